Context: an optimization exercise on an open-source flow, tuned for small area and a short achievable clock period. The choices shown serve that exercise and are no tape-out recipe. RTL that was checked went through simulation tests only; none was proved equivalent to the original. Order is by start time. A run may have started before the one above it ended, and the first run may already hold edits. The series may have gaps, and a smaller design here may also do less where the tests do not look. Only the layout flow was run in runs 2 to 7; the RTL was not checked for function there. Power and IR drop assume default switching activity.

**flow/run.sh**
```bash
#!/bin/bash
# synth_recipe.tcl (not shown) runs the flow's synth.tcl, then flattens the netlist and writes it again
# the make line also repeats each setting of config.mk as NAME=value (left out here)
make -C /OpenROAD-flow-scripts/flow DESIGN_CONFIG=/design/flow/config.mk WORK_HOME=/design/flow/orfs CLKGATE_MAP_FILE= SYNTH_SCRIPT=/design/flow/synth_recipe.tcl finish
```
**flow/config.mk**
```make
export PLATFORM = sky130hd
export DESIGN_NAME = imem_fetch_unit
export DESIGN_NICKNAME = imem_fetch_unit
export VERILOG_FILES = /design/flow/design.v
export SDC_FILE = /design/flow/constraint.sdc
export NUM_CORES = 4
export LEC_CHECK = 0
export CAP_MARGIN = 20
export CORE_MARGIN = 2
export CORE_UTILIZATION = 50
export SLEW_MARGIN = 20
```
**flow/constraint.sdc**
```tcl
create_clock -name core_clock -period 4.0 [get_ports {clk}]
set_input_delay 0.8000 -clock core_clock [delete_from_list [all_inputs] [get_ports {clk}]]
set_output_delay 0.8000 -clock core_clock [all_outputs]
set_load 0.01 [all_outputs]
```
**flow/design.v**
```verilog
module imem_fetch_unit #(
  parameter int          DEPTH    = 64,
  parameter int          IDX_W    = 6,
  parameter logic [31:0] NOP_WORD = 32'h0000_0000
) (
  input  logic             clk,
  input  logic             rst_n,
  input  logic             load_start,
  input  logic             load_valid,
  input  logic [31:0]      load_data,
  input  logic             load_last,
  output logic             load_ready,
  input  logic [31:0]      pc_in,
  output logic [31:0]      instr,
  output logic             instr_valid,
  output logic             fetch_err,
  output logic             fetch_stall,
  output logic [IDX_W:0]   load_count
);
  localparam logic [IDX_W:0] FULL = (IDX_W+1)'(DEPTH);
  localparam logic [IDX_W:0] LAST = (IDX_W+1)'(DEPTH - 1);
  typedef enum logic [1:0] {
    IDLE,
    LOAD,
    RUN
  } state_t;
  state_t           state;
  state_t           state_nx;
  logic [IDX_W:0]   ptr;
  logic [31:0]      mem [DEPTH];
  logic             full;
  logic             accept;
  logic             hit;
  logic [IDX_W-1:0] idx;
  assign full        = ptr == FULL;
  assign load_ready  = (state == LOAD) && !full && !load_start;
  assign accept      = load_valid && load_ready;
  assign fetch_stall = state != RUN;
  assign idx         = pc_in[IDX_W+1:2];
  assign hit = (pc_in[1:0] == 2'b00) &&
               ({2'b00, pc_in[31:2]} < 32'(load_count));
  always_comb begin
    state_nx = state;
    unique case (state)
      IDLE: if (load_start) state_nx = LOAD;
      LOAD: begin
        if (load_start)
          state_nx = LOAD;
        else if (full)
          state_nx = RUN;
        else if (accept && (load_last || ptr == LAST))
          state_nx = RUN;
      end
      RUN:  if (load_start) state_nx = LOAD;
      default: state_nx = IDLE;
    endcase
  end
  always_ff @(posedge clk or negedge rst_n) begin
    if (!rst_n) state <= IDLE;
    else        state <= state_nx;
  end
  always_ff @(posedge clk or negedge rst_n) begin
    if (!rst_n) begin
      ptr         <= '0;
      load_count  <= '0;
      instr       <= NOP_WORD;
      instr_valid <= 1'b0;
      fetch_err   <= 1'b0;
    end else if (load_start) begin
      ptr         <= '0;
      load_count  <= '0;
      instr       <= NOP_WORD;
      instr_valid <= 1'b0;
      fetch_err   <= 1'b0;
    end else if (accept) begin
      ptr         <= ptr + 1'b1;
      load_count  <= ptr + 1'b1;
    end else if (state == RUN) begin
      instr_valid <= 1'b1;
      instr       <= hit ? mem[idx] : NOP_WORD;
      fetch_err   <= !hit;
    end
  end
  always_ff @(posedge clk) begin
    if (accept) mem[ptr[IDX_W-1:0]] <= load_data;
  end
endmodule
```
==> flow_summary.json, run 1 <==
{
  "tritoncts": "built",
  "die_w_um": 406,
  "cp_max_fo": 10,
  "final_area_um2": 93600,
  "drtAntennaViolNets": 0,
  "cts_hold_buf": 0,
  "h-tree-depth": 4,
  "cts_root_buf": "clkbuf_16",
  "clock-sinks": 2091,
  "finalSetupTns_ns": 0,
  "powerDensity_nw_per_um2": 481,
  "place_area_um2": 87100,
  "final-hold-violation-count": 0,
  "grt_first_pass_wirelength_mm": 323,
  "fin_crit_sh": 0.919,
  "critPathCaptureType": "output port",
  "switching_share": 0.211,
  "p_clk_frac": 0.413,
  "status": "no timing/DRC/antenna violations",
  "ir_worst_vdd_mv": 0.469,
  "ys_warn_count": 1,
  "start_util": 0.503,
  "hpwl_mm": 137,
  "fmax_ghz": 0.272,
  "async_flop_share": 0.0206,
  "num_vias": 41500,
  "overflow": 0,
  "cts-buffers-inserted": 205,
  "power_frac_comb": 0.051,
  "p_int_mw": 35.5,
  "synth_area_leaders": "edfxtp_1 76%, mux4_2 13%, mux2i_1 2.4%",
  "nets": 4173,
  "final_cell_mix": "2,048 x edfxtp_1, 478 x mux4_2, 239 x buf_4",
  "drc": 0,
  "min_path_type": "input port to asynchronous set/reset pin",
  "drive_above_1_share": 0.280,
  "yosysSeqAreaShare": 0.776,
  "dp.cells": 6049,
  "clk_pin_slew_ns": 0.06,
  "io_buffer_count": 111,
  "yosysUniqueCellTypes": 65,
  "grt_pass1_vias": 40300,
  "syn-cell-area_um2": 80600,
  "worstSetupPathType": "flop to output port",
  "first_iter_violations": 5791,
  "antenna_found_initial": 11,
  "syn_nets": 3746,
  "critPathArrivalTime_ns": 2.87,
  "dieHeight_um": 406,
  "routed_via_density": 6.45,
  "setup_ws_ns": 0.326,
  "grt_max_degree": 65,
  "gp_congestion": 0.837,
  "power_switching_mw": 9.48,
  "mostFrequentLayoutCell": "edfxtp_1",
  "tightest_slew_ns": 1.07,
  "seqPwrFrac": 0.535,
  "reg2regPathDepth": 8,
  "min_period_ns": 3.67,
  "die-area_um2": 164000,
  "syn-mean-instance-area_um2": 22.0,
  "worst_slew_margin_rel": 0.286,
  "startpoint": "load_count[5]",
  "drv_cap": 0,
  "p_leak_nw": 29.9,
  "setup_viol": 0,
  "synthCells": 3669,
  "clock_skew_ns": 0.0205,
  "ctsResizeCount": 0,
  "drt_wl_total_mm": 233,
  "clk_latency_ns": 0.84,
  "synth_seq_cells": 2091,
  "rows": 147,
  "synth-main-ff-cell": "edfxtp_1",
  "synth_edf_count": 2048,
  "worst_r2r_endpoint": "instr[6]",
  "timing.rr.start": "load_count[5]",
  "slew_viol_final": 0,
  "drt_first_pass_iters": 6,
  "synth_top_area_frac": 0.763,
  "rsz0062_at_grt": "no",
  "rrSetupSlack_ns": 0.70,
  "core_area_um2": 160000,
  "post_cts_buffers": 0,
  "place_ws_ns": 0.0903,
  "synth_top_area_cell": "edfxtp_1",
  "wl_per_cell_um": 36.3,
  "start_kind": "flop",
  "final_cells": 6429,
  "clockBufferDepth": 3,
  "required_ns": 3.20,
  "grt.total_usage": 0.287,
  "area_delta_synth_final_pct": 16.1,
  "io_pins": 112
}
-- worst max-delay path: stages (launching register included) --
cell and delay, ns:
dfrtp_1 0.51, or3_1 0.41, buf_4 0.23, o31a_1 0.39
clkdlybuf4s50_1 0.51
-- layer usage --
layer  up-vias  GRT usage  share of wire
li1      16400          -              -
met1     22700      0.413           0.41
met2      2050      0.458           0.48
met3       329     0.0519          0.086
met4         2     0.0745          0.025
met5         -          0       0.000056
-- through the flow --
stage	power [mW]	hold slack [ns]	util
after CTS	45.2	0.0862	0.583
after global routing	46.1	0.105	0.584
after global placement	26.8	0.481	0.543
final	45.0	0.118	0.584
after floorplan	25.7	0.504	-
after detailed placement	26.9	0.500	0.543
-- cell type report --
class,instances,area (um^2)
antenna,6,15.0
clock buffer,273,5650
clock inverter,101,764
fill,11700,66800
inverter,14,52.6
multi-input combinational,1369,17300
sequential,2091,62600
tap,2160,2700
timing repair buffer,415,4500
-- flip-flops by register name, summed over array words and instances, names as in the netlist --
name and count:
mem 2048, instr 32, load_count 7, state 2, fetch_err 1, instr_valid 1
-- how the worst max path moves through the flow --
stage	to	slack, ns
final	load_ready	0.33
after global routing	load_ready	0.24
after detailed placement	instr[25]	0.09
after CTS	load_ready	0.28
after floorplan	mem[59][0]	0.56
after global placement	instr[25]	0.11
-- power groups by stage --
stage | logic, mW | registers, mW | clock network [mW]
after floorplan | 1.16 | 24.6 | 0
after global placement | 2.27 | 24.6 | 0
after detailed placement | 2.29 | 24.6 | 0
after CTS | 2.29 | 24.1 | 18.8
after global routing | 2.42 | 24.1 | 19.6
final | 2.31 | 24.1 | 18.6
-- cells by family after synthesis --
family / synth area share
AND/OR/NAND/NOR: 0.0207
AO/OA/AOI/OAI: 0.0262
XOR/XNOR: 0.000760
multiplexers: 0.160
flip-flops: 0.776
adder cells (fa/ha/maj): 0.00124
buffers and inverters: 0.0148
-- cells in the mapped netlist (37+ instances only) --
| cell type | count |
|---|---|
| mux2i_1 | 193 |
| dfrtp_1 | 43 |
| a22oi_1 | 57 |
| nor2_1 | 99 |
| buf_4 | 71 |
| nand2_1 | 120 |
| mux4_2 | 478 |
| buf_2 | 78 |
| o21ai_0 | 37 |
| nand3_1 | 46 |
| a21oi_1 | 43 |
| edfxtp_1 | 2048 |
==> run 2: changes to the inputs <==
==> flow/design.v (replaced) <==
module imem_fetch_unit #(
  parameter int          DEPTH    = 64,
  parameter int          IDX_W    = 6,
  parameter logic [31:0] NOP_WORD = 32'h0000_0000
) (
  input  logic             clk,
  input  logic             rst_n,
  input  logic             load_start,
  input  logic             load_valid,
  input  logic [31:0]      load_data,
  input  logic             load_last,
  output logic             load_ready,
  input  logic [31:0]      pc_in,
  output logic [31:0]      instr,
  output logic             instr_valid,
  output logic             fetch_err,
  output logic             fetch_stall,
  output logic [IDX_W:0]   load_count
);
  logic st_load;
  logic st_run;
  logic [DEPTH-1:0][31:0] mem;
  logic             full;
  logic             accept;
  logic             fetch;
  logic             pc_ok;
  logic [DEPTH-1:0] loaded;
  logic [DEPTH-1:0] dec;
  logic [DEPTH-1:0] sel;
  logic [31:0]      rd;
  logic             hit;
  assign full        = load_count[IDX_W];
  assign load_ready  = st_load && !full && !load_start;
  assign accept      = load_valid && load_ready;
  assign fetch_stall = !st_run;
  assign fetch       = st_run && !load_start;
  assign pc_ok = (pc_in[1:0] == 2'b00) && (pc_in[31:IDX_W+2] == '0);
  always_comb begin
    for (int i = 0; i < DEPTH; i++) begin
      loaded[i] = (IDX_W+1)'(i) < load_count;
      dec[i]    = pc_in[IDX_W+1:2] == IDX_W'(i);
      sel[i]    = dec[i] && loaded[i];
    end
  end
  assign hit = pc_ok && |sel;
  always_comb begin
    rd = '0;
    for (int i = 0; i < DEPTH; i++)
      rd = rd | ({32{sel[i]}} & mem[i]);
  end
  always_ff @(posedge clk or negedge rst_n) begin
    if (!rst_n) begin
      st_load <= 1'b0;
      st_run  <= 1'b0;
    end else if (load_start) begin
      st_load <= 1'b1;
      st_run  <= 1'b0;
    end else if (accept && (load_last || load_count == IDX_W'(DEPTH - 1))) begin
      st_load <= 1'b0;
      st_run  <= 1'b1;
    end
  end
  always_ff @(posedge clk or negedge rst_n) begin
    if (!rst_n)          load_count <= '0;
    else if (load_start) load_count <= '0;
    else if (accept)     load_count <= load_count + 1'b1;
  end
  always_ff @(posedge clk or negedge rst_n) begin
    if (!rst_n) begin
      instr       <= NOP_WORD;
      instr_valid <= 1'b0;
      fetch_err   <= 1'b0;
    end else begin
      instr       <= (fetch && pc_ok) ? (rd | ({32{!hit}} & NOP_WORD)) : NOP_WORD;
      instr_valid <= fetch;
      fetch_err   <= fetch && !hit;
    end
  end
  always_ff @(posedge clk) begin
    for (int i = 0; i < DEPTH; i++)
      if (accept && load_count[IDX_W-1:0] == IDX_W'(i)) mem[i] <= load_data;
  end
endmodule
==> flow_summary.json, run 2 <==
{
  "mostFrequentLayoutCell": "edfxtp_1",
  "required_ns": 4.71,
  "tritoncts": "built",
  "so_faults": "setup timing",
  "tightest_slew_ns": 1.17,
  "area_delta_synth_final_pct": 20.9,
  "io_pins": 112,
  "cts_root_buf": "clkbuf_16",
  "rrSetupSlack_ns": -0.03,
  "critPathBufInv": 3,
  "place_area_um2": 85200,
  "worst_r2r_endpoint": "instr[11]",
  "hpwl_mm": 165,
  "grt_first_pass_wirelength_mm": 379,
  "core_area_um2": 150000,
  "cp_cell_sequence": "o21ai_1 -> buf_4 -> a2111oi_4 -> buf_12 -> buf_4 -> a22oi_1 -> nand4_1 -> or4_1 -> o31a_1",
  "final_area_um2": 91500,
  "setup_viol": 1,
  "timing.rr.start": "load_count[1]",
  "synth-main-ff-cell": "edfxtp_1",
  "p_total_mw": 43.1,
  "clock-sinks": 2091,
  "largest_reg_flops": 2048,
  "final_cell_mix": "2,048 x edfxtp_1, 555 x a22oi_1, 354 x buf_4",
  "fin_crit_sh": 1.01,
  "grt_pass1_vias": 44400,
  "worst_slew_margin_rel": 0.212,
  "critical-path-top-delay-family": "compound AO/OA/AOI/OAI gates",
  "dieHeight_um": 393,
  "clock_skew_ns": 0.0417,
  "drt_first_pass_iters": 7,
  "min_path_type": "input port to asynchronous set/reset pin",
  "start_util": 0.504,
  "syn-mean-instance-area_um2": 19.1,
  "ir_worst_vdd_mv": 0.447,
  "synthCells": 3959,
  "cp_max_fo": 20,
  "p_leak_nw": 28.7,
  "grt.total_usage": 0.365,
  "rsz0062_at_grt": "no",
  "final-hold-violation-count": 0,
  "synth_seq_cells": 2091,
  "powerDensity_nw_per_um2": 471,
  "num_vias": 47500,
  "clk_pin_slew_ns": 0.06,
  "critPathArrivalTime_ns": 4.74,
  "cts-buffers-inserted": 201,
  "drive_above_1_share": 0.208,
  "async_flop_share": 0.0206,
  "die_w_um": 393,
  "wl_per_cell_um": 41.6,
  "setup_ws_ns": -0.0293,
  "yosys.cell_count.top_type": "edfxtp_1",
  "syn_nets": 4032,
  "cp_slowest_cell": "or4_1",
  "critPathCaptureType": "flop",
  "post_cts_buffers": 0,
  "ys_warn_count": 1,
  "drt_wl_total_mm": 280,
  "die-area_um2": 155000,
  "fillers": 10800,
  "cp_slowest_stage_delay_ns": 0.83,
  "syn-cell-area_um2": 75700,
  "rows": 142,
  "path_depth": 9,
  "routed_via_density": 7.05,
  "clk_latency_ns": 0.85,
  "synth_top_area_cell": "edfxtp_1",
  "h-tree-depth": 4,
  "gp_congestion": 0.916,
  "seq_area_um2": 62600,
  "drtAntennaViolNets": 0,
  "io_buffer_count": 111,
  "worstSetupPathType": "flop to flop",
  "grt_max_degree": 65,
  "synth_area_leaders": "edfxtp_1 81%, a22oi_1 5.5%, a22o_1 2.1%",
  "min_period_ns": 4.03,
  "fmax_ghz": 0.248,
  "yosysUniqueCellTypes": 64,
  "drv_cap": 0,
  "synth_edf_count": 2048,
  "hold_ws_ns": 0.0752,
  "synth_common_cells": "2,048 x edfxtp_1, 555 x a22oi_1, 179 x a22o_1",
  "nets": 4615,
  "clockBufferDepth": 3,
  "reg2regPathDepth": 9,
  "first_iter_violations": 8877,
  "drc": 0,
  "slew_viol_final": 0,
  "path_common_cell": "buf_4",
  "finalCoreUtilization": 0.610,
  "synth_top_area_frac": 0.813,
  "overflow": 0,
  "multi_input_area_um2": 13200,
  "antenna_found_initial": 15,
  "start_kind": "flop",
  "status": "complete, but fails checks",
  "yosysSeqAreaShare": 0.827
}
==> run 2: changes by cell type after synthesis, sizes merged, moves of 63 or more <==
cell	previous run	this run
a222oi	0	63
a22o	10	179
mux2i	193	0
mux4	478	0
clkbuf	36	119
a22oi	57	555
a221oi	15	167
nand4	11	139
nand2	120	47
==> run 2: how the worst max path moves through the flow <==
| stage | from | end |
|---|---|---|
| after floorplan | load_start | mem[1000] |
| after global placement | pc_in[7] | instr[16] |
| after detailed placement | pc_in[4] | instr[25] |
| after CTS | load_count[6] | instr[1] |
| after global routing | load_count[4] | instr[25] |
| final | load_count[1] | instr[11] |
==> run 2: worst reg2reg max path, delay by kind of cell (launching register included) <==
family	cells	cell delay [ns]
compound gates	4	1.32
simple gates	2	1.24
flops	1	0.64
buf+inv	3	0.73
==> run 2: kinds of logic (layout without fill, tap and decap cells) <==
| family | count (synthesis) | count (layout) | share of synthesized area |
|---|---|---|---|
| AOI/OAI and AO/OA | 1105 | 1105 | 0.120 |
| xor gates and xnor gates | 1 | 1 | 0.000116 |
| adders and majority gates | 4 | 4 | 0.000661 |
| buffers and inverters | 252 | 1008 | 0.0147 |
| DFF | 2091 | 2091 | 0.827 |
| other | 0 | 8 | 0 |
| and+or+nand+nor | 506 | 506 | 0.0378 |
==> run 2: where the power goes <==
part           internal (mW)  switching, mW  total [mW]
Sequential              24.1         0.0231        24.1
Clock                   10.1           8.22        18.3
Combinational          0.134          0.540       0.674
Total                   34.3           8.78        43.1
==> run 2: per-stage QoR <==
step	setup slack (ns)	std cells	setup TNS, ns
finish	-0.0293	6739	-0.0293
global route	0.00105	6734	0
CTS	0.130	6730	0
detailed placement	-0.632	6354	-5.71
global placement	-1.05	6348	-18.24
floorplan	0.0800	3959	0
==> run 2: cell type report <==
type                            instances  area share
Sequential cell                      2091       0.684
Multi-Input combinational cell       1616       0.144
Timing Repair Buffer                  623      0.0760
Clock buffer                          246      0.0571
Tap cell                             2016      0.0276
Clock inverter                        130      0.0111
Inverter                                9    0.000369
Antenna cell                            8    0.000219
==> run 2: what timing repair did <==
action | CTS | global route
endpoints found under the setup margin | 1 | 5
cloned | 0 | 0
hold buffers | 0 | 0
pin swaps | 0 | 0
gates resized for setup | 1 | 4
==> run 2: layer usage <==
layer | track usage | vias up | share of wire
met5 | 0 | - | 0.00012
met4 | 0.143 | 6 | 0.044
met3 | 0.0949 | 667 | 0.14
met2 | 0.551 | 4049 | 0.45
met1 | 0.511 | 24500 | 0.36
li1 | - | 18200 | -
==> run 3: changes to the inputs <==
--- a/flow/design.v
+++ b/flow/design.v
@@ -19,8 +19,8 @@
 );
   logic st_load;
   logic st_run;
+  logic stall;
   logic [DEPTH-1:0][31:0] mem;
-  logic             full;
   logic             accept;
   logic             fetch;
   logic             pc_ok;
@@ -29,10 +29,10 @@
   logic [DEPTH-1:0] sel;
   logic [31:0]      rd;
   logic             hit;
-  assign full        = load_count[IDX_W];
-  assign load_ready  = st_load && !full && !load_start;
+  assign load_ready  = st_load && !load_start;
   assign accept      = load_valid && load_ready;
-  assign fetch_stall = !st_run;
+  assign st_run      = !stall;
+  assign fetch_stall = stall;
   assign fetch       = st_run && !load_start;
   assign pc_ok = (pc_in[1:0] == 2'b00) && (pc_in[31:IDX_W+2] == '0);
   always_comb begin
@@ -51,13 +51,13 @@
   always_ff @(posedge clk or negedge rst_n) begin
     if (!rst_n) begin
       st_load <= 1'b0;
-      st_run  <= 1'b0;
+      stall   <= 1'b1;
     end else if (load_start) begin
       st_load <= 1'b1;
-      st_run  <= 1'b0;
+      stall   <= 1'b1;
     end else if (accept && (load_last || load_count == IDX_W'(DEPTH - 1))) begin
       st_load <= 1'b0;
-      st_run  <= 1'b1;
+      stall   <= 1'b0;
     end
   end
   always_ff @(posedge clk or negedge rst_n) begin
@@ -76,8 +76,14 @@
       fetch_err   <= fetch && !hit;
     end
   end
+  logic             beat;
+  logic [DEPTH-1:0] wsel;
+  assign beat = load_valid && !load_start;
+  always_comb
+    for (int i = 0; i < DEPTH; i++)
+      wsel[i] = st_load && load_count[IDX_W-1:0] == IDX_W'(i);
   always_ff @(posedge clk) begin
     for (int i = 0; i < DEPTH; i++)
-      if (accept && load_count[IDX_W-1:0] == IDX_W'(i)) mem[i] <= load_data;
+      if (beat && wsel[i]) mem[i] <= load_data;
   end
 endmodule
--- a/flow/config.mk
+++ b/flow/config.mk
@@ -5,7 +5,9 @@
 export SDC_FILE = /design/flow/constraint.sdc
 export NUM_CORES = 4
 export LEC_CHECK = 0
+export ABC_CLOCK_PERIOD_IN_PS = 1500
 export CAP_MARGIN = 20
 export CORE_MARGIN = 2
-export CORE_UTILIZATION = 50
+export CORE_UTILIZATION = 60
+export SETUP_SLACK_MARGIN = 1.5
 export SLEW_MARGIN = 20
==> flow_summary.json, run 3 <==
{
  "final-hold-violation-count": 0,
  "ys_warn_count": 1,
  "cp_slowest_stage_delay_ns": 0.61,
  "rsz0062_at_grt": "yes",
  "drc": 0,
  "grt.total_usage": 0.464,
  "cp_max_fo": 5,
  "tightest_slew_ns": 1.22,
  "nets": 4947,
  "worst_r2r_endpoint": "instr[6]",
  "grt_max_degree": 65,
  "start_kind": "flop",
  "io_buffer_count": 111,
  "clk_pin_slew_ns": 0.07,
  "setup_ws_ns": 0.587,
  "grt_first_pass_wirelength_mm": 397,
  "yosysSeqAreaShare": 0.829,
  "status": "no timing/DRC/antenna violations",
  "synthCells": 3964,
  "place_ws_ns": -0.543,
  "yosys.cell_count.top_type": "edfxtp_1",
  "dieHeight_um": 359,
  "drive_above_1_share": 0.309,
  "clockBufferDepth": 3,
  "dr_wl_met2_mm": 133,
  "finalCoreUtilization": 0.777,
  "wl_met3_mm": 47.2,
  "gp_congestion": 0.939,
  "overflow": 0,
  "reg2regPathDepth": 11,
  "cp_slowest_cell": "a222oi_1",
  "rrSetupSlack_ns": 0.59,
  "drt_first_pass_iters": 10,
  "routed.top_layer": "met5",
  "worstSetupPathType": "flop to flop",
  "tritoncts": "built",
  "synth_common_cells": "2,048 x edfxtp_1, 555 x a22oi_1, 184 x a22o_1",
  "p_total_mw": 43.4,
  "grt_pass1_vias": 47600,
  "syn-cell-area_um2": 75500,
  "min_period_ns": 3.41,
  "critPathArrivalTime_ns": 4.09,
  "core_area_um2": 125000,
  "timing.rr.start": "load_count[6]",
  "hpwl_mm": 168,
  "async_flop_share": 0.0206,
  "setup_viol": 0,
  "fmax_ghz": 0.293,
  "hold_ws_ns": 0.441,
  "powerDensity_nw_per_um2": 446,
  "path_common_cell": "buf_6",
  "seq_area_um2": 62600,
  "slew_viol_final": 0,
  "rows": 130,
  "yosysUniqueCellTypes": 64,
  "required_ns": 4.67,
  "critPathCaptureType": "flop",
  "cts_root_buf": "clkbuf_16",
  "h-tree-depth": 4,
  "synth_top_area_cell": "edfxtp_1",
  "wl_per_cell_um": 44.8,
  "syn_nets": 4037,
  "worst_slew_margin_rel": 0.184,
  "mostFrequentLayoutCell": "edfxtp_1",
  "clock-sinks": 2091,
  "cp_cell_sequence": "buf_8 -> nor4b_4 -> buf_6 -> buf_6 -> a2111oi_4 -> buf_12 -> a222oi_1 -> and4_1 -> nand4_1 -> nor4_1 -> a21oi_1",
  "drt_wl_total_mm": 300,
  "synth_seq_cells": 2091,
  "die-area_um2": 129000,
  "cts-buffers-inserted": 198,
  "p_leak_nw": 32.2,
  "antenna_found_initial": 14,
  "drtAntennaViolNets": 0,
  "startpoint": "load_count[6]",
  "clock_skew_ns": 0.0361,
  "finalSetupTns_ns": 0,
  "drt-met1-wl_mm": 98.0,
  "first_iter_violations": 9687,
  "largest_reg_flops": 2048,
  "die_w_um": 359,
  "num_vias": 50600,
  "synth_area_leaders": "edfxtp_1 81%, a22oi_1 5.5%, a22o_1 2.1%",
  "routed_via_density": 7.55,
  "synth-main-ff-cell": "edfxtp_1",
  "syn-mean-instance-area_um2": 19.1,
  "area_delta_synth_final_pct": 28.8,
  "synth_edf_count": 2048,
  "crit_end": "instr[6]",
  "multi_input_area_um2": 15000,
  "final_cell_mix": "2,048 x edfxtp_1, 513 x a22oi_1, 500 x buf_4",
  "min_path_type": "input port to flop",
  "synth_top_area_frac": 0.814,
  "ir_worst_vdd_mv": 0.609,
  "start_util": 0.603,
  "drv_cap": 0,
  "clk_latency_ns": 0.86,
  "fin_crit_sh": 0.853,
  "io_pins": 112,
  "fillers": 6738
}
==> run 3: area by class of cell <==
class                      count  area share
antenna                        7    0.000180
timing repair buffer         950       0.115
multi-input combinational   1628       0.154
tap                         1650      0.0212
clock buffer                 256      0.0547
inverter                       5    0.000193
clock inverter               115      0.0110
sequential                  2091       0.644
==> run 3: metrics by stage <==
step | instance area (um^2) | std cells
finish | 97300 | 6702
global route | 97300 | 6698
CTS | 95600 | 6609
detailed placement | 85200 | 6019
global placement | 85100 | 6015
floorplan | 77000 | 3964
==> run 3: report_power, final <==
| part | internal [mW] | total [mW] | switching (mW) |
|---|---|---|---|
| clock network | 10.4 | 18.6 | 8.18 |
| logic | 0.157 | 0.750 | 0.592 |
| registers | 24.1 | 24.1 | 0.0147 |
==> run 3: how the worst min path moves through the flow <==
stage,to,depth (start not counted),from
floorplan,stall,2,stall
global placement,stall,2,stall
detailed placement,stall,2,stall
CTS,mem[1947],1,load_data[27]
global route,mem[603],1,load_data[27]
finish,load_count[5],2,load_start
==> run 3: logic make-up (layout without fill, tap and decap cells) <==
logic type | Yosys count | in the layout | share of synthesized area
flip-flops | 2091 | 2091 | 0.829
XOR/XNOR | 3 | 3 | 0.000348
buffers and inverters | 245 | 1326 | 0.0131
AND/OR/NAND/NOR | 509 | 509 | 0.0376
AO/OA/AOI/OAI | 1111 | 1111 | 0.120
adder cells (fa/ha/maj) | 4 | 4 | 0.000663
other | 0 | 7 | 0
multiplexers | 1 | 1 | 0.000133
==> run 3: worst max-delay path: cells and delay by family, from the launching register on <==
kind,cells,cell delay (ns)
simple gates,4,1.28
compound gates,3,0.82
buf+inv,4,0.63
flops,1,0.54
==> run 3: repair_timing <==
item / in CTS / in global routing
pin swaps: 209 / 121
hold endpoints to repair: 13 / 0
endpoints found under the setup margin: 1702 / 932
cloned: 13 / 5
setup buffers: 205 / 81
resized for setup: 385 / 154
hold buffers: 1 / 0
==> run 3: layer usage <==
layer  up-vias  global-route usage
li1      18900                   -
met1     25500               0.613
met2      5092               0.690
met3      1124               0.144
met4         8               0.266
met5         -             0.00852
==> run 4: changes to the inputs <==
--- a/flow/config.mk
+++ b/flow/config.mk
@@ -5,7 +5,6 @@
 export SDC_FILE = /design/flow/constraint.sdc
 export NUM_CORES = 4
 export LEC_CHECK = 0
-export ABC_CLOCK_PERIOD_IN_PS = 1500
 export CAP_MARGIN = 20
 export CORE_MARGIN = 2
 export CORE_UTILIZATION = 60
==> flow_summary.json, run 4 <==
{
  "status": "no timing/DRC/antenna violations",
  "setup_viol": 0,
  "required_ns": 4.67,
  "critPathBufInv": 4,
  "worstSetupPathType": "flop to flop",
  "final_cell_mix": "2,048 x edfxtp_1, 513 x a22oi_1, 500 x buf_4",
  "drv_cap": 0,
  "synth_comb_area_leader": "compound AO/OA/AOI/OAI gates",
  "tightest_slew_ns": 1.22,
  "synth_area_leaders": "edfxtp_1 81%, a22oi_1 5.5%, a22o_1 2.1%",
  "clk_latency_ns": 0.86,
  "critical-path-top-delay-family": "simple AND/OR/NAND/NOR gates",
  "yosysUniqueCellTypes": 64,
  "path_common_cell": "buf_6",
  "min_from": "load_start",
  "start_kind": "flop",
  "syn-mean-instance-area_um2": 19.1,
  "die-area_um2": 129000,
  "p_leak_nw": 32.2,
  "synth-main-ff-cell": "edfxtp_1",
  "die_w_um": 359,
  "drc": 0,
  "final-hold-violation-count": 0,
  "hpwl_mm": 168,
  "slew_viol_final": 0,
  "drive_above_1_share": 0.309,
  "synthAdderAreaFrac": 0.000663,
  "wl_per_cell_um": 44.8,
  "synthCells": 3964,
  "powerDensity_nw_per_um2": 446,
  "worst_slew_margin_rel": 0.184,
  "grt_max_degree": 65,
  "syn-cell-area_um2": 75500,
  "clock_skew_ns": 0.0361,
  "setup_ws_ns": 0.587,
  "fmax_ghz": 0.293,
  "finalSetupTns_ns": 0,
  "critPathArrivalTime_ns": 4.09,
  "io_buffer_count": 111,
  "start_util": 0.603,
  "synth_top_area_cell": "edfxtp_1",
  "drt_first_pass_iters": 10,
  "num_vias": 50600,
  "fin_crit_sh": 0.853,
  "async_flop_share": 0.0206,
  "min_period_ns": 3.41,
  "yosysSeqAreaShare": 0.829,
  "dieHeight_um": 359,
  "seq_area_um2": 62600,
  "ys_warn_count": 1,
  "fillers": 6738,
  "syn_nets": 4037,
  "clk_pin_slew_ns": 0.07,
  "antenna_found_initial": 14,
  "largest_reg_flops": 2048,
  "cp_max_fo": 5,
  "area_delta_synth_final_pct": 28.8,
  "cts_root_buf": "clkbuf_16",
  "rows": 130,
  "grt_pass1_vias": 47600,
  "drtAntennaViolNets": 0,
  "min_path_type": "input port to flop",
  "timing.rr.start": "load_count[6]",
  "gp_congestion": 0.939,
  "clock-sinks": 2091,
  "synth_compound_area_frac": 0.120,
  "synth-xor-area-share": 0.000348,
  "grt.total_usage": 0.464,
  "drt_wl_total_mm": 300,
  "synth_top_area_frac": 0.814,
  "synth_seq_cells": 2091,
  "overflow": 0,
  "synth-simple-area-share": 0.0376,
  "cts-buffers-inserted": 198,
  "multi_input_area_um2": 15000,
  "io_pins": 112,
  "routed_via_density": 7.55,
  "nets": 4947,
  "cp_slowest_stage_delay_ns": 0.61,
  "tritoncts": "built",
  "synth_edf_count": 2048,
  "startpoint": "load_count[6]",
  "cp_cell_sequence": "buf_8 -> nor4b_4 -> buf_6 -> buf_6 -> a2111oi_4 -> buf_12 -> a222oi_1 -> and4_1 -> nand4_1 -> nor4_1 -> a21oi_1",
  "mostFrequentLayoutCell": "edfxtp_1",
  "rsz0062_at_grt": "yes",
  "yosys.cell_count.top_type": "edfxtp_1",
  "grt_first_pass_wirelength_mm": 397,
  "cp_slowest_cell": "a222oi_1",
  "h-tree-depth": 4,
  "ir_worst_vdd_mv": 0.609,
  "synth_mux_area_frac": 0.000133,
  "place_ws_ns": -0.543,
  "clockBufferDepth": 3,
  "synth_common_cells": "2,048 x edfxtp_1, 555 x a22oi_1, 184 x a22o_1",
  "critPathCaptureType": "flop",
  "core_area_um2": 125000,
  "first_iter_violations": 9687
}
==> run 4: where the power goes <==
| part | internal, mW | switching [mW] |
|---|---|---|
| clock network | 10.4 | 8.18 |
| registers | 24.1 | 0.0147 |
| logic | 0.157 | 0.592 |
| total | 34.6 | 8.78 |
==> run 4: per-layer routing <==
layer	wire length (um)	track usage	vias to the layer above	share of wire
li1	-	-	18900	-
met2	133000	0.690	5092	0.44
met1	98000	0.613	25500	0.33
met4	22300	0.266	8	0.074
met5	184	0.00852	-	0.00061
met3	47200	0.144	1124	0.16
==> run 4: path summary, 6_finish.rpt <==
| path | depth (start not counted) | endpoint | slack [ns] |
|---|---|---|---|
| worst min register to register | 2 | stall | 0.51 |
| max in group asynchronous | 3 | instr[31] | 2.71 |
| worst max register to register | 11 | instr[6] | 0.59 |
| min in group asynchronous | 3 | st_load | 0.50 |
| worst min-delay path | 2 | load_count[5] | 0.44 |
| worst max-delay path | 11 | instr[6] | 0.59 |
==> run 4: kinds of logic (layout without fill, tap and decap cells) <==
family | Yosys count | count (layout)
AOI/OAI and AO/OA | 1111 | 1111
xor gates and xnor gates | 3 | 3
adders and majority gates | 4 | 4
buffers and inverters | 245 | 1326
DFF | 2091 | 2091
muxes | 1 | 1
other | 0 | 7
and+or+nand+nor | 509 | 509
==> run 4: cell type report <==
| class | count | share of cell area |
|---|---|---|
| sequential | 2091 | 0.644 |
| timing repair buffer | 950 | 0.115 |
| inverter | 5 | 0.000193 |
| multi-input combinational | 1628 | 0.154 |
| clock buffer | 256 | 0.0547 |
| clock inverter | 115 | 0.0110 |
| antenna | 7 | 0.000180 |
| tap | 1650 | 0.0212 |
==> run 4: repair_timing <==
item	CTS	global route
cloned	13	5
hold endpoints to repair	13	0
endpoints found under the setup margin	1702	932
hold buffers	1	0
pin swaps	209	121
setup buffers	205	81
gates resized for setup	385	154
==> run 4: through the flow <==
step / power, mW / area (um^2) / std cells / util / hold slack, ns
floorplan: 24.7 / 77000 / 3964 / - / 0.494
global placement: 25.2 / 85100 / 6015 / 0.679 / 0.488
detailed placement: 25.3 / 85200 / 6019 / 0.680 / 0.494
CTS: 43.3 / 95600 / 6609 / 0.764 / 0.395
global route: 44.2 / 97300 / 6698 / 0.777 / 0.419
finish: 43.4 / 97300 / 6702 / 0.777 / 0.441
==> run 5: changes to the inputs <==
--- a/flow/design.v
+++ b/flow/design.v
@@ -24,9 +24,7 @@
   logic             accept;
   logic             fetch;
   logic             pc_ok;
-  logic [DEPTH-1:0] loaded;
   logic [DEPTH-1:0] dec;
-  logic [DEPTH-1:0] sel;
   logic [31:0]      rd;
   logic             hit;
   assign load_ready  = st_load && !load_start;
@@ -35,18 +33,22 @@
   assign fetch_stall = stall;
   assign fetch       = st_run && !load_start;
   assign pc_ok = (pc_in[1:0] == 2'b00) && (pc_in[31:IDX_W+2] == '0);
-  always_comb begin
-    for (int i = 0; i < DEPTH; i++) begin
-      loaded[i] = (IDX_W+1)'(i) < load_count;
-      dec[i]    = pc_in[IDX_W+1:2] == IDX_W'(i);
-      sel[i]    = dec[i] && loaded[i];
+  always_comb
+    for (int i = 0; i < DEPTH; i++)
+      dec[i] = pc_in[IDX_W+1:2] == IDX_W'(i);
+  assign hit = pc_ok && ({1'b0, pc_in[IDX_W+1:2]} < load_count);
+  localparam int N3 = DEPTH / 3;
+  logic [31:0][N3-1:0] grp_n;
+  for (genvar b = 0; b < 32; b++) begin : g_bit
+    for (genvar k = 0; k < N3; k++) begin : g_grp3
+      imem_aoi222 u_aoi (
+        .a0(dec[3*k]),   .b0(mem[3*k][b]),
+        .a1(dec[3*k+1]), .b1(mem[3*k+1][b]),
+        .a2(dec[3*k+2]), .b2(mem[3*k+2][b]),
+        .y (grp_n[b][k])
+      );
     end
-  end
-  assign hit = pc_ok && |sel;
-  always_comb begin
-    rd = '0;
-    for (int i = 0; i < DEPTH; i++)
-      rd = rd | ({32{sel[i]}} & mem[i]);
+    assign rd[b] = ~&grp_n[b] | (dec[DEPTH-1] & mem[DEPTH-1][b]);
   end
   always_ff @(posedge clk or negedge rst_n) begin
     if (!rst_n) begin
@@ -71,7 +73,7 @@
       instr_valid <= 1'b0;
       fetch_err   <= 1'b0;
     end else begin
-      instr       <= (fetch && pc_ok) ? (rd | ({32{!hit}} & NOP_WORD)) : NOP_WORD;
+      instr       <= (fetch && hit) ? rd : NOP_WORD;
       instr_valid <= fetch;
       fetch_err   <= fetch && !hit;
     end
@@ -87,3 +89,9 @@
       if (beat && wsel[i]) mem[i] <= load_data;
   end
 endmodule
+module imem_aoi222 (
+  input  logic a0, b0, a1, b1, a2, b2,
+  output logic y
+);
+  assign y = ~((a0 & b0) | (a1 & b1) | (a2 & b2));
+endmodule
--- a/flow/config.mk
+++ b/flow/config.mk
@@ -8,5 +8,6 @@
 export CAP_MARGIN = 20
 export CORE_MARGIN = 2
 export CORE_UTILIZATION = 60
-export SETUP_SLACK_MARGIN = 1.5
+export SETUP_SLACK_MARGIN = 1.0
 export SLEW_MARGIN = 20
+export SYNTH_HIERARCHICAL = 1
==> flow_summary.json, run 5 <==
{
  "drtAntennaViolNets": 1,
  "drive_above_1_share": 0.261,
  "yosysSeqAreaShare": 0.865,
  "slew_viol_final": 0,
  "p_leak_nw": 28.9,
  "critPathCaptureType": "flop",
  "drt_wl_total_mm": 232,
  "routed_via_density": 7.20,
  "fmax_ghz": 0.318,
  "antenna_found_initial": 20,
  "start_util": 0.604,
  "startpoint": "pc_in[7]",
  "so_faults": "antenna rules",
  "first_iter_violations": 9086,
  "num_vias": 43300,
  "setup_ws_ns": 0.855,
  "fin_crit_sh": 0.786,
  "synth_edf_count": 2048,
  "synthCells": 3322,
  "grt_first_pass_wirelength_mm": 317,
  "cts-buffers-inserted": 196,
  "tightest_slew_ns": 1.18,
  "yosys.cell_count.top_type": "edfxtp_1",
  "syn-mean-instance-area_um2": 21.8,
  "rows": 127,
  "area_delta_synth_final_pct": 23.6,
  "grt.total_usage": 0.378,
  "final-hold-violation-count": 0,
  "drt_first_pass_iters": 10,
  "yosysUniqueCellTypes": 35,
  "clk_pin_slew_ns": 0.06,
  "tritoncts": "built",
  "p_total_mw": 43.8,
  "dieHeight_um": 351,
  "async_flop_share": 0.0206,
  "largest_reg_flops": 2048,
  "worstSetupPathType": "input port to flop",
  "overflow": 0,
  "die-area_um2": 123000,
  "min_from": "load_data[10]",
  "powerDensity_nw_per_um2": 490,
  "drv_cap": 0,
  "cp_max_fo": 19,
  "synth_top_area_frac": 0.850,
  "min_path_type": "input port to flop",
  "synth_seq_cells": 2091,
  "clock_skew_ns": 0.0203,
  "mostFrequentLayoutCell": "edfxtp_1",
  "critPathArrivalTime_ns": 3.82,
  "ys_warn_count": 7,
  "finalCoreUtilization": 0.746,
  "timing.rr.start": "load_count[2]",
  "clock-sinks": 2091,
  "gp_congestion": 0.954,
  "core_area_um2": 120000,
  "syn-cell-area_um2": 72300,
  "rsz0062_at_grt": "yes",
  "grt_pass1_vias": 41700,
  "nets": 4313,
  "worst_slew_margin_rel": 0.216,
  "final_area_um2": 89400,
  "status": "complete, but fails checks",
  "io_buffer_count": 111,
  "wl_per_cell_um": 38.6,
  "synth-main-ff-cell": "edfxtp_1",
  "hpwl_mm": 137,
  "die_w_um": 351,
  "start_kind": "input port",
  "clockBufferDepth": 3,
  "required_ns": 4.68,
  "synth_top_area_cell": "edfxtp_1",
  "setup_viol": 0,
  "grt_max_degree": 65,
  "place_area_um2": 81200,
  "final_cell_mix": "2,048 x edfxtp_1, 672 x a222oi_1, 454 x buf_4",
  "cts_root_buf": "clkbuf_16",
  "hold_ws_ns": 0.429,
  "ir_worst_vdd_mv": 0.489,
  "drc": 0,
  "h-tree-depth": 4,
  "synth_area_leaders": "edfxtp_1 85%, a222oi_1 9.3%, dfrtp_1 1.5%",
  "place_ws_ns": -1.27,
  "synth_common_cells": "2,048 x edfxtp_1, 672 x a222oi_1, 138 x nor2_1",
  "min_period_ns": 3.15,
  "io_pins": 112,
  "syn_nets": 3400,
  "clk_latency_ns": 0.82
}
-- run 5: changes by cell type in the layout (fill, tap and decap cells not counted), moves of 36 or more --
cell / before / now
a222oi_1: 56 / 672
a22oi_1: 513 / 0
a22o_1: 179 / 0
buf_12: 235 / 130
a221oi_1: 99 / 0
a221oi_2: 68 / 0
buf_4: 500 / 454
buf_6: 85 / 39
a22oi_2: 42 / 0
clkdlybuf4s50_1: 29 / 71
dlymetal6s2s_1: 36 / 0
-- run 5: kinds of logic after synthesis --
| kind of cell | count (synthesis) | share of synthesized area |
|---|---|---|
| DFF | 2091 | 0.865 |
| AOI/OAI and AO/OA | 716 | 0.0979 |
| and+or+nand+nor | 467 | 0.0330 |
| buffers and inverters | 35 | 0.00192 |
| adders and majority gates | 9 | 0.00156 |
| xor gates and xnor gates | 4 | 0.000484 |
-- run 5: modules after synthesis, one instance, submodules excluded --
module / flip-flops and latches / copies in the design / area (um^2) / cells inside
imem_fetch_unit: 2091 / 1 / 65600 / 2650
imem_aoi222: 0 / 672 / 10.0 / 1
-- run 5: routing by layer --
layer  track usage  part of all wire
met3        0.0908              0.12
met2         0.579              0.47
met5             0           0.00039
met1         0.513              0.35
met4         0.200             0.057
-- run 5: worst paths after layout --
path                       slack (ns)        end  depth (start not counted)
setup / recovery                 0.85   instr[6]                         14
hold / removal                   0.43  mem[1290]                          1
setup reg to reg                 1.18  fetch_err                          7
hold reg to reg                  0.56    st_load                          1
max in group asynchronous        2.95   instr[6]                          2
min in group asynchronous        0.58    st_load                          2
-- run 5: stage by stage --
| step | cells | TNS (ns) |
|---|---|---|
| 3_5_place_dp | 5530 | -17.28 |
| 2_1_floorplan | 3322 | 0 |
| 5_1_grt | 6007 | 0 |
| 3_3_place_gp | 5530 | -17.05 |
| 4_1_cts | 5974 | 0 |
| 6_report | 6014 | 0 |
-- run 5: area by class of cell --
| class | instances | area (um^2) |
|---|---|---|
| flip-flops and latches | 2091 | 62600 |
| fillers | 7010 | 30400 |
| multi-input cells | 1207 | 11000 |
| repair buffers | 732 | 7520 |
| clock buffers | 255 | 5320 |
| well taps | 1612 | 2020 |
| clock inverters | 102 | 936 |
| inverters | 7 | 26.3 |
| diodes | 8 | 20.0 |
-- run 5: timing repair --
action / 4_1_cts / 5_1_grt
pin swaps: 78 / 65
setup endpoints to repair: 33 / 31
gates cloned: 15 / 0
resized for setup: 176 / 41
hold buffers: 1 / 0
hold endpoints to repair: 7 / 0
setup buffers: 71 / 31
-- run 5: worst max-delay path, stage by stage --
cell and delay [ns]:
buf_6 0.10, buf_12 0.14, nand2b_4 0.08, buf_12 0.11
buf_12 0.10, buf_4 0.11, nor2_2 0.04, buf_12 0.15
buf_4 0.18, a222oi_1 0.32, nand4_1 0.60, or4_4 0.76
a2111oi_4 0.19, nor3_1 0.09
-- run 5: power breakdown --
group / internal, mW / switching (mW)
clock: 10.3 / 7.77
combinational: 0.510 / 1.15
sequential: 24.1 / 0.0125
==> run 6: changes to the inputs <==
--- a/flow/config.mk
+++ b/flow/config.mk
@@ -8,6 +8,5 @@
 export CAP_MARGIN = 20
 export CORE_MARGIN = 2
 export CORE_UTILIZATION = 60
-export SETUP_SLACK_MARGIN = 1.0
 export SLEW_MARGIN = 20
 export SYNTH_HIERARCHICAL = 1
==> flow_summary.json, run 6 <==
{
  "status": "complete, but fails checks",
  "so_faults": "setup timing",
  "clockBufferDepth": 3,
  "critPathArrivalTime_ns": 4.69,
  "overflow": 0,
  "syn-cell-area_um2": 72300,
  "worst_r2r_endpoint": "instr[10]",
  "synth-main-ff-cell": "edfxtp_1",
  "cts_root_buf": "clkbuf_16",
  "mostFrequentLayoutCell": "edfxtp_1",
  "worstSetupPathType": "input port to flop",
  "num_vias": 43100,
  "clock_skew_ns": 0.0169,
  "async_flop_share": 0.0206,
  "grt.total_usage": 0.363,
  "largest_reg_flops": 2048,
  "finalCoreUtilization": 0.737,
  "setup_viol": 3,
  "start_kind": "input port",
  "die_w_um": 351,
  "gp_congestion": 1.05,
  "antenna_found_initial": 13,
  "drc": 0,
  "slew_viol_final": 0,
  "min_path_type": "input port to flop",
  "first_iter_violations": 8781,
  "rows": 127,
  "p_leak_nw": 28.6,
  "cp_slowest_cell": "or4_1",
  "io_buffer_count": 111,
  "die-area_um2": 123000,
  "ir_worst_vdd_mv": 0.519,
  "hold_end": "mem[814]",
  "cp_max_fo": 13,
  "grt_first_pass_wirelength_mm": 307,
  "required_ns": 4.68,
  "h-tree-depth": 4,
  "rrSetupSlack_ns": 1.08,
  "drt_wl_total_mm": 223,
  "grt_pass1_vias": 41100,
  "area_delta_synth_final_pct": 22.1,
  "clk_latency_ns": 0.84,
  "timing.rr.start": "mem[682]",
  "path_common_cell": "buf_4",
  "synth_edf_count": 2048,
  "powerDensity_nw_per_um2": 497,
  "cp_cell_sequence": "clkdlybuf4s50_1 -> nor2b_1 -> nand2_1 -> nor2_2 -> buf_4 -> buf_4 -> a222oi_1 -> nand4_1 -> or4_1 -> a2111oi_1 -> nor3_1",
  "clk_pin_slew_ns": 0.06,
  "reg2regPathDepth": 7,
  "nets": 4302,
  "min_from": "load_data[14]",
  "final-hold-violation-count": 0,
  "core_area_um2": 120000,
  "wl_per_cell_um": 37.0,
  "drv_cap": 0,
  "syn_nets": 3400,
  "multi_input_area_um2": 10300,
  "dieHeight_um": 351,
  "clock-sinks": 2091,
  "hold_ws_ns": 0.467,
  "drive_above_1_share": 0.246,
  "yosys.cell_count.top_type": "edfxtp_1",
  "synth_top_area_frac": 0.850,
  "synth_top_area_cell": "edfxtp_1",
  "cts-buffers-inserted": 197,
  "synthCells": 3322,
  "tritoncts": "built",
  "critical-path-top-delay-family": "simple AND/OR/NAND/NOR gates",
  "synth_seq_cells": 2091,
  "io_pins": 112,
  "routed_via_density": 7.16,
  "drtAntennaViolNets": 0,
  "syn-mean-instance-area_um2": 21.8,
  "synth_area_leaders": "edfxtp_1 85%, a222oi_1 9.3%, dfrtp_1 1.5%",
  "fillers": 7078,
  "hold_depth": 1,
  "fmax_ghz": 0.249,
  "seq_area_um2": 62600,
  "grt_max_degree": 65,
  "critPathBufInv": 3,
  "hpwl_mm": 140,
  "setup_ws_ns": -0.00904,
  "worst_slew_margin_rel": 0.190,
  "final_cell_mix": "2,048 x edfxtp_1, 672 x a222oi_1, 514 x buf_4",
  "cp_slowest_stage_delay_ns": 0.77,
  "start_util": 0.604,
  "fin_crit_sh": 1.00,
  "tightest_slew_ns": 1.21,
  "yosysSeqAreaShare": 0.865,
  "yosysUniqueCellTypes": 35,
  "drt_first_pass_iters": 11,
  "ys_warn_count": 7,
  "critPathCaptureType": "flop",
  "post_cts_buffers": 0,
  "min_period_ns": 4.01,
  "synth_common_cells": "2,048 x edfxtp_1, 672 x a222oi_1, 138 x nor2_1"
}
[run 6: worst max-delay path by stage]
stage / slack, ns / cells after the start / start / to
global route: -0.02 / 12 / pc_in[3] / instr[10]
detailed placement: -0.99 / 10 / pc_in[5] / instr[14]
floorplan: 0.52 / 5 / load_valid / mem[100]
global placement: -0.99 / 14 / pc_in[7] / instr[14]
finish: -0.009 / 11 / pc_in[3] / instr[16]
CTS: 0.07 / 10 / pc_in[5] / instr[14]
[run 6: kinds of logic after synthesis]
family / after synthesis / synth area share
DFF: 2091 / 0.865
AOI/OAI and AO/OA: 716 / 0.0979
and+or+nand+nor: 467 / 0.0330
buffers and inverters: 35 / 0.00192
adders and majority gates: 9 / 0.00156
xor gates and xnor gates: 4 / 0.000484
[run 6: repair_timing]
item,CTS,global route
setup endpoints to repair,2,6
gates resized for setup,2,7
pin swaps,0,1
endpoints found under the hold margin,22,0
hold buffers,1,0
[run 6: layout make-up]
cell class | count | share of cell area
flip-flops and latches | 2091 | 0.708
well taps | 1612 | 0.0228
repair buffers | 731 | 0.0790
diodes | 15 | 0.000425
clock buffers | 245 | 0.0599
inverters | 7 | 0.000297
clock inverters | 124 | 0.0123
multi-input cells | 1196 | 0.117
[run 6: modules after synthesis, one instance, submodules excluded]
module / times used / cell area, um^2 / flops+latches
imem_fetch_unit: 1 / 65600 / 2091
imem_aoi222: 672 / 10.0 / 0
[run 6: metal layers]
layer | vias to the layer above | GRT usage | wire length [um]
met5 | - | 0 | 32
met4 | 6 | 0.178 | 11700
met3 | 468 | 0.0997 | 29600
met2 | 3185 | 0.554 | 102000
met1 | 22100 | 0.490 | 79100
li1 | 17300 | - | -
[run 6: report_power, final]
group | internal, mW | leakage (nW) | switching (mW)
clock | 10.5 | 3.14 | 7.87
combinational | 0.399 | 6.47 | 1.09
sequential | 24.1 | 19.0 | 0.0175
total | 35.0 | 28.6 | 8.98
[run 6: stage by stage]
step / setup TNS (ns) / std cells / cell area [um^2] / power, mW / setup slack (ns)
6_report: -0.0228 / 6021 / 88300 / 43.9 / -0.00904
5_1_grt: -0.0225 / 6006 / 88300 / 44.9 / -0.0225
4_1_cts: 0 / 6006 / 88300 / 44.0 / 0.0716
3_5_place_dp: -17.23 / 5636 / 81900 / 26.0 / -0.995
3_3_place_gp: -16.30 / 5636 / 81900 / 26.0 / -0.991
2_1_floorplan: 0 / 3322 / 72300 / 24.8 / 0.521
==> run 7: changes to the inputs <==
==> flow/flow/run.sh (new file) <==
#!/bin/bash
set -euo pipefail
export BUFFER_PORTS_ARGS="-buffer_cell sky130_fd_sc_hd__buf_2"
bash standard.sh > standard.log 2>&1
==> flow/standard.sh (new file) <==
#!/bin/bash
# synth_recipe.tcl (not shown) runs the flow's synth.tcl, then flattens the netlist and writes it again
# the make line also repeats each setting of config.mk as NAME=value (left out here)
make -C /OpenROAD-flow-scripts/flow DESIGN_CONFIG=/design/flow/config.mk WORK_HOME=/design/flow/orfs CLKGATE_MAP_FILE= SYNTH_SCRIPT=/design/flow/synth_recipe.tcl "${@:-finish}"
--- a/flow/config.mk
+++ b/flow/config.mk
@@ -8,5 +8,6 @@
 export CAP_MARGIN = 20
 export CORE_MARGIN = 2
 export CORE_UTILIZATION = 60
+export SETUP_SLACK_MARGIN = 0.5
 export SLEW_MARGIN = 20
 export SYNTH_HIERARCHICAL = 1
removed: flow/run.sh
==> flow_summary.json, run 7 <==
{
  "status": "no timing/DRC/antenna violations",
  "power_switching_mw": 8.91,
  "tightest_slew_ns": 1.16,
  "worstSetupPathType": "input port to flop",
  "fmax_ghz": 0.282,
  "overflow": 0,
  "grt_pass1_vias": 40200,
  "cts_hold_buf": 0,
  "switching_share": 0.205,
  "p_total_mw": 43.5,
  "synth_common_cells": "2,048 x edfxtp_1, 672 x a222oi_1, 138 x nor2_1",
  "reg2regPathDepth": 6,
  "antenna_found_initial": 26,
  "clock-sinks": 2091,
  "ir_worst_vdd_mv": 0.503,
  "grt.total_usage": 0.369,
  "yosys.cell_count.top_type": "edfxtp_1",
  "syn-mean-instance-area_um2": 21.8,
  "clockBufferDepth": 3,
  "syn-cell-area_um2": 72300,
  "start_util": 0.604,
  "p_int_mw": 34.6,
  "h-tree-depth": 4,
  "final-hold-violation-count": 0,
  "clock_skew_ns": 0.0242,
  "power_frac_comb": 0.032,
  "fin_crit_sh": 0.885,
  "drtAntennaViolNets": 0,
  "required_ns": 4.68,
  "async_flop_share": 0.0206,
  "yosysSeqAreaShare": 0.865,
  "num_vias": 42000,
  "setup_viol": 0,
  "final_cell_mix": "2,048 x edfxtp_1, 672 x a222oi_1, 292 x buf_4",
  "min_period_ns": 3.54,
  "min_path_type": "input port to asynchronous set/reset pin",
  "io_pins": 112,
  "grt_first_pass_wirelength_mm": 311,
  "clk_latency_ns": 0.82,
  "p_clk_frac": 0.414,
  "grt_max_degree": 65,
  "synth_seq_cells": 2091,
  "core_area_um2": 120000,
  "die-area_um2": 123000,
  "cts-buffers-inserted": 196,
  "synth-main-ff-cell": "edfxtp_1",
  "rrSetupSlack_ns": 0.67,
  "clk_pin_slew_ns": 0.06,
  "nets": 4024,
  "mostFrequentLayoutCell": "edfxtp_1",
  "final_area_um2": 85100,
  "largest_reg_flops": 2048,
  "post_cts_buffers": 0,
  "hpwl_mm": 138,
  "seqPwrFrac": 0.554,
  "synth_top_area_cell": "edfxtp_1",
  "start_kind": "input port",
  "timing.rr.start": "load_count[2]",
  "critPathArrivalTime_ns": 4.22,
  "wl_per_cell_um": 39.3,
  "place_area_um2": 78800,
  "slew_viol_final": 0,
  "worst_r2r_endpoint": "instr[9]",
  "first_iter_violations": 9438,
  "io_buffer_count": 111,
  "ys_warn_count": 7,
  "worst_slew_margin_rel": 0.223,
  "rsz0062_at_grt": "yes",
  "drv_cap": 0,
  "drt_wl_total_mm": 225,
  "synth_top_area_frac": 0.850,
  "drt_first_pass_iters": 10,
  "critPathCaptureType": "flop",
  "synth_area_leaders": "edfxtp_1 85%, a222oi_1 9.3%, dfrtp_1 1.5%",
  "rows": 127,
  "synthCells": 3322,
  "die_w_um": 351,
  "syn_nets": 3400,
  "gp_congestion": 0.973,
  "drive_above_1_share": 0.212,
  "hold_ws_ns": 0.0328,
  "powerDensity_nw_per_um2": 511,
  "area_delta_synth_final_pct": 17.7,
  "drc": 0,
  "yosysUniqueCellTypes": 35,
  "routed_via_density": 7.33,
  "dieHeight_um": 351,
  "synth_edf_count": 2048,
  "tritoncts": "built",
  "p_leak_nw": 27.0,
  "cts_root_buf": "clkbuf_16",
  "cp_max_fo": 14
}
-- run 7: cell types whose count changed in the layout (fill, tap and decap cells not counted), sizes merged --
cell / previous run / this run
clkbuf: 245 / 251
dlygate4sd3: 1 / 0
clkinvlp: 5 / 10
bufinv: 17 / 13
buf: 652 / 453
clkdlybuf4s50: 78 / 0
clkinv: 96 / 81
diode: 15 / 12
-- run 7: cell families after synthesis --
group | after synthesis | share of synthesized area
buffers and inverters | 35 | 0.00192
flip-flops | 2091 | 0.865
AO/OA/AOI/OAI | 716 | 0.0979
adder cells (fa/ha/maj) | 9 | 0.00156
AND/OR/NAND/NOR | 467 | 0.0330
XOR/XNOR | 4 | 0.000484
-- run 7: worst max-delay path, stage by stage --
cell and delay, ns:
buf_2 0.13, buf_4 0.16, nor2_1 0.09, nand2_1 0.28, nor2_2 0.28, buf_4 0.26, a222oi_1 0.42, nand4_1 0.43
or4_1 0.80, a2111oi_0 0.45, nor3_1 0.09
-- run 7: per-module statistics from Yosys, one instance, submodules excluded --
module           cells  area, um^2  copies in the design  flops+latches
imem_aoi222          1        10.0                   672              0
imem_fetch_unit   2650       65600                     1           2091
-- run 7: what timing repair did --
item	in CTS	in global routing
endpoints found under the setup margin	2	15
endpoints found under the hold margin	0	0
pin swaps	1	7
resized for setup	4	13
-- run 7: how the worst max path moves through the flow --
| stage | from | endpoint | depth (start not counted) |
|---|---|---|---|
| after floorplan | load_valid | mem[100] | 5 |
| after global placement | pc_in[4] | instr[26] | 13 |
| after detailed placement | pc_in[4] | instr[26] | 13 |
| after CTS | pc_in[4] | instr[24] | 12 |
| after global routing | pc_in[4] | instr[3] | 11 |
| final | pc_in[4] | instr[27] | 11 |
-- run 7: final cells by class --
class / count / area (um^2)
diodes: 12 / 30.0
clock buffers: 250 / 5290
clock inverters: 110 / 935
fillers: 7435 / 34700
inverters: 7 / 26.3
multi-input cells: 1196 / 10400
flip-flops and latches: 2091 / 62600
well taps: 1612 / 2020
repair buffers: 454 / 3880
-- run 7: power by group through the flow --
| stage | Sequential (mW) | Combinational [mW] | Clock, mW |
|---|---|---|---|
| after floorplan | 24.6 | 0.288 | 0 |
| after global placement | 24.6 | 1.28 | 0 |
| after detailed placement | 24.6 | 1.32 | 0 |
| after CTS | 24.1 | 1.32 | 18.1 |
| after global routing | 24.1 | 1.41 | 19.0 |
| final | 24.1 | 1.38 | 18.0 |
-- run 7: routing by layer --
metal	routed length, um	vias to the layer above	global-route usage
li1	-	16800	-
met1	79600	21500	0.504
met2	103000	3275	0.557
met3	31500	454	0.107
met4	11500	26	0.171
met5	184	-	0
-- run 7: stage by stage --
stage / worst slack, ns / utilization / TNS [ns] / instances
final: 0.459 / 0.711 / 0 / 5732
after global routing: 0.446 / 0.710 / 0 / 5720
after CTS: 0.570 / 0.710 / 0 / 5717
after detailed placement: -0.614 / 0.658 / -4.38 / 5357
after global placement: -0.523 / 0.656 / -3.45 / 5353
after floorplan: 0.521 / - / 0 / 3322
==> run 8: changes to the inputs <==
--- a/flow/design.v
+++ b/flow/design.v
@@ -25,7 +25,6 @@
   logic             fetch;
   logic             pc_ok;
   logic [DEPTH-1:0] dec;
-  logic [31:0]      rd;
   logic             hit;
   assign load_ready  = st_load && !load_start;
   assign accept      = load_valid && load_ready;
@@ -38,17 +37,30 @@
       dec[i] = pc_in[IDX_W+1:2] == IDX_W'(i);
   assign hit = pc_ok && ({1'b0, pc_in[IDX_W+1:2]} < load_count);
   localparam int N3 = DEPTH / 3;
-  logic [31:0][N3-1:0] grp_n;
+  logic        miss_n;
+  logic [31:0] instr_nx;
+  assign miss_n = !(fetch && hit);
   for (genvar b = 0; b < 32; b++) begin : g_bit
-    for (genvar k = 0; k < N3; k++) begin : g_grp3
+    logic [N3:0] l1;
+    logic [5:0]  l2;
+    logic [2:0]  l3;
+    for (genvar k = 0; k < N3; k++) begin : g_l1
       imem_aoi222 u_aoi (
         .a0(dec[3*k]),   .b0(mem[3*k][b]),
         .a1(dec[3*k+1]), .b1(mem[3*k+1][b]),
         .a2(dec[3*k+2]), .b2(mem[3*k+2][b]),
-        .y (grp_n[b][k])
+        .y (l1[k])
       );
     end
-    assign rd[b] = ~&grp_n[b] | (dec[DEPTH-1] & mem[DEPTH-1][b]);
+    imem_nand2 u_l1x (.a(dec[DEPTH-1]), .b(mem[DEPTH-1][b]), .y(l1[N3]));
+    for (genvar k = 0; k < 5; k++) begin : g_l2
+      imem_nand4 u_nand (.a(l1[4*k]), .b(l1[4*k+1]), .c(l1[4*k+2]), .d(l1[4*k+3]), .y(l2[k]));
+    end
+    imem_nand2 u_l2x (.a(l1[20]), .b(l1[21]), .y(l2[5]));
+    for (genvar k = 0; k < 3; k++) begin : g_l3
+      imem_nor2 u_nor (.a(l2[2*k]), .b(l2[2*k+1]), .y(l3[k]));
+    end
+    imem_aoi31 u_l4 (.a0(l3[0]), .a1(l3[1]), .a2(l3[2]), .b(miss_n), .y(instr_nx[b]));
   end
   always_ff @(posedge clk or negedge rst_n) begin
     if (!rst_n) begin
@@ -73,7 +85,7 @@
       instr_valid <= 1'b0;
       fetch_err   <= 1'b0;
     end else begin
-      instr       <= (fetch && hit) ? rd : NOP_WORD;
+      instr       <= instr_nx | ({32{miss_n}} & NOP_WORD);
       instr_valid <= fetch;
       fetch_err   <= fetch && !hit;
     end
@@ -95,3 +107,27 @@
 );
   assign y = ~((a0 & b0) | (a1 & b1) | (a2 & b2));
 endmodule
+module imem_nand2 (
+  input  logic a, b,
+  output logic y
+);
+  assign y = ~(a & b);
+endmodule
+module imem_nand4 (
+  input  logic a, b, c, d,
+  output logic y
+);
+  assign y = ~(a & b & c & d);
+endmodule
+module imem_nor2 (
+  input  logic a, b,
+  output logic y
+);
+  assign y = ~(a | b);
+endmodule
+module imem_aoi31 (
+  input  logic a0, a1, a2, b,
+  output logic y
+);
+  assign y = ~((a0 & a1 & a2) | b);
+endmodule
--- a/flow/config.mk
+++ b/flow/config.mk
@@ -8,6 +8,9 @@
 export CAP_MARGIN = 20
 export CORE_MARGIN = 2
 export CORE_UTILIZATION = 60
-export SETUP_SLACK_MARGIN = 0.5
+export CTS_BUF_LIST = sky130_fd_sc_hd__clkbuf_8
+export CTS_CLUSTER_DIAMETER = 50
+export CTS_CLUSTER_SIZE = 16
+export SETUP_SLACK_MARGIN = 1.5
 export SLEW_MARGIN = 20
 export SYNTH_HIERARCHICAL = 1
==> flow_summary.json, run 8 <==
{
  "p_int_mw": 29.3,
  "power_frac_comb": 0.036,
  "clk_pin_slew_ns": 0.10,
  "worstSetupPathType": "input port to flop",
  "die_w_um": 351,
  "yosysSeqAreaShare": 0.865,
  "slew_viol_final": 0,
  "drtAntennaViolNets": 0,
  "area_delta_synth_final_pct": 14.6,
  "syn-cell-area_um2": 72400,
  "num_vias": 42200,
  "drc": 0,
  "synth_area_leaders": "edfxtp_1 85%, a222oi_1 9.3%, dfrtp_1 1.5%",
  "tightest_slew_ns": 1.11,
  "routed_via_density": 7.39,
  "synth-simple-area-share": 0.0350,
  "p_clk_frac": 0.317,
  "synth-main-ff-cell": "edfxtp_1",
  "worst_slew_margin_rel": 0.258,
  "drt_first_pass_iters": 7,
  "antenna_found_initial": 9,
  "first_iter_violations": 9515,
  "critPathCaptureType": "flop",
  "min_path_type": "input port to flop",
  "dieHeight_um": 351,
  "synth_top_area_cell": "edfxtp_1",
  "mostFrequentLayoutCell": "edfxtp_1",
  "largest_reg_flops": 2048,
  "power_switching_mw": 7.95,
  "ir_worst_vdd_mv": 0.355,
  "critPathArrivalTime_ns": 3.45,
  "h-tree-depth": 4,
  "tritoncts": "built",
  "hpwl_mm": 131,
  "die-area_um2": 123000,
  "drt_wl_total_mm": 226,
  "gp_congestion": 0.924,
  "final_cell_mix": "2,048 x edfxtp_1, 672 x a222oi_1, 267 x buf_4",
  "synth_mux_area_frac": 0.000294,
  "cts-buffers-inserted": 168,
  "status": "no timing/DRC/antenna violations",
  "synth_seq_cells": 2091,
  "clock_skew_ns": 0.0294,
  "synth_top_area_frac": 0.850,
  "dp.cells": 5340,
  "hold_ws_ns": 0.266,
  "drv_cap": 0,
  "ys_warn_count": 7,
  "yosys.cell_count.top_type": "edfxtp_1",
  "clock-sinks": 2091,
  "grt.total_usage": 0.358,
  "finalCoreUtilization": 0.692,
  "synth_edf_count": 2048,
  "synth-xor-area-share": 0.000363,
  "overflow": 0,
  "nets": 4068,
  "rows": 127,
  "finalSetupTns_ns": 0,
  "setup_viol": 0,
  "final_cells": 5716,
  "yosysUniqueCellTypes": 32,
  "clockBufferDepth": 3,
  "wl_per_cell_um": 39.5,
  "start_util": 0.604,
  "p_leak_nw": 25.8,
  "required_ns": 4.80,
  "final-hold-violation-count": 0,
  "cp_max_fo": 32,
  "grt_first_pass_wirelength_mm": 302,
  "io_pins": 112,
  "seqPwrFrac": 0.646,
  "drive_above_1_share": 0.222,
  "rsz0062_at_grt": "yes",
  "powerDensity_nw_per_um2": 449,
  "clk_latency_ns": 0.93,
  "synth_common_cells": "2,048 x edfxtp_1, 672 x a222oi_1, 237 x nor2_1",
  "cts_root_buf": "clkbuf_8",
  "switching_share": 0.213,
  "synth_compound_area_frac": 0.0963,
  "io_buffer_count": 111,
  "synthCells": 3375,
  "start_kind": "input port",
  "grt_max_degree": 65,
  "syn_nets": 3453,
  "async_flop_share": 0.0206,
  "syn-mean-instance-area_um2": 21.4,
  "synth_comb_area_leader": "compound AO/OA/AOI/OAI gates",
  "fin_crit_sh": 0.662,
  "fmax_ghz": 0.378,
  "core_area_um2": 120000,
  "grt_pass1_vias": 39100,
  "synthAdderAreaFrac": 0.00156,
  "min_period_ns": 2.65
}
run 8: cell count changes in the layout (fill, tap and decap cells not counted), moves of 36 or more:
cell,previous run,this run
inv_1,6,42
nand3_1,45,9
nor2_1,10,69
clkbuf_8,5,176
clkbuf_1,43,0
clkinv_1,47,7
nor2_4,80,152
clkbuf_16,202,0
run 8: critical path: stages:
cell and delay [ns]:
buf_2 0.18, nor2b_2 0.23, nand3_2 0.20, buf_4 0.22, nor2_4 0.06, buf_12 0.18, a222oi_1 0.41, nand4_1 0.58
nor2_4 0.43, a31oi_1 0.11
run 8: kinds of logic (layout without fill, tap and decap cells):
kind of cell	count (synthesis)	count (layout)
DFF	2091	2091
AOI/OAI and AO/OA	712	712
and+or+nand+nor	535	550
buffers and inverters	23	729
adders and majority gates	9	9
xor gates and xnor gates	3	3
muxes	2	2
other	0	8
run 8: cell type report:
class	instances	area (um^2)
clock buffer	176	2420
inverter	7	26.3
fill	7618	36900
multi-input combinational	1276	11100
tap	1612	2020
clock inverter	100	863
antenna	8	20.0
timing repair buffer	446	3870
sequential	2091	62600
run 8: stage by stage:
stage          cell area (um^2)  worst slack [ns]  total power, mW
6_report                  82900              1.35             37.2
5_1_grt                   82900              1.39             38.1
4_1_cts                   82000              1.41             37.3
3_5_place_dp              78200            0.0657             25.8
3_3_place_gp              78200            0.0937             25.7
2_1_floorplan             73100              1.15             24.9
run 8: final timing paths:
check | start | end | slack [ns] | cells after the start
min in group asynchronous | rst_n | instr[8] | 0.61 | 2
hold / removal | load_start | load_count[0] | 0.27 | 2
setup / recovery | pc_in[4] | instr[20] | 1.35 | 10
max in group asynchronous | rst_n | instr[28] | 2.38 | 3
hold reg to reg | load_count[6] | load_count[6] | 0.60 | 1
setup reg to reg | load_count[1] | mem[1700] | 1.50 | 5
run 8: repair_timing:
item,4_1_cts,5_1_grt
pin swaps,33,75
hold buffers,1,0
gates resized for setup,82,79
setup buffers,20,56
endpoints found under the hold margin,6,0
setup endpoints to repair,588,787
gates cloned,4,11
run 8: metal layers:
metal  vias to the layer above  global-route usage  part of all wire
met5                         -                   0           0.00014
met4                         4               0.133             0.043
met3                       390              0.0846              0.14
met2                      3372               0.547              0.46
met1                     21800               0.511              0.35
li1                      16700                   -                 -
run 8: power groups by stage:
stage | Sequential [mW] | Clock (mW) | Combinational (mW)
2_1_floorplan | 24.6 | 0 | 0.320
3_3_place_gp | 24.6 | 0 | 1.17
3_5_place_dp | 24.6 | 0 | 1.21
4_1_cts | 24.1 | 11.9 | 1.25
5_1_grt | 24.1 | 12.7 | 1.38
6_report | 24.1 | 11.8 | 1.36
run 8: modules after synthesis, one instance, submodules excluded:
module | copies in the design | flops+latches | cells inside
imem_fetch_unit | 1 | 2091 | 2351
imem_aoi222 | 672 | 0 | 1
imem_aoi31 | 32 | 0 | 1
imem_nand4 | 160 | 0 | 1
imem_nand2 | 64 | 0 | 1
imem_nor2 | 96 | 0 | 1
==> run 9: changes to the inputs <==
--- a/flow/config.mk
+++ b/flow/config.mk
@@ -11,6 +11,6 @@
 export CTS_BUF_LIST = sky130_fd_sc_hd__clkbuf_8
 export CTS_CLUSTER_DIAMETER = 50
 export CTS_CLUSTER_SIZE = 16
-export SETUP_SLACK_MARGIN = 1.5
+export SETUP_SLACK_MARGIN = 2.0
 export SLEW_MARGIN = 20
 export SYNTH_HIERARCHICAL = 1
==> flow_summary.json, run 9 <==
{
  "cts-buffers-inserted": 170,
  "nets": 4506,
  "p_total_mw": 38.2,
  "io_buffer_count": 111,
  "clock-sinks": 2091,
  "power_frac_comb": 0.045,
  "grt_pass1_vias": 41300,
  "hold_depth": 4,
  "place_area_um2": 78300,
  "first_iter_violations": 12900,
  "grt_first_pass_wirelength_mm": 325,
  "p_clk_frac": 0.324,
  "synth_seq_cells": 2091,
  "cp_slowest_stage_delay_ns": 0.81,
  "die-area_um2": 123000,
  "switching_share": 0.223,
  "synth-main-ff-cell": "edfxtp_1",
  "synth_common_cells": "2,048 x edfxtp_1, 672 x a222oi_1, 237 x nor2_1",
  "clk_pin_slew_ns": 0.09,
  "area_delta_synth_final_pct": 28.5,
  "fin_crit_sh": 0.650,
  "finalSetupTns_ns": 0,
  "synthCells": 3375,
  "timing.rr.start": "load_count[2]",
  "min_from": "load_last",
  "num_vias": 47900,
  "start_kind": "input port",
  "syn-mean-instance-area_um2": 21.4,
  "final_area_um2": 93000,
  "drv_cap": 0,
  "drc": 0,
  "dieHeight_um": 351,
  "setup_viol": 0,
  "tritoncts": "built",
  "powerDensity_nw_per_um2": 411,
  "synth_mux_area_frac": 0.000294,
  "final-hold-violation-count": 0,
  "io_pins": 112,
  "drt_first_pass_iters": 10,
  "path_common_cell": "buf_12",
  "critPathCaptureType": "flop",
  "cp_cell_sequence": "buf_12 -> buf_8 -> nand2b_4 -> buf_12 -> buf_4 -> nor2_4 -> buf_6 -> a222oi_1 -> nand4_1 -> nor2_2 -> a31oi_4",
  "synth-xor-area-share": 0.000363,
  "drt_wl_total_mm": 281,
  "status": "no timing/DRC/antenna violations",
  "yosys.cell_count.top_type": "edfxtp_1",
  "antenna_found_initial": 11,
  "grt.total_usage": 0.389,
  "clock_skew_ns": 0.0527,
  "synth_compound_area_frac": 0.0963,
  "drtAntennaViolNets": 0,
  "slew_viol_final": 0,
  "drive_above_1_share": 0.318,
  "finalCoreUtilization": 0.776,
  "grt_max_degree": 65,
  "cts_root_buf": "clkbuf_8",
  "h-tree-depth": 4,
  "overflow": 0,
  "yosysUniqueCellTypes": 32,
  "ys_warn_count": 7,
  "hpwl_mm": 128,
  "syn-cell-area_um2": 72400,
  "async_flop_share": 0.0206,
  "clockBufferDepth": 3,
  "min_period_ns": 2.60,
  "yosysSeqAreaShare": 0.865,
  "synthAdderAreaFrac": 0.00156,
  "seqPwrFrac": 0.630,
  "min_path_type": "input port to flop",
  "synth_top_area_cell": "edfxtp_1",
  "synth_area_leaders": "edfxtp_1 85%, a222oi_1 9.3%, dfrtp_1 1.5%",
  "synth-simple-area-share": 0.0350,
  "ir_worst_vdd_mv": 0.438,
  "reg2regPathDepth": 10,
  "rrSetupSlack_ns": 1.57,
  "synth_edf_count": 2048,
  "hold_end": "stall",
  "gp_congestion": 0.906,
  "p_leak_nw": 29.8,
  "tightest_slew_ns": 1.25,
  "routed_via_density": 7.77,
  "cp_max_fo": 10,
  "power_switching_mw": 8.53,
  "wl_per_cell_um": 45.6,
  "mostFrequentLayoutCell": "edfxtp_1",
  "p_int_mw": 29.7,
  "rows": 127,
  "largest_reg_flops": 2048,
  "syn_nets": 3453,
  "critPathArrivalTime_ns": 3.41,
  "final_cell_mix": "2,048 x edfxtp_1, 672 x a222oi_1, 290 x buf_4",
  "rsz0062_at_grt": "yes",
  "worst_slew_margin_rel": 0.167,
  "required_ns": 4.81,
  "die_w_um": 351,
  "fmax_ghz": 0.385,
  "worst_r2r_endpoint": "mem[1745]",
  "start_util": 0.604,
  "worstSetupPathType": "input port to flop",
  "synth_top_area_frac": 0.850,
  "clk_latency_ns": 0.98,
  "core_area_um2": 120000,
  "synth_comb_area_leader": "compound AO/OA/AOI/OAI gates",
  "cp_slowest_cell": "a222oi_1"
}
-- run 9: per-layer routing --
metal	GRT usage	share of wire	up-vias
met5	0	0.00084	-
met4	0.181	0.078	10
met3	0.0962	0.17	1042
met2	0.587	0.43	5211
met1	0.543	0.31	23900
li1	-	-	17700
-- run 9: how the worst max path moves through the flow --
stage	slack (ns)	cells after the start	to	from
2_1_floorplan	1.15	4	mem[480]	load_start
3_3_place_gp	-0.17	9	instr[20]	pc_in[7]
3_5_place_dp	-0.18	9	instr[20]	pc_in[7]
4_1_cts	1.45	1	instr[20]	instr[20]
5_1_grt	1.45	12	instr[10]	pc_in[7]
6_report	1.40	11	instr[22]	pc_in[7]
-- run 9: timing repair --
action,4_1_cts,5_1_grt
pin swaps,111,140
hold buffers,1,0
setup buffers,173,170
hold endpoints to repair,32,0
resized for setup,446,309
setup endpoints to repair,2119,2013
gates cloned,28,171
-- run 9: per-stage QoR --
| stage | hold slack (ns) | cells | worst slack (ns) |
|---|---|---|---|
| after floorplan | 0.504 | 3375 | 1.15 |
| after CTS | 0.116 | 5818 | 1.45 |
| after global routing | 0.215 | 6160 | 1.45 |
| final | 0.230 | 6168 | 1.40 |
| after detailed placement | 0.570 | 5325 | -0.178 |
| after global placement | 0.550 | 5323 | -0.168 |
-- run 9: logic make-up (layout without fill, tap and decap cells) --
kind of cell,after synthesis,count (layout)
multiplexers,2,2
flip-flops,2091,2091
buffers and inverters,23,1180
XOR/XNOR,3,3
AND/OR/NAND/NOR,535,550
other,0,9
adder cells (fa/ha/maj),9,9
AO/OA/AOI/OAI,712,712
-- run 9: worst max-delay path, delay by kind of cell --
| kind | cells | cell delay, ns |
|---|---|---|
| AO/OA/AOI/OAI | 2 | 0.94 |
| buffers and inverters | 5 | 0.74 |
| AND/OR/NAND/NOR | 4 | 0.89 |
-- run 9: area by class of cell --
class                   instances  area, um^2
inverters                       7        42.5
diodes                          9        22.5
multi-input cells            1276       11900
clock buffers                 181        2490
well taps                    1612        2020
flip-flops and latches       2091       62600
clock inverters               110         983
fillers                      6362       26900
repair buffers                882       12900
-- run 9: power groups by stage --
stage,Clock (mW),Combinational (mW),Sequential [mW]
2_1_floorplan,0,0.337,24.6
3_3_place_gp,0,1.20,24.6
3_5_place_dp,0,1.24,24.6
4_1_cts,12.3,1.43,24.1
5_1_grt,13.1,1.71,24.1
6_report,12.4,1.73,24.1
-- run 9: per-module statistics from Yosys (local to each module, per instance) --
module,copies in the design,cells
imem_fetch_unit,1,2351
imem_aoi222,672,1
imem_aoi31,32,1
imem_nand4,160,1
imem_nand2,64,1
imem_nor2,96,1
==> run 10: changes to the inputs <==
--- a/flow/design.v
+++ b/flow/design.v
@@ -32,9 +32,15 @@
   assign fetch_stall = stall;
   assign fetch       = st_run && !load_start;
   assign pc_ok = (pc_in[1:0] == 2'b00) && (pc_in[31:IDX_W+2] == '0);
-  always_comb
-    for (int i = 0; i < DEPTH; i++)
-      dec[i] = pc_in[IDX_W+1:2] == IDX_W'(i);
+  logic [2:0][3:0]  pdec;
+  logic [DEPTH-1:0] dec_n;
+  for (genvar g = 0; g < 3; g++) begin : g_pdec
+    imem_pdec2 u_pdec (.a(pc_in[2*g+3:2*g+2]), .y(pdec[g]));
+  end
+  for (genvar i = 0; i < DEPTH; i++) begin : g_dec
+    imem_nand3 u_nand (.a(pdec[0][i%4]), .b(pdec[1][(i/4)%4]), .c(pdec[2][i/16]), .y(dec_n[i]));
+    imem_inv   u_inv  (.a(dec_n[i]), .y(dec[i]));
+  end
   assign hit = pc_ok && ({1'b0, pc_in[IDX_W+1:2]} < load_count);
   localparam int N3 = DEPTH / 3;
   logic        miss_n;
@@ -131,3 +137,23 @@
 );
   assign y = ~((a0 & a1 & a2) | b);
 endmodule
+module imem_pdec2 (
+  input  logic [1:0] a,
+  output logic [3:0] y
+);
+  always_comb
+    for (int j = 0; j < 4; j++)
+      y[j] = a == 2'(j);
+endmodule
+module imem_nand3 (
+  input  logic a, b, c,
+  output logic y
+);
+  assign y = ~(a & b & c);
+endmodule
+module imem_inv (
+  input  logic a,
+  output logic y
+);
+  assign y = ~a;
+endmodule
--- a/flow/config.mk
+++ b/flow/config.mk
@@ -7,10 +7,10 @@
 export LEC_CHECK = 0
 export CAP_MARGIN = 20
 export CORE_MARGIN = 2
-export CORE_UTILIZATION = 60
+export CORE_UTILIZATION = 70
 export CTS_BUF_LIST = sky130_fd_sc_hd__clkbuf_8
 export CTS_CLUSTER_DIAMETER = 50
 export CTS_CLUSTER_SIZE = 16
-export SETUP_SLACK_MARGIN = 2.0
+export SETUP_SLACK_MARGIN = 1.5
 export SLEW_MARGIN = 20
 export SYNTH_HIERARCHICAL = 1
==> flow_summary.json, run 10 <==
{
  "timing.rr.start": "load_count[0]",
  "required_ns": 4.76,
  "drt_first_pass_iters": 11,
  "slew_viol_final": 0,
  "rows": 118,
  "dieHeight_um": 326,
  "powerDensity_nw_per_um2": 444,
  "status": "no timing/DRC/antenna violations",
  "ys_warn_count": 8,
  "tightest_slew_ns": 1.19,
  "yosys.cell_count.top_type": "edfxtp_1",
  "yosysSeqAreaShare": 0.862,
  "start_kind": "input port",
  "synth_common_cells": "2,048 x edfxtp_1, 672 x a222oi_1, 174 x nor2_1",
  "worst_r2r_endpoint": "mem[102]",
  "setup_viol": 0,
  "gp_congestion": 0.942,
  "io_pins": 112,
  "fin_crit_sh": 0.656,
  "core_area_um2": 103000,
  "hpwl_mm": 127,
  "start_util": 0.703,
  "io_buffer_count": 111,
  "worst_slew_margin_rel": 0.207,
  "min_path_type": "input port to flop",
  "clockBufferDepth": 3,
  "overflow": 0,
  "mostFrequentLayoutCell": "edfxtp_1",
  "synth_area_leaders": "edfxtp_1 85%, a222oi_1 9.3%, dfrtp_1 1.4%",
  "cp_cell_sequence": "clkbuf_4 -> nor2b_4 -> buf_6 -> nand3_2 -> clkinvlp_4 -> buf_4 -> buf_4 -> a222oi_1 -> nand4_1 -> nor2_1 -> a31oi_1",
  "drive_above_1_share": 0.200,
  "p_leak_nw": 26.0,
  "cp_slowest_stage_delay_ns": 0.50,
  "final-hold-violation-count": 0,
  "syn_nets": 3496,
  "rsz0062_at_grt": "yes",
  "clock-sinks": 2091,
  "synth_top_area_cell": "edfxtp_1",
  "critPathArrivalTime_ns": 3.38,
  "h-tree-depth": 4,
  "final_cells": 5495,
  "hold_depth": 2,
  "async_flop_share": 0.0206,
  "hold_end": "load_count[3]",
  "drt_wl_total_mm": 213,
  "min_from": "load_start",
  "syn-mean-instance-area_um2": 21.2,
  "dp.cells": 5156,
  "cts-buffers-inserted": 159,
  "largest_reg_flops": 2048,
  "place_area_um2": 77700,
  "ir_worst_vdd_mv": 0.433,
  "min_period_ns": 2.62,
  "nets": 4103,
  "hold_ws_ns": 0.260,
  "critPathCaptureType": "flop",
  "num_vias": 42600,
  "synth_top_area_frac": 0.847,
  "final_cell_mix": "2,048 x edfxtp_1, 672 x a222oi_1, 271 x buf_4",
  "die_w_um": 326,
  "grt.total_usage": 0.400,
  "wl_per_cell_um": 38.7,
  "worstSetupPathType": "input port to flop",
  "critical-path-top-delay-family": "simple AND/OR/NAND/NOR gates",
  "place_ws_ns": 0.0807,
  "drtAntennaViolNets": 0,
  "area_delta_synth_final_pct": 12.9,
  "setup_ws_ns": 1.38,
  "drc": 0,
  "die-area_um2": 106000,
  "synth_seq_cells": 2091,
  "reg2regPathDepth": 4,
  "clk_pin_slew_ns": 0.10,
  "synthCells": 3418,
  "finalCoreUtilization": 0.794,
  "routed_via_density": 7.75,
  "first_iter_violations": 10000,
  "clock_skew_ns": 0.0352,
  "syn-cell-area_um2": 72600,
  "grt_first_pass_wirelength_mm": 295,
  "antenna_found_initial": 17,
  "critPathBufInv": 5,
  "yosysUniqueCellTypes": 32,
  "cts_root_buf": "clkbuf_8",
  "synth-main-ff-cell": "edfxtp_1",
  "tritoncts": "built",
  "grt_pass1_vias": 40100,
  "path_common_cell": "buf_4",
  "cp_max_fo": 8,
  "synth_edf_count": 2048,
  "grt_max_degree": 54,
  "rrSetupSlack_ns": 1.48,
  "cp_slowest_cell": "nor2_1",
  "final_area_um2": 82000,
  "drv_cap": 0,
  "clk_latency_ns": 0.91,
  "fmax_ghz": 0.381
}
## run 10: how the worst max path moves through the flow
stage | from | endpoint | slack (ns) | cells past startpoint
finish | pc_in[2] | instr[20] | 1.38 | 11
global route | pc_in[5] | instr[28] | 1.37 | 10
CTS | pc_in[3] | instr[2] | 1.38 | 10
detailed placement | pc_in[2] | instr[2] | 0.08 | 10
global placement | pc_in[4] | instr[12] | -0.22 | 10
floorplan | load_start | mem[480] | 1.15 | 4
## run 10: final cells by class
type                       instances  area (um^2)
tap                             1380         1730
clock inverter                    81          678
sequential                      2091        62600
timing repair buffer             453         3920
timing repair inverter             2         12.5
multi-input combinational       1247        10400
fill                            5216        21200
clock buffer                     165         2270
inverter                          71          338
antenna                            5         12.5
## run 10: cell families (layout without fill, tap and decap cells)
family                   count (synthesis)  after routing  share of synthesized area
AO/OA/AOI/OAI                          712            712                     0.0960
XOR/XNOR                                 3              3                   0.000362
adder cells (fa/ha/maj)                  9              9                    0.00155
buffers and inverters                   80            772                    0.00453
flip-flops                            2091           2091                      0.862
multiplexers                             2              2                   0.000293
other                                    0              5                          0
AND/OR/NAND/NOR                        521            521                     0.0354
## run 10: per-module statistics from Yosys, one instance, submodules excluded
module           times used  cell area (um^2)  cells
imem_fetch_unit           1             63400   2254
imem_pdec2                3              26.3      4
imem_aoi222             672              10.0      1
imem_aoi31               32              6.26      1
imem_nand4              160              6.26      1
imem_nand3               64              5.00      1
imem_inv                 64              3.75      1
imem_nand2               64              3.75      1
imem_nor2                96              3.75      1
## run 10: per-stage QoR
step	TNS [ns]	total power, mW
2_1_floorplan	0	24.9
6_report	0	36.4
5_1_grt	0	37.2
3_5_place_dp	0	25.7
3_3_place_gp	-1.52	25.7
4_1_cts	0	36.3
## run 10: layer usage
| layer | track usage | vias to the layer above | wire (um) |
|---|---|---|---|
| met5 | 0 | - | 114 |
| met4 | 0.174 | 16 | 10500 |
| met3 | 0.130 | 524 | 36300 |
| met2 | 0.584 | 3969 | 95400 |
| met1 | 0.566 | 21300 | 70400 |
| li1 | - | 16800 | - |
## run 10: where the power goes
part	internal [mW]	total, mW	switching, mW	leakage, nW
Clock	4.46	11.1	6.63	1.59
Combinational	0.272	1.26	0.985	5.42
Sequential	24.1	24.1	0.0184	19.0
## run 10: timing repair
| item | 4_1_cts | 5_1_grt |
|---|---|---|
| endpoints found under the setup margin | 872 | 202 |
| gates resized for setup | 63 | 68 |
| hold endpoints to repair | 3 | 0 |
| pin swaps | 13 | 28 |
| setup buffers | 32 | 51 |
| hold buffers | 1 | 0 |
| gates cloned | 1 | 3 |
==> run 11: changes to the inputs <==
--- a/flow/config.mk
+++ b/flow/config.mk
@@ -7,10 +7,10 @@
 export LEC_CHECK = 0
 export CAP_MARGIN = 20
 export CORE_MARGIN = 2
-export CORE_UTILIZATION = 70
+export CORE_UTILIZATION = 60
 export CTS_BUF_LIST = sky130_fd_sc_hd__clkbuf_8
 export CTS_CLUSTER_DIAMETER = 50
 export CTS_CLUSTER_SIZE = 16
-export SETUP_SLACK_MARGIN = 1.5
+export SETUP_SLACK_MARGIN = 1.7
 export SLEW_MARGIN = 20
 export SYNTH_HIERARCHICAL = 1
==> flow_summary.json, run 11 <==
{
  "clk_pin_slew_ns": 0.09,
  "h-tree-depth": 4,
  "drt_wl_total_mm": 226,
  "yosysUniqueCellTypes": 32,
  "final_cell_mix": "2,048 x edfxtp_1, 672 x a222oi_1, 296 x buf_4",
  "wl_per_cell_um": 38.5,
  "min_path_type": "input port to flop",
  "hold_ws_ns": 0.290,
  "synth_common_cells": "2,048 x edfxtp_1, 672 x a222oi_1, 174 x nor2_1",
  "die-area_um2": 124000,
  "drt_first_pass_iters": 9,
  "nets": 4207,
  "drc": 0,
  "syn-mean-instance-area_um2": 21.2,
  "io_buffer_count": 111,
  "setup_ws_ns": 1.44,
  "critPathArrivalTime_ns": 3.31,
  "powerDensity_nw_per_um2": 440,
  "yosys.cell_count.top_type": "edfxtp_1",
  "syn_nets": 3496,
  "timing.rr.start": "load_count[1]",
  "yosysSeqAreaShare": 0.862,
  "async_flop_share": 0.0206,
  "routed_via_density": 7.33,
  "grt_pass1_vias": 40200,
  "hold_depth": 2,
  "p_leak_nw": 26.5,
  "synthCells": 3418,
  "final_cells": 5864,
  "drtAntennaViolNets": 0,
  "clk_latency_ns": 0.92,
  "rrSetupSlack_ns": 1.66,
  "required_ns": 4.76,
  "synth_top_area_frac": 0.847,
  "reg2regPathDepth": 5,
  "largest_reg_flops": 2048,
  "overflow": 0,
  "worstSetupPathType": "input port to flop",
  "status": "no timing/DRC/antenna violations",
  "rows": 127,
  "io_pins": 112,
  "tritoncts": "built",
  "cp_slowest_stage_delay_ns": 0.63,
  "cts_root_buf": "clkbuf_8",
  "grt_max_degree": 65,
  "dp.cells": 5380,
  "clock_skew_ns": 0.0430,
  "fmax_ghz": 0.391,
  "grt.total_usage": 0.361,
  "syn-cell-area_um2": 72600,
  "synth_edf_count": 2048,
  "worst_r2r_endpoint": "mem[1327]",
  "setup_viol": 0,
  "cts-buffers-inserted": 166,
  "min_from": "load_start",
  "drive_above_1_share": 0.248,
  "first_iter_violations": 9371,
  "die_w_um": 352,
  "num_vias": 43000,
  "cp_max_fo": 9,
  "cp_cell_sequence": "buf_6 -> nor2b_4 -> nand3_2 -> clkinvlp_4 -> buf_6 -> a222oi_1 -> nand4_1 -> nor2_4 -> a31oi_4",
  "ys_warn_count": 8,
  "rsz0062_at_grt": "yes",
  "synth_top_area_cell": "edfxtp_1",
  "grt_first_pass_wirelength_mm": 306,
  "hold_end": "load_count[2]",
  "critPathCaptureType": "flop",
  "final-hold-violation-count": 0,
  "slew_viol_final": 0,
  "mostFrequentLayoutCell": "edfxtp_1",
  "antenna_found_initial": 13,
  "clockBufferDepth": 3,
  "core_area_um2": 120000,
  "p_total_mw": 37.3,
  "min_period_ns": 2.56,
  "drv_cap": 0,
  "clock-sinks": 2091,
  "hpwl_mm": 129,
  "path_common_cell": "buf_6",
  "fin_crit_sh": 0.639,
  "tightest_slew_ns": 1.15,
  "place_ws_ns": -0.310,
  "synth-main-ff-cell": "edfxtp_1",
  "ir_worst_vdd_mv": 0.351,
  "synth_seq_cells": 2091,
  "gp_congestion": 0.861,
  "start_kind": "input port",
  "synth_area_leaders": "edfxtp_1 85%, a222oi_1 9.3%, dfrtp_1 1.4%",
  "cp_slowest_cell": "nand4_1",
  "start_util": 0.605,
  "area_delta_synth_final_pct": 16.8,
  "dieHeight_um": 352,
  "worst_slew_margin_rel": 0.234
}
## run 11: worst max-delay path: cells and delay by family
family / cells / cell delay [ns]
AOI/OAI and AO/OA: 2 / 0.52
and+or+nand+nor: 4 / 1.38
buffers and inverters: 3 / 0.56
## run 11: modules after synthesis (local to each module, per instance), a selection
module           area (um^2)  cells inside  times used  flip-flops and latches
imem_aoi222             10.0             1         672                       0
imem_nand3              5.00             1          64                       0
imem_pdec2              26.3             4           3                       0
imem_nand2              3.75             1          64                       0
imem_aoi31              6.26             1          32                       0
imem_inv                3.75             1          64                       0
imem_nor2               3.75             1          96                       0
imem_fetch_unit        63400          2254           1                    2091
## run 11: final cells by class
type,instances,area [um^2]
sequential,2091,62600
multi-input combinational,1249,10900
clock buffer,180,2480
fill,7358,35200
tap,1612,2020
antenna,9,22.5
inverter,71,480
clock inverter,102,853
timing repair buffer,550,5420
## run 11: worst max path at each step
| stage | startpoint | to | slack, ns | cells after the start |
|---|---|---|---|---|
| after floorplan | load_start | mem[480] | 1.15 | 4 |
| after global routing | pc_in[6] | instr[15] | 1.53 | 9 |
| final | pc_in[6] | instr[15] | 1.44 | 9 |
| after CTS | pc_in[2] | instr[15] | 1.48 | 9 |
| after global placement | pc_in[2] | instr[15] | -0.24 | 9 |
| after detailed placement | pc_in[2] | instr[15] | -0.31 | 9 |
## run 11: per-layer routing
metal  routed length, um  GRT usage
met5                  48          0
met2              103000      0.548
met1               81200      0.525
met3               33500     0.0870
met4                7940      0.118
## run 11: report_power, final
part / total, mW / internal (mW) / switching (mW)
combinational: 1.40 / 0.344 / 1.05
clock: 11.8 / 4.96 / 6.88
sequential: 24.1 / 24.1 / 0.0145
## run 11: cells by family after synthesis
| family | share of synthesized area |
|---|---|
| adders and majority gates | 0.00155 |
| AOI/OAI and AO/OA | 0.0960 |
| DFF | 0.862 |
| muxes | 0.000293 |
| buffers and inverters | 0.00453 |
| and+or+nand+nor | 0.0354 |
| xor gates and xnor gates | 0.000362 |
## run 11: metrics by stage
stage	area (um^2)	TNS (ns)	utilization
2_1_floorplan	73500	0	-
3_3_place_gp	78300	-0.362	0.653
3_5_place_dp	78300	-0.494	0.653
4_1_cts	83500	0	0.696
5_1_grt	84800	0	0.706
6_report	84800	0	0.707
## run 11: what timing repair did
action                                  4_1_cts  5_1_grt
endpoints found under the setup margin     1734      832
gates resized for setup                     193      132
hold buffers                                  1        0
setup buffers                               115       69
pin swaps                                    60      127
cloned                                        3        5
hold endpoints to repair                      8        0
==> run 12: changes to the inputs <==
--- a/flow/config.mk
+++ b/flow/config.mk
@@ -11,6 +11,6 @@
 export CTS_BUF_LIST = sky130_fd_sc_hd__clkbuf_8
 export CTS_CLUSTER_DIAMETER = 50
 export CTS_CLUSTER_SIZE = 16
-export SETUP_SLACK_MARGIN = 1.7
+export SETUP_SLACK_MARGIN = 1.5
 export SLEW_MARGIN = 20
 export SYNTH_HIERARCHICAL = 1
==> flow_summary.json, run 12 <==
{
  "tightest_slew_ns": 1.14,
  "area_delta_synth_final_pct": 13.2,
  "yosys.cell_count.top_type": "edfxtp_1",
  "gr-usage-met3": 0.0772,
  "synth-main-ff-cell": "edfxtp_1",
  "hpwl_mm": 130,
  "clk_latency_ns": 0.95,
  "drc": 0,
  "core_area_um2": 120000,
  "cp_max_fo": 8,
  "largest_reg_flops": 2048,
  "cp_cell_sequence": "buf_2 -> nor2_4 -> nand3_4 -> clkinvlp_4 -> buf_12 -> buf_4 -> a222oi_1 -> nand4_1 -> nor2_1 -> a31oi_1",
  "clockBufferDepth": 3,
  "drive_above_1_share": 0.195,
  "yosysSeqAreaShare": 0.862,
  "tritoncts": "built",
  "grt_pass1_vias": 39500,
  "grt_use_met1": 0.520,
  "cts-buffers-inserted": 164,
  "fin_crit_sh": 0.652,
  "clock_skew_ns": 0.0396,
  "grt_max_degree": 65,
  "critical-path-top-delay-family": "simple AND/OR/NAND/NOR gates",
  "powerDensity_nw_per_um2": 449,
  "cp_slowest_stage_delay_ns": 0.55,
  "finalSetupTns_ns": 0,
  "syn-mean-instance-area_um2": 21.2,
  "min_path_type": "input port to flop",
  "mostFrequentLayoutCell": "edfxtp_1",
  "nets": 4062,
  "die-area_um2": 124000,
  "grt_use_met2": 0.555,
  "worst_slew_margin_rel": 0.239,
  "yosysUniqueCellTypes": 32,
  "num_vias": 42100,
  "final_area_um2": 82200,
  "cts_root_buf": "clkbuf_8",
  "grt.total_usage": 0.363,
  "die_w_um": 352,
  "clock-sinks": 2091,
  "syn_nets": 3496,
  "drtAntennaViolNets": 0,
  "critPathArrivalTime_ns": 3.41,
  "synthCells": 3418,
  "place_area_um2": 77800,
  "overflow": 0,
  "critPathCaptureType": "flop",
  "start_util": 0.605,
  "wl_per_cell_um": 39.2,
  "dieHeight_um": 352,
  "final_cell_mix": "2,048 x edfxtp_1, 672 x a222oi_1, 227 x buf_4",
  "rows": 127,
  "io_pins": 112,
  "ir_worst_vdd_mv": 0.405,
  "synth_top_area_cell": "edfxtp_1",
  "gp_congestion": 0.900,
  "top_usage_layer": "met2",
  "critPathBufInv": 4,
  "synth_common_cells": "2,048 x edfxtp_1, 672 x a222oi_1, 174 x nor2_1",
  "async_flop_share": 0.0206,
  "start_kind": "input port",
  "drt_wl_total_mm": 224,
  "antenna_found_initial": 14,
  "grt_first_pass_wirelength_mm": 306,
  "p_leak_nw": 25.9,
  "final-hold-violation-count": 0,
  "status": "no timing/DRC/antenna violations",
  "h-tree-depth": 4,
  "synth_edf_count": 2048,
  "ys_warn_count": 8,
  "fillers": 7763,
  "synth_top_area_frac": 0.847,
  "syn-cell-area_um2": 72600,
  "clk_pin_slew_ns": 0.10,
  "min_period_ns": 2.61,
  "required_ns": 4.80,
  "first_iter_violations": 9149,
  "slew_viol_final": 0,
  "fmax_ghz": 0.383,
  "routed_via_density": 7.36,
  "worstSetupPathType": "input port to flop",
  "synth_seq_cells": 2091,
  "drt_first_pass_iters": 9,
  "drv_cap": 0,
  "setup_viol": 0,
  "synth_area_leaders": "edfxtp_1 85%, a222oi_1 9.3%, dfrtp_1 1.4%",
  "hold_ws_ns": 0.221,
  "io_buffer_count": 111,
  "rsz0062_at_grt": "yes",
  "finalCoreUtilization": 0.685,
  "cp_slowest_cell": "nand4_1"
}
run 12: cell count changes in the layout (fill, tap and decap cells not counted), moves of 13 or more:
cell | before | now
clkinvlp_4 | 71 | 35
nor2_4 | 97 | 84
buf_2 | 62 | 91
nor2_1 | 56 | 70
buf_6 | 109 | 39
buf_4 | 296 | 227
nand3_2 | 30 | 3
buf_12 | 66 | 45
inv_1 | 48 | 109
nand3_1 | 32 | 67
run 12: what timing repair did:
item,in CTS,in global routing
setup endpoints to repair,235,931
resized for setup,90,79
hold endpoints to repair,3,0
setup buffers,33,36
hold buffers,1,0
pin swaps,12,28
cloned,1,1
run 12: kinds of logic (layout without fill, tap and decap cells):
group | count (synthesis) | in the layout | share of synthesized area
AO/OA/AOI/OAI | 712 | 712 | 0.0960
XOR/XNOR | 3 | 3 | 0.000362
adder cells (fa/ha/maj) | 9 | 9 | 0.00155
buffers and inverters | 80 | 764 | 0.00453
flip-flops | 2091 | 2091 | 0.862
multiplexers | 2 | 2 | 0.000293
other | 0 | 4 | 0
AND/OR/NAND/NOR | 521 | 523 | 0.0354
run 12: through the flow:
step                      setup slack, ns  instances  total power, mW
after global placement             -0.377       5357             25.7
after detailed placement           0.0177       5358             25.7
after CTS                            1.42       5679             36.9
after floorplan                      1.15       3418             24.9
after global routing                 1.40       5717             37.8
final                                1.39       5720             36.9
run 12: modules after synthesis (local to each module, per instance), excerpt:
| module | area, um^2 | copies in the design | cells | flops+latches |
|---|---|---|---|---|
| imem_aoi31 | 6.26 | 32 | 1 | 0 |
| imem_fetch_unit | 63400 | 1 | 2254 | 2091 |
| imem_nand2 | 3.75 | 64 | 1 | 0 |
| imem_nand3 | 5.00 | 64 | 1 | 0 |
| imem_nand4 | 6.26 | 160 | 1 | 0 |
| imem_nor2 | 3.75 | 96 | 1 | 0 |
| imem_pdec2 | 26.3 | 3 | 4 | 0 |
run 12: report_power, final:
group | internal, mW | total (mW) | switching [mW] | leakage [nW]
Clock | 4.62 | 11.5 | 6.91 | 1.78
Combinational | 0.267 | 1.28 | 1.01 | 5.20
Sequential | 24.1 | 24.1 | 0.0173 | 19.0
Total | 28.9 | 36.9 | 7.94 | 25.9
run 12: path summary, 6_finish.rpt:
kind	startpoint	end	slack, ns	cells past startpoint
max in group asynchronous	rst_n	instr[10]	2.34	3
worst min-delay path	load_start	load_count[3]	0.22	2
worst max register to register	load_count[5]	instr[31]	1.54	9
worst min register to register	load_count[6]	load_count[6]	0.60	1
min in group asynchronous	rst_n	instr[6]	0.32	2
worst max-delay path	pc_in[4]	instr[3]	1.39	10
run 12: cell type report:
class | count | area [um^2] | share of cell area
antenna | 4 | 10.0 | 0.000122
clock buffer | 176 | 2420 | 0.0295
clock inverter | 110 | 783 | 0.00953
inverter | 71 | 330 | 0.00402
multi-input combinational | 1249 | 10500 | 0.128
sequential | 2091 | 62600 | 0.761
tap | 1612 | 2020 | 0.0245
timing repair buffer | 407 | 3560 | 0.0433
run 12: per-layer routing:
layer  wire length (um)  part of all wire
met5                 90           0.00040
met4               9520             0.042
met3              30500              0.14
met2             103000              0.46
met1              80600              0.36
==> run 13: changes to the inputs <==
--- a/flow/config.mk
+++ b/flow/config.mk
@@ -11,6 +11,7 @@
 export CTS_BUF_LIST = sky130_fd_sc_hd__clkbuf_8
 export CTS_CLUSTER_DIAMETER = 50
 export CTS_CLUSTER_SIZE = 16
+export PLACE_DENSITY = 0.8
 export SETUP_SLACK_MARGIN = 1.5
 export SLEW_MARGIN = 20
 export SYNTH_HIERARCHICAL = 1
==> flow_summary.json, run 13 <==
{
  "finalSetupTns_ns": 0,
  "antenna_found_initial": 17,
  "clk_pin_slew_ns": 0.10,
  "synth-main-ff-cell": "edfxtp_1",
  "synth_top_area_cell": "edfxtp_1",
  "synth_edf_count": 2048,
  "synthCells": 3418,
  "final_cells": 5705,
  "io_pins": 112,
  "rsz0062_at_grt": "yes",
  "hpwl_mm": 121,
  "dieHeight_um": 352,
  "syn-mean-instance-area_um2": 21.2,
  "io_buffer_count": 111,
  "worstSetupPathType": "input port to flop",
  "cts_root_buf": "clkbuf_8",
  "synth_common_cells": "2,048 x edfxtp_1, 672 x a222oi_1, 174 x nor2_1",
  "routed_via_density": 7.60,
  "synth_seq_cells": 2091,
  "rows": 127,
  "nets": 4069,
  "mostFrequentLayoutCell": "edfxtp_1",
  "slew_viol_final": 0,
  "gp_congestion": 0.912,
  "clock-sinks": 2091,
  "die_w_um": 352,
  "final-hold-violation-count": 0,
  "final_cell_mix": "2,048 x edfxtp_1, 672 x a222oi_1, 242 x buf_4",
  "worst_slew_margin_rel": 0.176,
  "yosys.cell_count.top_type": "edfxtp_1",
  "critPathCaptureType": "flop",
  "clk_latency_ns": 0.88,
  "fin_crit_sh": 0.677,
  "multi_input_area_um2": 10400,
  "h-tree-depth": 4,
  "synth_area_leaders": "edfxtp_1 85%, a222oi_1 9.3%, dfrtp_1 1.4%",
  "area_delta_synth_final_pct": 12.8,
  "p_leak_nw": 25.8,
  "hold_ws_ns": 0.301,
  "setup_viol": 0,
  "async_flop_share": 0.0206,
  "start_util": 0.605,
  "drt_wl_total_mm": 212,
  "drv_cap": 0,
  "overflow": 0,
  "fillers": 6868,
  "drive_above_1_share": 0.186,
  "clockBufferDepth": 3,
  "syn_nets": 3496,
  "powerDensity_nw_per_um2": 439,
  "largest_reg_flops": 2048,
  "min_path_type": "input port to flop",
  "ys_warn_count": 8,
  "grt_max_degree": 65,
  "fmax_ghz": 0.370,
  "status": "no timing/DRC/antenna violations",
  "first_iter_violations": 11000,
  "cp_max_fo": 32,
  "core_area_um2": 120000,
  "num_vias": 43400,
  "die-area_um2": 124000,
  "yosysUniqueCellTypes": 32,
  "tightest_slew_ns": 1.24,
  "critPathArrivalTime_ns": 3.45,
  "seq_area_um2": 62600,
  "required_ns": 4.74,
  "yosysSeqAreaShare": 0.862,
  "grt_first_pass_wirelength_mm": 292,
  "ir_worst_vdd_mv": 0.361,
  "wl_per_cell_um": 37.1,
  "drt_first_pass_iters": 14,
  "synth_top_area_frac": 0.847,
  "min_period_ns": 2.71,
  "tritoncts": "built",
  "clock_skew_ns": 0.0338,
  "drc": 0,
  "drtAntennaViolNets": 0,
  "grt.total_usage": 0.339,
  "dp.cells": 5354,
  "cts-buffers-inserted": 156,
  "grt_pass1_vias": 40500,
  "start_kind": "input port",
  "syn-cell-area_um2": 72600
}
run 13: cell counts after synthesis:
Identical to the previous run, type by type.
run 13: what timing repair did:
action / in CTS / in global routing
hold endpoints to repair: 17 / 0
setup buffers: 58 / 23
resized for setup: 55 / 67
pin swaps: 14 / 41
hold buffers: 1 / 0
gates cloned: 4 / 4
endpoints found under the setup margin: 727 / 887
run 13: where the power goes:
part / internal, mW / switching, mW / total, mW
clock: 3.98 / 6.62 / 10.6
sequential: 24.1 / 0.0178 / 24.1
combinational: 0.268 / 0.979 / 1.25
total: 28.3 / 7.61 / 35.9
run 13: stage by stage:
step                      setup WS [ns]   util  power [mW]  area (um^2)
after floorplan                    1.15      -        24.9        73000
after global placement           0.0387  0.647        25.6        77700
after detailed placement        -0.0864  0.648        25.7        77700
after CTS                          1.39  0.678        35.8        81300
after global routing               1.34  0.682        36.6        81900
final                              1.29  0.682        35.9        81900
run 13: layout make-up:
class / instances / share of cell area
Tap cell: 1612 / 0.0246
Timing Repair Buffer: 417 / 0.0450
Timing Repair inverter: 5 / 0.000397
Clock buffer: 163 / 0.0274
Antenna cell: 6 / 0.000183
Multi-Input combinational cell: 1249 / 0.127
Inverter: 71 / 0.00417
Sequential cell: 2091 / 0.764
Clock inverter: 91 / 0.00653
run 13: cells by family after synthesis:
group / synth area share
DFF: 0.862
buffers and inverters: 0.00453
and+or+nand+nor: 0.0354
AOI/OAI and AO/OA: 0.0960
xor gates and xnor gates: 0.000362
muxes: 0.000293
adders and majority gates: 0.00155
run 13: metal layers:
| metal | vias to the layer above | wire length [um] | GRT usage |
|---|---|---|---|
| met4 | 18 | 11900 | 0.165 |
| met2 | 4816 | 94200 | 0.497 |
| met3 | 739 | 39700 | 0.127 |
| met1 | 21100 | 65700 | 0.452 |
| met5 | - | 268 | 0.00981 |
| li1 | 16700 | - | - |
run 13: modules after synthesis, one instance, submodules excluded:
module | flip-flops and latches | copies in the design
imem_aoi31 | 0 | 32
imem_nand2 | 0 | 64
imem_fetch_unit | 2091 | 1
imem_pdec2 | 0 | 3
imem_inv | 0 | 64
imem_nand4 | 0 | 160
imem_nand3 | 0 | 64
imem_nor2 | 0 | 96
imem_aoi222 | 0 | 672
run 13: worst paths after layout:
kind / start / end / depth (start not counted) / slack, ns
max: pc_in[2] / instr[4] / 9 / 1.29
min: load_last / stall / 4 / 0.30
max reg2reg: load_count[0] / mem[888] / 4 / 1.31
min reg2reg: st_load / st_load / 2 / 0.58
max in group asynchronous: rst_n / instr[22] / 3 / 2.18
min in group asynchronous: rst_n / instr[5] / 2 / 0.60
run 13: worst max-delay path, cell delays in order:
cell      delay [ns]
buf_4           0.19
and2b_2         0.33
nand3_2         0.19
inv_1           0.09
buf_6           0.21
a222oi_1        0.70
nand4_1         0.53
nor2_2          0.27
a31oi_1         0.09

==> what the ideal ports hide <==
How much do the figures lean on ideal ports? The routed layouts below were timed once more, with nothing changed but the port constraints.
Step 1: set_driving_cell puts a clkbuf_16 on clk and a buf_2 on each other input, an assumption about the parent block.
Step 2, shift: input delay + t, output delay - t, t = (earliest + latest rising clock arrival at the registers) / 2. This alone moves slack from input paths to output paths.
Three values: ideal ports, drivers, drivers and shift; two values: the first two.
run | t, ns | slack for setup (ns) | hold WS [ns] | worst slew at a driven data input, ns
run 1 | 0.899 | 0.326 / 0.250 / -0.103 | 0.118 / 0.070 / 0.509 | 0.15
run 2 | 0.915 | -0.029 / -0.029 / -0.693 | 0.075 / 0.012 / 0.474 | 0.18
run 3 | 0.915 | 0.587 / 0.587 / -0.104 | 0.441 / 0.385 / 0.509 | 0.19
run 4 | 0.915 | 0.587 / 0.587 / -0.104 | 0.441 / 0.385 / 0.509 | 0.19
run 5 | 0.903 | 0.855 / 0.862 / -0.041 | 0.429 / 0.363 / 0.565 | 0.12
run 6 | 0.905 | -0.009 / -0.058 / -0.963 | 0.467 / 0.403 / 0.546 | 0.18
run 7 | 0.888 | 0.459 / 0.511 / -0.377 | 0.033 / -0.017 / 0.546 | 0.09
run 8 | 1.006 | 1.353 / 1.310 / 0.304 | 0.266 / 0.204 / 0.599 | 0.19
run 9 | 1.030 | 1.402 / 1.390 / 0.402 | 0.230 / 0.174 / 0.653 | 0.07
run 10 | 0.960 | 1.375 / 1.387 / 0.427 | 0.260 / 0.267 / 0.624 | 0.14
run 11 | 0.974 | 1.442 / 1.418 / 0.444 | 0.290 / 0.238 / 0.621 | 0.14
run 12 | 0.994 | 1.391 / 1.382 / 0.387 | 0.221 / 0.240 / 0.602 | 0.14
run 13 | 0.944 | 1.294 / 1.277 / 0.333 | 0.301 / 0.248 / 0.579 | 0.15
For run 8, which loses most, drivers alone change the setup slack by -0.043 ns; drivers and shift together by -1.049 ns.
